Context: an optimization exercise on an open-source flow, tuned for small area and a short achievable clock period. The choices shown serve that exercise and are no tape-out recipe. Where RTL was checked, it was by simulation tests only, not by an equivalence proof against the original. Order is by start time. A run may have started before the one above it ended, and the first run may already hold edits. Not every run is shown, and edits may drop behaviour that the tests do not exercise. The RTL of runs 1 to 5 was laid out without a check of its function. Power figures rest on the tool's default switching activity, not on a simulated workload.

### design/flow/flow/run.sh
#!/bin/bash
# Standard layout, with plain buffers on the ports and sizing not tied to cell footprints.
set -euo pipefail
bash standard.sh BUFFER_PORTS_ARGS="-buffer_cell sky130_fd_sc_hd__buf_2" MATCH_CELL_FOOTPRINT=0 finish > flow_make.log 2>&1
### design/flow/standard.sh
#!/bin/bash
# synth_recipe.tcl (not shown) runs the flow's synth.tcl, then flattens the netlist and writes it again
# the make line also repeats each setting of config.mk as NAME=value (left out here)
make -C /OpenROAD-flow-scripts/flow DESIGN_CONFIG=/design/flow/config.mk WORK_HOME=/design/flow/orfs CLKGATE_MAP_FILE= SYNTH_SCRIPT=/design/flow/synth_recipe.tcl "${@:-finish}"
### design/flow/config.mk
export PLATFORM = sky130hd
export DESIGN_NAME = rs_alu
export DESIGN_NICKNAME = rs_alu
export VERILOG_FILES = /design/flow/design.v
export SDC_FILE = /design/flow/constraint.sdc
export NUM_CORES = 4
export LEC_CHECK = 0
export CAP_MARGIN = 20
export CORE_MARGIN = 2
export CORE_UTILIZATION = 60
export CTS_BUF_LIST = sky130_fd_sc_hd__clkbuf_16
export CTS_CLUSTER_DIAMETER = 100
export CTS_CLUSTER_SIZE = 20
export SETUP_SLACK_MARGIN = 5.0
export SLEW_MARGIN = 20
export TNS_END_PERCENT = 0
### design/flow/constraint.sdc
create_clock -name core_clock -period 7.5 [get_ports {clk}]
set_input_delay 1.5000 -clock core_clock [delete_from_list [all_inputs] [get_ports {clk}]]
set_output_delay 1.5000 -clock core_clock [all_outputs]
set_load 0.01 [all_outputs]
### design/flow/design.v
`timescale 1ns/1ps
package rs_pkg;
  localparam int N_ENT     = 8;
  localparam int ENT_SEL   = 3;
  localparam int TAG_W     = 6;    
  localparam int DATA_W    = 32;
  localparam int SPECTAG_W = 5;
  localparam int AGE_W     = 6;    
  localparam int DLY_W     = 3;    
  localparam int OP_W      = 4;
  typedef enum logic [OP_W-1:0] {
    ALU_ADD  = 4'd0,
    ALU_SUB  = 4'd1,
    ALU_AND  = 4'd2,
    ALU_OR   = 4'd3,
    ALU_XOR  = 4'd4,
    ALU_SLL  = 4'd5,
    ALU_SRL  = 4'd6,
    ALU_SRA  = 4'd7,
    ALU_SLT  = 4'd8,
    ALU_SLTU = 4'd9
  } alu_op_e;
  typedef struct packed {
    logic [TAG_W-1:0]     src_a;
    logic [TAG_W-1:0]     src_b;
    logic [DATA_W-1:0]    imm;
    logic [TAG_W-1:0]     dest;
    logic                 dest_valid;
    alu_op_e              alu_op;
    logic [SPECTAG_W-1:0] spectag;
    logic [AGE_W-1:0]     age;
    logic [DLY_W-1:0]     delay;     
  } rs_payload_t;
  localparam int PL_W = 2*TAG_W + DATA_W + TAG_W + 1 + OP_W + SPECTAG_W + AGE_W + DLY_W;   
  localparam int OFS_DLY  = 0;
  localparam int OFS_AGE  = OFS_DLY + DLY_W;
  localparam int OFS_STAG = OFS_AGE + AGE_W;
  localparam int OFS_OP   = OFS_STAG + SPECTAG_W;
  localparam int OFS_DV   = OFS_OP + OP_W;
  localparam int OFS_DEST = OFS_DV + 1;
  localparam int OFS_IMM  = OFS_DEST + TAG_W;
  localparam int OFS_SRCB = OFS_IMM + DATA_W;
  localparam int OFS_SRCA = OFS_SRCB + TAG_W;
endpackage
`timescale 1ns/1ps
import rs_pkg::*;
module rs_alloc (
  input  logic             disp_valid,
  input  logic [N_ENT-1:0] busy,
  output logic [N_ENT-1:0] we             
);
  always_comb
  begin
    for (int i = 0; i < N_ENT; i++)
    begin
      we[i] = disp_valid && !busy[i];
      for (int k = 0; k < i; k++)
        we[i] = we[i] && busy[k];
    end
  end
endmodule
`timescale 1ns/1ps
import rs_pkg::*;
module rs_entry (
  input  logic                 clk,
  input  logic                 rst,
  input  logic                 we,
  input  rs_pkg::rs_payload_t  wr_payload,
  input  logic                 wr_rdy_a,
  input  logic                 wr_rdy_b,
  input  logic                 wr_specbit,
  input  logic                 grant,
  output logic                 ready,
  output logic                 busy,
  output logic                 busy_nx,     
  output rs_pkg::rs_payload_t  payload,
  output logic                 specbit_o,
  input  logic                 wk_valid,    
  input  logic                 wk_fast,     
  input  logic [4*(TAG_W/2)-1:0] wk_oh,     
  input  logic [DLY_W-1:0]     wk_load,     
  input  logic                 br_valid,
  input  logic                 br_success,
  input  logic [SPECTAG_W-1:0] br_tag
);
  rs_pkg::rs_payload_t pl;
  logic             specbit;
  logic [1:0]       wt;              
  logic [DLY_W-1:0] ecnt;
  logic [DLY_W-1:0] ecnt_dec;
  logic [TAG_W-1:0] src_tag [2];
  logic [TAG_W-1:0] new_tag [2];
  logic [1:0]       new_rdy;
  logic [1:0]       eq;
  logic [1:0]       nq;
  logic [1:0]       hit;
  logic [1:0]       new_hit;
  logic [1:0]       src_rdy;
  logic             br_match;
  logic             kill;
  logic             disp_br_match;
  logic             disp_kill;
  always_comb
  begin
    src_tag[0] = pl.src_a;
    src_tag[1] = pl.src_b;
    new_tag[0] = wr_payload.src_a;
    new_tag[1] = wr_payload.src_b;
    new_rdy    = {wr_rdy_b, wr_rdy_a};
    for (int s = 0; s < 2; s++)
    begin
      eq[s]      = 1'b1;
      nq[s]      = 1'b1;
      for (int k = 0; k < TAG_W/2; k++)
      begin
        eq[s] = eq[s] && wk_oh[4*k + src_tag[s][2*k +: 2]];
        nq[s] = nq[s] && wk_oh[4*k + new_tag[s][2*k +: 2]];
      end
      hit[s]     = wt[s] && wk_valid && eq[s];
      new_hit[s] = wk_valid && nq[s];
      src_rdy[s] = !wt[s] || (wk_fast && eq[s]);
    end
  end
  assign ecnt_dec = (ecnt == '0) ? '0 : ecnt - 1'b1;
  assign br_match      = br_valid && (br_tag == pl.spectag);
  assign kill          = br_match && !br_success && specbit;
  assign disp_br_match = br_valid && (br_tag == wr_payload.spectag);
  assign disp_kill     = disp_br_match && !br_success && wr_specbit;
  assign busy_nx = we ? !disp_kill : (busy && !kill);
  always_ff @(posedge clk)
  begin
    if (!rst)
      busy <= 1'b0;
    else
      busy <= busy_nx && !grant;
  end
  always_ff @(posedge clk)
  begin
    if (!busy)
    begin
      pl      <= wr_payload;
      specbit <= wr_specbit && !disp_br_match;
      wt      <= ~new_rdy & ~new_hit;
      ecnt    <= |(~new_rdy & new_hit) ? wk_load : '0;
    end
    else
    begin
      if (br_match && br_success)
        specbit <= 1'b0;
      wt <= wt & ~hit;
      if (|hit && wk_load > ecnt_dec)
        ecnt <= wk_load;
      else
        ecnt <= ecnt_dec;
    end
  end
  assign ready     = busy && (ecnt == '0) && src_rdy[0] && src_rdy[1];
  assign payload   = pl;
  assign specbit_o = specbit;
endmodule
`timescale 1ns/1ps
import rs_pkg::*;
module rs_issue_select (
  input  logic                  clk,
  input  logic [N_ENT-1:0]      busy,
  input  logic [AGE_W-1:0]      wr_age,
  input  logic [N_ENT*AGE_W-1:0] ages,       
  input  logic [N_ENT-1:0]      ready,
  output logic [N_ENT-1:0]      grant,
  output logic                  any
);
  logic             older [N_ENT][N_ENT];
  logic [N_ENT-1:0] below;   
  logic [AGE_W:0]   cmp_a, cmp_b;
  logic [AGE_W:0]   cmp_e;
  logic             cmp_t;
  logic [N_ENT-1:0] c;       
  always_comb
  begin
    for (int k = 0; k < N_ENT; k++)
    begin
      below[k] = 1'b1;
      for (int m = 0; m <= k; m++)
        below[k] = below[k] && busy[m];
      cmp_a = {ages[k*AGE_W +: AGE_W], 1'b0};
      cmp_b = {wr_age, below[k]};
      cmp_e = ~(cmp_a ^ cmp_b);
      c[k]  = 1'b0;
      for (int n = 0; n <= AGE_W; n++)
      begin
        cmp_t = !cmp_a[n] && cmp_b[n];
        for (int m = n + 1; m <= AGE_W; m++)
          cmp_t = cmp_t && cmp_e[m];
        c[k] = c[k] || cmp_t;
      end
    end
  end
  always_ff @(posedge clk)
  begin
    for (int i = 0; i < N_ENT; i++)
      for (int j = i + 1; j < N_ENT; j++)
        if (!busy[j])
          older[i][j] <= c[i];         
        else if (!busy[i])
          older[i][j] <= !c[j];        
  end
  always_comb
  begin
    for (int j = 0; j < N_ENT; j++)
    begin
      grant[j] = ready[j];
      for (int i = 0; i < N_ENT; i++)
        if (i < j)
          grant[j] = grant[j] && !(ready[i] && older[i][j]);
        else if (i > j)
          grant[j] = grant[j] && !(ready[i] && !older[j][i]);
    end
  end
  assign any = |ready;
endmodule
`timescale 1ns/1ps
import rs_pkg::*;
module rs_alu (
  input  logic                 clk,
  input  logic                 rst,
  input  logic                 disp_valid,
  input  logic [TAG_W-1:0]     disp_src_a,
  input  logic [TAG_W-1:0]     disp_src_b,
  input  logic [TAG_W-1:0]     disp_dest,
  input  logic                 disp_rdy_a,
  input  logic                 disp_rdy_b,
  input  logic [DATA_W-1:0]    disp_imm,
  input  logic                 disp_dest_valid,
  input  logic [OP_W-1:0]      disp_alu_op,
  input  logic [SPECTAG_W-1:0] disp_spectag,
  input  logic                 disp_specbit,
  input  logic [AGE_W-1:0]     disp_age,
  input  logic [DLY_W-1:0]     disp_delay,
  input  logic                 br_valid,
  input  logic                 br_success,
  input  logic [SPECTAG_W-1:0] br_tag,
  output logic                 full,
  output logic                 issue_valid,
  output logic [TAG_W-1:0]     issue_src_a,
  output logic [TAG_W-1:0]     issue_src_b,
  output logic [TAG_W-1:0]     issue_dest,
  output logic [DATA_W-1:0]    issue_imm,
  output logic                 issue_dest_valid,
  output logic [OP_W-1:0]      issue_alu_op,
  output logic [SPECTAG_W-1:0] issue_spectag,
  output logic                 issue_specbit
);
  rs_pkg::rs_payload_t       disp_payload;
  logic [N_ENT*PL_W-1:0]     payloads;
  logic [N_ENT-1:0]          we;
  logic [N_ENT-1:0]          ready;
  logic [N_ENT-1:0]          busy;
  logic [N_ENT-1:0]          busy_nx;
  logic [N_ENT-1:0]          specbits;
  logic [N_ENT-1:0]          grant;
  logic                      any;
  logic [N_ENT*AGE_W-1:0]    ages;
  logic [TAG_W-1:0]          iss_dest;
  logic                      iss_dv;
  logic [DLY_W-1:0]          iss_dly;
  logic                      wk_valid;    
  logic                      wk_fast;     
  logic [4*(TAG_W/2)-1:0]    wk_oh;       
  logic [4*(TAG_W/2)-1:0]    oh;
  logic [DLY_W-1:0]          wk_load;
  always_comb
  begin
    disp_payload.src_a      = disp_src_a;
    disp_payload.src_b      = disp_src_b;
    disp_payload.imm        = disp_imm;
    disp_payload.dest       = disp_dest;
    disp_payload.dest_valid = disp_dest_valid;
    disp_payload.alu_op     = rs_pkg::alu_op_e'(disp_alu_op);
    disp_payload.spectag    = disp_spectag;
    disp_payload.age        = disp_age;
    disp_payload.delay      = disp_delay;
  end
  rs_alloc u_alloc (
    .disp_valid (disp_valid),
    .busy       (busy),
    .we         (we)
  );
  assign wk_load  = (iss_dly == '0) ? '0 : iss_dly - 1'b1;
  genvar g;
  generate
    for (g = 0; g < N_ENT; g++)
    begin : g_ent
      rs_entry u_ent (
        .clk        (clk),
        .rst        (rst),
        .we         (we[g]),
        .wr_payload (disp_payload),
        .wr_rdy_a   (disp_rdy_a),
        .wr_rdy_b   (disp_rdy_b),
        .wr_specbit (disp_specbit),
        .grant      (grant[g]),
        .ready      (ready[g]),
        .busy       (busy[g]),
        .busy_nx    (busy_nx[g]),
        .payload    (payloads[g*PL_W +: PL_W]),
        .specbit_o  (specbits[g]),
        .wk_valid   (wk_valid),
        .wk_oh      (wk_oh),
        .wk_fast    (wk_fast),
        .wk_load    (wk_load),
        .br_valid   (br_valid),
        .br_success (br_success),
        .br_tag     (br_tag)
      );
    end
  endgenerate
  always_comb
  begin
    for (int i = 0; i < N_ENT; i++)
    begin
      ages[i*AGE_W +: AGE_W] = payloads[i*PL_W+OFS_AGE +: AGE_W];
    end
  end
  rs_issue_select u_sel (
    .clk    (clk),
    .busy   (busy),
    .wr_age (disp_age),
    .ages   (ages),
    .ready  (ready),
    .grant  (grant),
    .any    (any)
  );
  always_ff @(posedge clk)
  begin
    if (!rst)
    begin
      issue_valid <= 1'b0;
      full        <= 1'b0;
    end
    else
    begin
      issue_valid <= any;
      full        <= !any && (&busy_nx);
    end
  end
  logic [PL_W-1:0]  p;
  logic             sb;
  logic             gv;
  logic             gf;
  always_comb
  begin
    p  = '0;
    sb = 1'b0;
    gv = 1'b0;
    gf = 1'b0;
    for (int i = 0; i < N_ENT; i++)
    begin
      p  = p  | ({PL_W{grant[i]}} & payloads[i*PL_W +: PL_W]);
      sb = sb | (grant[i] & specbits[i]);
      gv = gv | (grant[i] & payloads[i*PL_W+OFS_DV]);
      gf = gf | (grant[i] & payloads[i*PL_W+OFS_DV] & (payloads[i*PL_W+OFS_DLY +: DLY_W] == '0));
    end
  end
  always_comb
  begin
    for (int k = 0; k < TAG_W/2; k++)
      for (int v = 0; v < 4; v++)
        oh[4*k + v] = (p[OFS_DEST + 2*k +: 2] == v);
  end
  always_ff @(posedge clk)
  begin
    issue_src_a   <= p[OFS_SRCA +: TAG_W];
    issue_src_b   <= p[OFS_SRCB +: TAG_W];
    issue_imm     <= p[OFS_IMM +: DATA_W];
    issue_alu_op  <= p[OFS_OP +: OP_W];
    issue_spectag <= p[OFS_STAG +: SPECTAG_W];
    iss_dest      <= p[OFS_DEST +: TAG_W];
    iss_dv        <= p[OFS_DV];
    iss_dly       <= p[OFS_DLY +: DLY_W];
    issue_specbit <= sb;
    wk_valid      <= rst && gv;
    wk_fast       <= rst && gf;
    wk_oh         <= oh;
  end
  assign issue_dest       = iss_dest;
  assign issue_dest_valid = iss_dv;
endmodule
==> results.txt, run 1 <==
cells after synthesis=1967; initial DRC count=2704; synth cell count leaders=edfxtp_1 (588), dfxtp_1 (128), inv_1 (120), a222oi_1 (114), nand2_1 (91); Via density=6.90; crit path to=issue_src_b[2]; post-layout util=68.3%; RSZ-0062 raised after global routing=yes; CP Buf/Inv Count=2; initial core utilization=60.5%; #FFs+latches synth=716; Post-DP HPWL=48.8 mm; Routed Antenna Nets=0; Most used DFF post-synth=edfxtp_1; Post-synth EDFFs=588; reg2reg setup slack=4.38 ns; crit path cell chain=mux4_2 -> a41o_1 -> and3_4 -> a2111oi_4 -> nor4b_4 -> buf_4 -> buf_12 -> a22oi_1 -> nand3_1; Die Height=225 microns; GRT Total Usage=33.7%; worst setup path start=g_ent[0].u_ent.pl[65]; placed cell count=2660; power density of the placed cells=229 mW/mm^2; count leader, synth=edfxtp_1; clock period minus final worst setup slack=3.12 ns; GPL Wtd Cong=0.955; Clock Latency Late Sink=0.62 ns; Synth Cell Area=0.0294 sq mm; CP peak stage delay=0.57 ns; # setup viols final=0; overflow left after global routing=0; Worst Path Arrival=3.67 ns; status=finished clean; share of cells above drive strength 1=19.8%; top post-synthesis cells by area=edfxtp_1 (60%), dfxtp_1 (8.7%), mux4_2 (4.1%), a222oi_1 (3.9%), ha_1 (3.7%); core area=0.0486 sq mm; cell row count=81; r2r worst-path depth=9; Synthesized Nets=2137; total CTS buffers=42; Max-Cap Viols=0; Hold Violations, Final=0; Worst EP required=8.05 ns; critical path's slowest cell=mux4_2; Netlist cell types=60; RR Endpoint=issue_src_b[2]; Area Growth Syn to Fin=12.9%; 1st-pass router iterations=10; # port buffers=144; crit end category=register; antenna violations before repair=6; Critical R2R Launch=g_ent[0].u_ent.pl[65]; actual slew at the worst max-slew pin=1.13 ns; worst hold path type=register to register; setup TNS=0 ns; Ys Warns=7; largest net degree at the start of global routing=61; clock root buffer=clkbuf_16; WL final=84.9 mm; Clock Path Buffers=3; critical path launch point type=register; post-synthesis async set-or-reset flop share=0%; dominant cell type by area after synthesis=edfxtp_1; CP max FO=30; H-tree depth=2; Finished Layout Cells=2787; drt wl/cell=30.5 microns; Static Leak=12.8 nW; Seq/Total Area, Yosys=68.7%; Clock Skews=0.0260 ns; CTS tree=built; FMAX=320 MHz; Worst-path clk slew=0.08 ns; clk sinks=716; Worst VDD drop=250 uV; period utilization=41.6%; hold_buf cts=0; Die W=225 microns; first-pass GRT wire length=123 mm; final count of pins violating max slew=0; syn_area_per_cell=15.0 sq um; Top Ports=145; CP Depth=9; Total Die Area=0.0508 sq mm; via count=19.2k; CP Class=register to register; nets=2298; max_slew headroom=24.1%; drt drc=0; CP top delay family=compound AO/OA/AOI/OAI gates; vias in the first global route=18.6k; top cell type's share of synthesized area=60.0%
## metal layers
layer | GRT usage (%) | part of all wire (%)
met2 | 53.4 | 47
met3 | 6.25 | 10
met5 | 0 | 0.052
met4 | 13.9 | 4.0
met1 | 46.4 | 38
## flip-flops by register name (all words and copies together) (netlist names)
register / flops
g_ent.u_ent.pl: 552
issue_imm: 32
u_sel.older: 28
g_ent.u_ent.ecnt: 24
g_ent.u_ent.wt: 16
wk_oh: 12
g_ent.u_ent.busy: 8
g_ent.u_ent.specbit: 8
iss_dest: 6
issue_src_a: 6
issue_src_b: 6
issue_spectag: 5
issue_alu_op: 4
iss_dly: 3
full: 1
iss_dv: 1
issue_specbit: 1
issue_valid: 1
wk_fast: 1
wk_valid: 1
## logic make-up (layout without fill, tap and decap cells)
logic type	Yosys count	in the layout	share of synthesized area, %
buffers and inverters	227	420	3.06
flip-flops	716	716	68.7
AND/OR/NAND/NOR	393	395	7.08
AO/OA/AOI/OAI	433	433	11.6
adder cells (fa/ha/maj)	88	88	3.74
XOR/XNOR	45	45	1.34
other	0	3	0
multiplexers	65	65	4.51
## worst min-delay path by stage
stage,start,to,slack (ns),depth (start not counted)
after global placement,g_ent[6].u_ent.pl[33],issue_imm[8],0.45,2
final,g_ent[6].u_ent.pl[54],issue_imm[29],0.47,2
after CTS,g_ent[6].u_ent.pl[54],issue_imm[29],0.47,2
after detailed placement,g_ent[6].u_ent.pl[54],issue_imm[29],0.45,2
after floorplan,g_ent[3].u_ent.pl[14],issue_alu_op[0],0.44,2
after global routing,g_ent[6].u_ent.pl[42],issue_imm[17],0.49,2
## power breakdown
group	internal [mW]	total [mW]	switching [mW]
clock	1.06	2.35	1.29
combinational	0.211	0.547	0.336
sequential	4.56	4.72	0.151
## tightest hold or removal path, cell delays in order, from the launching register on
cell and delay (ns):
edfxtp_1 0.32, a22oi_1 0.06, nand3_1 0.06
## final cells by class
type | count | area [sq um]
Sequential cell | 716 | 20300
Clock inverter | 35 | 178
Tap cell | 622 | 778
Multi-Input combinational cell | 1026 | 8910
Timing Repair Buffer | 218 | 1550
Fill cell | 3366 | 15400
Antenna cell | 3 | 7.51
Clock buffer | 43 | 1080
Inverter | 124 | 480
## through the flow
stage	hold WS (ns)	total power, mW	area, sq um	setup slack, ns
after floorplan	0.442	5.03	29500	4.42
after global routing	0.489	7.83	33200	4.30
after detailed placement	0.452	5.30	30800	3.18
after CTS	0.471	7.62	33200	4.46
final	0.469	7.61	33200	4.38
after global placement	0.453	5.28	30800	3.12
## what timing repair did
item                       CTS  global route
gates cloned                14             0
pin swaps                   19             3
gates resized for setup    144             9
setup endpoints to repair  231           330
setup buffers               32             0
## cells in the final DEF, fill, tap and decap left out, types with 53 or more instances in the layout
cell type	n
inv_1	144
a21oi_1	53
a22oi_1	67
nor2_1	72
nand2_1	90
nand3_1	79
buf_2	143
dfxtp_1	115
a222oi_1	114
mux4_2	54
edfxtp_1	588
ha_1	85
==> run 2, diff against run 1 <==
--- a/design/flow/design.v
+++ b/design/flow/design.v
@@ -344,4 +344,6 @@
     end
   end
+  logic [N_ENT-1:0] iss_sel;       
+  logic [N_ENT-1:0] iss_sel_imm;   
   logic [PL_W-1:0]  p;
   logic             sb;
@@ -370,9 +372,6 @@
   always_ff @(posedge clk)
   begin
-    issue_src_a   <= p[OFS_SRCA +: TAG_W];
-    issue_src_b   <= p[OFS_SRCB +: TAG_W];
-    issue_imm     <= p[OFS_IMM +: DATA_W];
-    issue_alu_op  <= p[OFS_OP +: OP_W];
-    issue_spectag <= p[OFS_STAG +: SPECTAG_W];
+    iss_sel       <= grant;
+    iss_sel_imm   <= rst ? grant : '0;
     iss_dest      <= p[OFS_DEST +: TAG_W];
     iss_dv        <= p[OFS_DV];
@@ -383,4 +382,20 @@
     wk_oh         <= oh;
   end
+  always_comb
+  begin
+    issue_src_a   = '0;
+    issue_src_b   = '0;
+    issue_imm     = '0;
+    issue_alu_op  = '0;
+    issue_spectag = '0;
+    for (int i = 0; i < N_ENT; i++)
+    begin
+      issue_src_a   = issue_src_a   | ({TAG_W{iss_sel[i]}}     & payloads[i*PL_W+OFS_SRCA +: TAG_W]);
+      issue_src_b   = issue_src_b   | ({TAG_W{iss_sel[i]}}     & payloads[i*PL_W+OFS_SRCB +: TAG_W]);
+      issue_imm     = issue_imm     | ({DATA_W{iss_sel_imm[i]}} & payloads[i*PL_W+OFS_IMM +: DATA_W]);
+      issue_alu_op  = issue_alu_op  | ({OP_W{iss_sel[i]}}      & payloads[i*PL_W+OFS_OP +: OP_W]);
+      issue_spectag = issue_spectag | ({SPECTAG_W{iss_sel[i]}} & payloads[i*PL_W+OFS_STAG +: SPECTAG_W]);
+    end
+  end
   assign issue_dest       = iss_dest;
   assign issue_dest_valid = iss_dv;
==> run 2 against run 1 <==
  * Final cell count fell by 0.93%
  * Synthesized cell count increased by 0.15%
  * Critical path depth stayed put
  * Clock skew fell by 0.014 ns
  * Global-route usage is 2.2 points lower
  * Critical path type unchanged
  * Highest routed layer unchanged
==> results.txt, run 2 <==
1st-pass router iterations=6; post-synthesis async set-or-reset flop share=0%; initial core utilization=60.8%; Synthesized Nets=2140; synth cell count leaders=edfxtp_1 (588), a22oi_1 (226), inv_1 (118), dfxtp_1 (91), nand2_1 (91); Netlist cell types=75; Routed Antenna Nets=0; syn_area_per_cell=14.8 sq um; main combinational cell family by area after synthesis=compound AO/OA/AOI/OAI gates; Synth Cell Area=0.0291 sq mm; first-pass GRT wire length=116 mm; setup TNS=0 ns; max reg flops=552; critical path's slowest cell=mux4_1; WL final=79.4 mm; largest net degree at the start of global routing=59; Static Leak=12.4 nW; Worst Path Arrival=3.74 ns; initial DRC count=2397; Total Die Area=0.0503 sq mm; simple-gate share of the synthesized area=7.29%; total CTS buffers=40; top cell type's share of synthesized area=60.7%; top post-synthesis cells by area=edfxtp_1 (61%), dfxtp_1 (6.3%), a22oi_1 (5.8%), ha_1 (3.8%), mux4_1 (2.4%); Most used DFF post-synth=edfxtp_1; # setup viols final=0; complex-gate fraction of the synthesized area=12.6%; CP peak stage delay=0.67 ns; status=finished clean; CP Buf/Inv Count=1; cell row count=80; Clock Skews=0.0121 ns; met3 Use GR=5.83%; power density of the placed cells=223 mW/mm^2; period utilization=43.3%; drt drc=0; Worst VDD drop=239 uV; Ys Warns=7; FMAX=308 MHz; share of cells above drive strength 1=18.2%; Die Height=224 microns; # port buffers=144; met2 Use GR=48.1%; clk sinks=679; max_slew headroom=29.2%; core area=0.0478 sq mm; #FFs+latches synth=679; Worst EP required=7.99 ns; RSZ-0062 raised after global routing=yes; Worst-path clk slew=0.09 ns; Reg with most FFs=g_ent.u_ent.pl; H-tree depth=2; vias in the first global route=18.1k; cells after synthesis=1970; Max-Cap Viols=0; drt wl/cell=28.7 microns; GRT Total Usage=31.5%; worst setup path start=g_ent[3].u_ent.pl[59]; Area Growth Syn to Fin=11.3%; mux cell area share after synthesis=4.87%; GR Util met1=46.2%; crit path to=wk_fast; commonest non-fill, non-tap cell in the layout=edfxtp_1; crit end category=register; adder-cell share of the synthesized area=3.78%; Clock Path Buffers=3; crit path cell chain=mux4_1 -> a41o_1 -> and4_4 -> a2111oi_4 -> nand2_2 -> inv_2 -> nand2_1 -> o41ai_2 -> o41a_1; Via density=6.73; critical path launch point type=register; antenna violations before repair=11; CP top delay family=compound AO/OA/AOI/OAI gates; Die W=224 microns; Post-DP HPWL=48.4 mm; GRT busiest layer=met2; clock period minus final worst setup slack=3.25 ns; Largest regs=g_ent.u_ent.pl: 552 flops, u_sel.older: 28 flops, g_ent.u_ent.ecnt: 24 flops; via count=18.6k; clock root buffer=clkbuf_16; hold_buf cts=0; r2r worst-path depth=9; final count of pins violating max slew=0; dominant cell type by area after synthesis=edfxtp_1; CP max FO=7; worst hold path type=register to register; GPL Wtd Cong=0.989; actual slew at the worst max-slew pin=1.06 ns; Post-synth EDFFs=588; CP Depth=9; hold_ws=0.498 ns; Seq/Total Area, Yosys=66.9%; nets=2283; post-layout util=67.7%; Clock Latency Late Sink=0.59 ns; CP Class=register to register; Hold Violations, Final=0; Top Ports=145; RR Endpoint=wk_fast; most frequent cells in the layout=edfxtp_1 (588), a22oi_1 (206), buf_2 (143), inv_1 (139), nand2_1 (89); overflow left after global routing=0; xor-xnor portion of the synthesized cell area=1.35%; count leader, synth=edfxtp_1; CTS tree=built; Critical R2R Launch=g_ent[3].u_ent.pl[59]; reg2reg setup slack=4.25 ns
==> run 2: changes by cell type after synthesis, moves of 7 or more <==
cell and delta:
dfxtp_1 -37, mux4_2 -27, nand3_1 -41, a41oi_1 -8, or4_1 -7, nor3_1 -8, a22oi_1 +159, a2111oi_4 +7
nand4_1 +43, a222oi_1 -106, mux4_1 +27
==> run 2: worst min path at each step <==
stage	endpoint	cells past startpoint	start
after floorplan	g_ent[0].u_ent.wt[0]	2	g_ent[0].u_ent.wt[0]
after global placement	g_ent[5].u_ent.wt[0]	2	g_ent[5].u_ent.wt[0]
after detailed placement	g_ent[1].u_ent.wt[1]	2	g_ent[1].u_ent.wt[1]
after CTS	g_ent[1].u_ent.wt[1]	2	g_ent[1].u_ent.wt[1]
after global routing	g_ent[6].u_ent.wt[0]	2	g_ent[6].u_ent.wt[0]
final	g_ent[1].u_ent.wt[1]	2	g_ent[1].u_ent.wt[1]
==> run 2: metal layers <==
layer / part of all wire (%) / wire [microns] / vias to the layer above
met2: 46 / 36800 / 962
met5: 0.15 / 120 / -
met3: 9.2 / 7300 / 151
met4: 2.9 / 2280 / 20
li1: - / - / 8100
met1: 41 / 32900 / 9349
==> run 2: cell families (layout without fill, tap and decap cells) <==
| family | after synthesis | count (layout) |
|---|---|---|
| AND/OR/NAND/NOR | 389 | 389 |
| XOR/XNOR | 45 | 45 |
| adder cells (fa/ha/maj) | 88 | 88 |
| other | 0 | 2 |
| AO/OA/AOI/OAI | 478 | 478 |
| buffers and inverters | 227 | 401 |
| multiplexers | 64 | 64 |
| flip-flops | 679 | 679 |
==> run 2: report_power, final <==
group          switching (mW)  internal [mW]  total, mW  leakage (nW)
clock network            1.20           1.03       2.23         0.684
logic                   0.306          0.197      0.503          4.75
registers               0.140           4.34       4.48          6.94
==> run 2: worst reg2reg max path, stage by stage, from the launching register on <==
cell and delay, ns:
edfxtp_1 0.38, mux4_1 0.67, a41o_1 0.31, and4_4 0.25, a2111oi_4 0.47, nand2_2 0.16, inv_2 0.21, nand2_1 0.14
o41ai_2 0.26, o41a_1 0.29
==> run 2: final cells by class <==
class | count | area (sq um)
Multi-Input combinational cell | 1064 | 8990
Fill cell | 3424 | 15400
Tap cell | 615 | 769
Clock inverter | 31 | 146
Timing Repair Buffer | 199 | 1400
Inverter | 129 | 508
Clock buffer | 42 | 1050
Sequential cell | 679 | 19500
Antenna cell | 2 | 5.00
==> run 2: what timing repair did <==
item	CTS	global route
setup buffers	3	12
resized for setup	82	43
setup endpoints to repair	217	218
cloned	4	1
pin swaps	10	19
hold endpoints to repair	0	0
==> run 2: stage by stage <==
stage | total power, mW | setup slack (ns) | instances | instance area (sq um)
3_5_place_dp | 5.04 | 3.58 | 2666 | 30500
4_1_cts | 7.23 | 4.26 | 2746 | 32100
5_1_grt | 7.42 | 4.22 | 2760 | 32400
2_1_floorplan | 4.79 | 4.39 | 1970 | 29200
3_3_place_gp | 5.02 | 3.63 | 2666 | 30500
6_report | 7.22 | 4.25 | 2761 | 32400
==> run 3, diff against run 2 <==
--- a/design/flow/design.v
+++ b/design/flow/design.v
@@ -78,5 +78,5 @@
   input  logic                 wk_valid,    
   input  logic                 wk_fast,     
-  input  logic [4*(TAG_W/2)-1:0] wk_oh,     
+  input  logic [TAG_W-1:0]     wk_tag,
   input  logic [DLY_W-1:0]     wk_load,     
   input  logic                 br_valid,
@@ -93,5 +93,4 @@
   logic [1:0]       new_rdy;
   logic [1:0]       eq;
-  logic [1:0]       nq;
   logic [1:0]       hit;
   logic [1:0]       new_hit;
@@ -110,13 +109,7 @@
     for (int s = 0; s < 2; s++)
     begin
-      eq[s]      = 1'b1;
-      nq[s]      = 1'b1;
-      for (int k = 0; k < TAG_W/2; k++)
-      begin
-        eq[s] = eq[s] && wk_oh[4*k + src_tag[s][2*k +: 2]];
-        nq[s] = nq[s] && wk_oh[4*k + new_tag[s][2*k +: 2]];
-      end
+      eq[s]      = (wk_tag == src_tag[s]);
       hit[s]     = wt[s] && wk_valid && eq[s];
-      new_hit[s] = wk_valid && nq[s];
+      new_hit[s] = wk_valid && (wk_tag == new_tag[s]);
       src_rdy[s] = !wt[s] || (wk_fast && eq[s]);
     end
@@ -266,6 +259,4 @@
   logic                      wk_valid;    
   logic                      wk_fast;     
-  logic [4*(TAG_W/2)-1:0]    wk_oh;       
-  logic [4*(TAG_W/2)-1:0]    oh;
   logic [DLY_W-1:0]          wk_load;
   always_comb
@@ -306,5 +297,5 @@
         .specbit_o  (specbits[g]),
         .wk_valid   (wk_valid),
-        .wk_oh      (wk_oh),
+        .wk_tag     (iss_dest),
         .wk_fast    (wk_fast),
         .wk_load    (wk_load),
@@ -346,4 +337,6 @@
   logic [N_ENT-1:0] iss_sel;       
   logic [N_ENT-1:0] iss_sel_imm;   
+  logic [N_ENT-1:0] iss_sel_hi;    
+  logic [N_ENT-1:0] iss_sel_src;   
   logic [PL_W-1:0]  p;
   logic             sb;
@@ -364,14 +357,14 @@
     end
   end
-  always_comb
-  begin
-    for (int k = 0; k < TAG_W/2; k++)
-      for (int v = 0; v < 4; v++)
-        oh[4*k + v] = (p[OFS_DEST + 2*k +: 2] == v);
-  end
   always_ff @(posedge clk)
   begin
     iss_sel       <= grant;
     iss_sel_imm   <= rst ? grant : '0;
+    if (any)
+      iss_sel_hi  <= grant;
+    if (!rst)
+      iss_sel_src <= '0;
+    else if (any)
+      iss_sel_src <= grant;
     iss_dest      <= p[OFS_DEST +: TAG_W];
     iss_dv        <= p[OFS_DV];
@@ -380,5 +373,4 @@
     wk_valid      <= rst && gv;
     wk_fast       <= rst && gf;
-    wk_oh         <= oh;
   end
   always_comb
@@ -391,7 +383,8 @@
     for (int i = 0; i < N_ENT; i++)
     begin
-      issue_src_a   = issue_src_a   | ({TAG_W{iss_sel[i]}}     & payloads[i*PL_W+OFS_SRCA +: TAG_W]);
-      issue_src_b   = issue_src_b   | ({TAG_W{iss_sel[i]}}     & payloads[i*PL_W+OFS_SRCB +: TAG_W]);
-      issue_imm     = issue_imm     | ({DATA_W{iss_sel_imm[i]}} & payloads[i*PL_W+OFS_IMM +: DATA_W]);
+      issue_src_a   = issue_src_a   | ({TAG_W{iss_sel_src[i]}} & payloads[i*PL_W+OFS_SRCA +: TAG_W]);
+      issue_src_b   = issue_src_b   | ({TAG_W{iss_sel_src[i]}} & payloads[i*PL_W+OFS_SRCB +: TAG_W]);
+      issue_imm     = issue_imm     | {{(DATA_W/2){iss_sel_hi[i]}} & payloads[i*PL_W+OFS_IMM+DATA_W/2 +: DATA_W/2],
+                                       {(DATA_W/2){iss_sel_imm[i]}} & payloads[i*PL_W+OFS_IMM +: DATA_W/2]};
       issue_alu_op  = issue_alu_op  | ({OP_W{iss_sel[i]}}      & payloads[i*PL_W+OFS_OP +: OP_W]);
       issue_spectag = issue_spectag | ({SPECTAG_W{iss_sel[i]}} & payloads[i*PL_W+OFS_STAG +: SPECTAG_W]);
==> run 3 against run 2 <==
  * Count of clock-buffer cells in the layout shrank 1
  * Global-route usage decreased by 1.4 points
  * Hold slack got worse by 0.019 ns
  * Combinational power rose by 6.8%
  * Clock power hardly changed
  * Core utilization shrank 1.1 points
  * Clock skew grew 0.013 ns
  * Flip-flop and latch count is 4 higher
  * Register-to-register slack gained 0.07 ns
  * Total power is 0.62% higher
  * Non-clock buffer count fell by 11
  * Sequential power about the same
  * Critical path type is now register to primary output
  * Critical endpoint is now issue_spectag[3]
  * Highest routed layer unchanged
==> results.txt, run 3 <==
power density of the placed cells=228 mW/mm^2; simple-gate share of the synthesized area=7.57%; CTS tree=built; initial core utilization=60.9%; largest net degree at the start of global routing=60; setup TNS=0 ns; Die Height=224 microns; Seq/Total Area, Yosys=67.4%; Worst Path Arrival=1.75 ns; Total Die Area=0.0503 sq mm; post-synthesis async set-or-reset flop share=0%; drt drc=0; overflow left after global routing=0; Clock Skews=0.0251 ns; Post-synth EDFFs=596; Max-Cap Viols=0; Reg with most FFs=g_ent.u_ent.pl; xor-xnor portion of the synthesized cell area=4.73%; Worst EP required=6.00 ns; syn_area_per_cell=14.1 sq um; Routed Antenna Nets=0; diode count=0; critical path launch point type=register; CP Class=register to primary output; Netlist cell types=84; Largest regs=g_ent.u_ent.pl: 552 flops, u_sel.older: 28 flops, g_ent.u_ent.ecnt: 24 flops; Hold Violations, Final=0; Clock Path Buffers=3; vias in the first global route=18.1k; period utilization=43.3%; clk sinks=683; fillers=3471; max_slew headroom=25.0%; Clock Latency Late Sink=0.60 ns; Via density=6.44; Post-DP HPWL=46.5 mm; commonest non-fill, non-tap cell in the layout=edfxtp_1; GRT Total Usage=30.0%; H-tree depth=2; FMAX=308 MHz; cells after synthesis=2067; WL final=75.4 mm; main combinational cell family by area after synthesis=compound AO/OA/AOI/OAI gates; status=finished clean; adder-cell share of the synthesized area=3.78%; synth cell count leaders=edfxtp_1 (596), a22oi_1 (257), inv_1 (112), nand2_1 (101), ha_1 (88); Static Leak=12.0 nW; CP peak stage delay=0.68 ns; Worst VDD drop=249 uV; Most used DFF post-synth=edfxtp_1; drt wl/cell=26.6 microns; share of cells above drive strength 1=15.4%; setup ws final=4.25 ns; top cell type's share of synthesized area=61.4%; actual slew at the worst max-slew pin=1.12 ns; crit path cell chain=a22oi_1 -> nand4_1 -> buf_2; critical path's slowest cell=dfxtp_1; clock period minus final worst setup slack=3.25 ns; via count=18.3k; core area=0.0478 sq mm; total CTS buffers=40; # setup viols final=0; cell row count=80; Area Growth Syn to Fin=9.40%; nets=2361; Synth Cell Area=0.0291 sq mm; count leader, synth=edfxtp_1; crit end category=primary output; first-pass GRT wire length=112 mm; max reg flops=552; top post-synthesis cells by area=edfxtp_1 (61%), a22oi_1 (6.6%), dfxtp_1 (6.0%), ha_1 (3.8%), xnor2_1 (2.3%); hold_buf cts=0; Synthesized Nets=2237; setup slack at placement=3.49 ns; CP max FO=9; mux cell area share after synthesis=0.451%; Ys Warns=7; # port buffers=144; 1st-pass router iterations=5; most frequent cells in the layout=edfxtp_1 (596), a22oi_1 (253), buf_2 (143), inv_1 (131), nand2_1 (101); final count of pins violating max slew=0; Die W=224 microns; worst hold path type=register to register; clock root buffer=clkbuf_16; complex-gate fraction of the synthesized area=12.7%; Worst-path clk slew=0.08 ns; #FFs+latches synth=683; initial DRC count=2101; RSZ-0062 raised after global routing=yes; dominant cell type by area after synthesis=edfxtp_1; GPL Wtd Cong=0.923; antenna violations before repair=3; Top Ports=145
-- run 3: final cells by class --
type,count,area (sq um),area share (%)
Tap cell,615,769,2.41
Clock buffer,41,1030,3.22
Clock inverter,31,149,0.467
Sequential cell,683,19700,61.7
Multi-Input combinational cell,1164,8620,27.1
Inverter,114,448,1.41
Timing Repair Buffer,188,1180,3.70
-- run 3: cells by family (layout without fill, tap and decap cells) --
| group | count (synthesis) | in the layout |
|---|---|---|
| and+or+nand+nor | 418 | 418 |
| adders and majority gates | 88 | 88 |
| buffers and inverters | 220 | 374 |
| AOI/OAI and AO/OA | 492 | 492 |
| muxes | 13 | 13 |
| DFF | 683 | 683 |
| xor gates and xnor gates | 153 | 153 |
-- run 3: per-layer routing --
layer  part of all wire [%]  track usage, %  vias up
met5                  0.054               0        -
met4                    2.5            8.74        6
met3                    7.7            4.25      135
met2                     47            48.3      801
met1                     42            43.2     9145
li1                       -               -     8167
-- run 3: stage by stage --
step | util [%] | hold slack (ns) | area [sq um] | std cells | total power [mW]
after detailed placement | 63.3 | 0.459 | 30300 | 2745 | 5.10
after floorplan | - | 0.421 | 29200 | 2067 | 4.86
after global placement | 63.3 | 0.430 | 30300 | 2745 | 5.08
final | 66.6 | 0.479 | 31900 | 2836 | 7.26
after global routing | 66.6 | 0.506 | 31900 | 2836 | 7.49
after CTS | 66.5 | 0.479 | 31800 | 2836 | 7.28
-- run 3: what timing repair did --
item | CTS | global route
resized for setup | 31 | 13
endpoints found under the setup margin | 178 | 181
setup buffers | 19 | 0
pin swaps | 5 | 1
-- run 3: critical path, delay by kind of cell, from the launching register on --
family / cells / cell delay, ns
buffers and inverters: 1 / 0.15
and+or+nand+nor: 1 / 0.14
DFF: 1 / 0.68
AOI/OAI and AO/OA: 1 / 0.17
-- run 3: worst paths after layout --
| path | start | to | slack, ns | depth (start not counted) |
|---|---|---|---|---|
| worst max-delay path | iss_sel[4] | issue_spectag[3] | 4.25 | 3 |
| worst min-delay path | g_ent[1].u_ent.pl[22] | iss_dest[3] | 0.48 | 2 |
| worst min register to register | g_ent[1].u_ent.pl[22] | iss_dest[3] | 0.48 | 2 |
| worst max register to register | iss_dest[5] | iss_dly[2] | 4.32 | 10 |
-- run 3: where the power goes --
part | internal [mW] | switching, mW
logic | 0.195 | 0.341
registers | 4.37 | 0.127
clock network | 1.01 | 1.22
==> run 4, diff against run 3 <==
--- a/design/flow/design.v
+++ b/design/flow/design.v
@@ -166,6 +166,5 @@
   logic [N_ENT-1:0] below;   
   logic [AGE_W:0]   cmp_a, cmp_b;
-  logic [AGE_W:0]   cmp_e;
-  logic             cmp_t;
+  logic             cmp_eq;
   logic [N_ENT-1:0] c;       
   always_comb
@@ -176,14 +175,12 @@
       for (int m = 0; m <= k; m++)
         below[k] = below[k] && busy[m];
-      cmp_a = {ages[k*AGE_W +: AGE_W], 1'b0};
-      cmp_b = {wr_age, below[k]};
-      cmp_e = ~(cmp_a ^ cmp_b);
-      c[k]  = 1'b0;
-      for (int n = 0; n <= AGE_W; n++)
+      cmp_a  = {ages[k*AGE_W +: AGE_W], 1'b0};
+      cmp_b  = {wr_age, below[k]};
+      c[k]   = 1'b0;
+      cmp_eq = 1'b1;
+      for (int n = AGE_W; n >= 0; n--)
       begin
-        cmp_t = !cmp_a[n] && cmp_b[n];
-        for (int m = n + 1; m <= AGE_W; m++)
-          cmp_t = cmp_t && cmp_e[m];
-        c[k] = c[k] || cmp_t;
+        c[k]   = c[k] || (cmp_eq && !cmp_a[n] && cmp_b[n]);
+        cmp_eq = cmp_eq && (cmp_a[n] == cmp_b[n]);
       end
     end
@@ -337,6 +334,4 @@
   logic [N_ENT-1:0] iss_sel;       
   logic [N_ENT-1:0] iss_sel_imm;   
-  logic [N_ENT-1:0] iss_sel_hi;    
-  logic [N_ENT-1:0] iss_sel_src;   
   logic [PL_W-1:0]  p;
   logic             sb;
@@ -361,10 +356,4 @@
     iss_sel       <= grant;
     iss_sel_imm   <= rst ? grant : '0;
-    if (any)
-      iss_sel_hi  <= grant;
-    if (!rst)
-      iss_sel_src <= '0;
-    else if (any)
-      iss_sel_src <= grant;
     iss_dest      <= p[OFS_DEST +: TAG_W];
     iss_dv        <= p[OFS_DV];
@@ -383,8 +372,7 @@
     for (int i = 0; i < N_ENT; i++)
     begin
-      issue_src_a   = issue_src_a   | ({TAG_W{iss_sel_src[i]}} & payloads[i*PL_W+OFS_SRCA +: TAG_W]);
-      issue_src_b   = issue_src_b   | ({TAG_W{iss_sel_src[i]}} & payloads[i*PL_W+OFS_SRCB +: TAG_W]);
-      issue_imm     = issue_imm     | {{(DATA_W/2){iss_sel_hi[i]}} & payloads[i*PL_W+OFS_IMM+DATA_W/2 +: DATA_W/2],
-                                       {(DATA_W/2){iss_sel_imm[i]}} & payloads[i*PL_W+OFS_IMM +: DATA_W/2]};
+      issue_src_a   = issue_src_a   | ({TAG_W{iss_sel[i]}}     & payloads[i*PL_W+OFS_SRCA +: TAG_W]);
+      issue_src_b   = issue_src_b   | ({TAG_W{iss_sel[i]}}     & payloads[i*PL_W+OFS_SRCB +: TAG_W]);
+      issue_imm     = issue_imm     | ({DATA_W{iss_sel_imm[i]}} & payloads[i*PL_W+OFS_IMM +: DATA_W]);
       issue_alu_op  = issue_alu_op  | ({OP_W{iss_sel[i]}}      & payloads[i*PL_W+OFS_OP +: OP_W]);
       issue_spectag = issue_spectag | ({SPECTAG_W{iss_sel[i]}} & payloads[i*PL_W+OFS_STAG +: SPECTAG_W]);
==> run 4 against run 3 <==
  * Hold slack better by 0.00075 ns
  * Largest cell class unchanged
  * Global-route usage up 1.6 points
  * Wire length up 1.6%
  * Worst setup slack worse by 0.057 ns
  * Count of clock-buffer cells in the layout down 1
  * Total power down 3.0%
  * Fmax down 1.7%
  * Sequential power down 2%
  * Sequential share of layout area up 0.19 points
  * Die area down 3.4%
  * Clock skew down 0.0096 ns
  * Clock power down 3%
  * Still clean on timing, DRC and antenna
==> results.txt, run 4 <==
syn_area_per_cell=14.1 sq um; Reg with most FFs=g_ent.u_ent.pl; H-tree depth=2; Static Leak=11.3 nW; 1st-pass router iterations=6; # port buffers=144; Seq pwr share=62.7%; setup TNS=0 ns; Hold Violations, Final=0; max_slew headroom=30.5%; Clock Latency Late Sink=0.59 ns; count leader, synth=edfxtp_1; sw frac=23.0%; Int Pwr=5.43 mW; Clock Skews=0.0155 ns; post-synthesis async set-or-reset flop share=0%; top cell type's share of synthesized area=62.8%; status=finished clean; core area=0.0465 sq mm; Synth Cell Area=0.0281 sq mm; period utilization=44.0%; cells after synthesis=1991; largest net degree at the start of global routing=56; Die W=221 microns; overflow left after global routing=0; total CTS buffers=39; Top Ports=145; Worst Path Arrival=1.80 ns; Largest regs=g_ent.u_ent.pl: 552 flops, u_sel.older: 28 flops, g_ent.u_ent.ecnt: 24 flops; via count=18.1k; drt drc=0; r2r worst-path depth=7; initial DRC count=2049; share of cells above drive strength 1=15.1%; cell row count=79; dominant cell type by area after synthesis=edfxtp_1; Most used DFF post-synth=edfxtp_1; Max-Cap Viols=0; Via density=6.54; Post-Place Cell Area=0.0295 sq mm; first-pass GRT wire length=112 mm; #FFs+latches synth=667; Worst EP required=6.00 ns; # setup viols final=0; Netlist cell types=84; GRT Total Usage=31.7%; multi-input logic area=0.00819 sq mm; hold_buf cts=0; Seq/Total Area, Yosys=68.4%; antenna violations before repair=10; drt wl/cell=27.6 microns; actual slew at the worst max-slew pin=1.04 ns; Worst-path clk slew=0.08 ns; worst hold path type=register to register; vias in the first global route=17.8k; Logic pwr share=6.7%; max reg flops=552; most frequent cells in the layout=edfxtp_1 (588), a22oi_1 (247), buf_2 (144), inv_1 (103), nand2_1 (101); WL final=76.6 mm; CTS tree=built; top post-synthesis cells by area=edfxtp_1 (63%), a22oi_1 (6.8%), dfxtp_1 (5.6%), xor2_1 (2.5%), xnor2_1 (2.3%); synth cell count leaders=edfxtp_1 (588), a22oi_1 (255), nand2_1 (101), inv_1 (84), xor2_1 (80); RSZ-0062 raised after global routing=yes; Post-DP HPWL=46.9 mm; simple-gate share of the synthesized area=8.07%; clk sinks=667; fin area=0.0311 sq mm; cell depth of the worst hold path=2; Post-synth EDFFs=588; Register Area=0.0193 sq mm; Ys Warns=7; xor-xnor portion of the synthesized cell area=4.91%; Total Die Area=0.0486 sq mm; FMAX=303 MHz; Area Growth Syn to Fin=10.5%; clock period minus final worst setup slack=3.30 ns; commonest non-fill, non-tap cell in the layout=edfxtp_1; Clock Path Buffers=3; setup ws final=4.20 ns; Worst VDD drop=244 uV; nets=2256; fillers=3329; overall power=7.04 mW; clock root buffer=clkbuf_16; Routed Antenna Nets=0; initial core utilization=60.6%; CP max FO=6; GPL Wtd Cong=0.934; main combinational cell family by area after synthesis=compound AO/OA/AOI/OAI gates; mux cell area share after synthesis=0.462%; critical path launch point type=register; adder-cell share of the synthesized area=2.71%; power density of the placed cells=226 mW/mm^2; CP Class=register to primary output; setup slack at placement=3.46 ns; clock group share of total power=30.7%; crit end category=primary output; Synthesized Nets=2121; complex-gate fraction of the synthesized area=12.5%; final count of pins violating max slew=0; Die Height=221 microns; P_sw=1.62 mW
[run 4: worst paths after layout]
kind	start	slack, ns	end
worst max-delay path	iss_sel[0]	4.20	issue_src_b[3]
worst min-delay path	g_ent[3].u_ent.pl[24]	0.48	iss_dest[5]
worst max register to register	wk_valid	4.21	g_ent[0].u_ent.ecnt[2]
worst min register to register	g_ent[3].u_ent.pl[24]	0.48	iss_dest[5]
[run 4: power groups by stage]
stage,Clock [mW],Combinational [mW],Sequential [mW]
final,2.16,0.470,4.41
after global routing,2.32,0.504,4.43
after CTS,2.19,0.462,4.41
after detailed placement,0,0.452,4.49
after global placement,0,0.445,4.48
after floorplan,0,0.280,4.44
[run 4: layout make-up]
cell class | count | area share (%)
Sequential cell | 667 | 61.9
Clock inverter | 32 | 0.475
Clock buffer | 40 | 3.22
Timing Repair Buffer | 195 | 4.34
Inverter | 89 | 1.19
Tap cell | 607 | 2.44
Antenna cell | 10 | 0.0805
Multi-Input combinational cell | 1134 | 26.3
[run 4: cells by family (layout without fill, tap and decap cells)]
group / Yosys count / after routing
flip-flops: 667 / 667
AO/OA/AOI/OAI: 481 / 481
AND/OR/NAND/NOR: 421 / 421
buffers and inverters: 190 / 356
XOR/XNOR: 156 / 156
adder cells (fa/ha/maj): 64 / 64
multiplexers: 12 / 12
other: 0 / 10
[run 4: stage by stage]
stage	std cells	hold slack, ns	util [%]
2_1_floorplan	1991	0.442	-
3_3_place_gp	2680	0.461	63.4
3_5_place_dp	2680	0.474	63.4
4_1_cts	2762	0.486	66.6
5_1_grt	2771	0.509	66.9
6_report	2774	0.480	67.0
[run 4: metal layers]
layer	track usage, %	up-vias	share of wire (%)
li1	-	8000	-
met1	42.6	9077	40
met2	51.1	868	47
met3	5.86	181	8.2
met4	13.5	4	4.1
met5	0	-	0.035
[run 4: what timing repair did]
item / CTS / global route
pin swaps: 9 / 3
hold endpoints to repair: 0 / 0
gates resized for setup: 58 / 20
endpoints found under the setup margin: 170 / 173
setup buffers: 6 / 0
gates cloned: 4 / 2
[run 4: critical path: stages, from the launching register on]
cell     delay (ns)
dfxtp_4        0.39
buf_12         0.16
a22oi_2        0.15
nand4_1        0.26
buf_2          0.24
==> run 5, diff against run 4 <==
--- a/design/flow/design.v
+++ b/design/flow/design.v
@@ -166,5 +166,6 @@
   logic [N_ENT-1:0] below;   
   logic [AGE_W:0]   cmp_a, cmp_b;
-  logic             cmp_eq;
+  logic [AGE_W:0]   cmp_e;
+  logic             cmp_t;
   logic [N_ENT-1:0] c;       
   always_comb
@@ -175,12 +176,14 @@
       for (int m = 0; m <= k; m++)
         below[k] = below[k] && busy[m];
-      cmp_a  = {ages[k*AGE_W +: AGE_W], 1'b0};
-      cmp_b  = {wr_age, below[k]};
-      c[k]   = 1'b0;
-      cmp_eq = 1'b1;
-      for (int n = AGE_W; n >= 0; n--)
+      cmp_a = {ages[k*AGE_W +: AGE_W], 1'b0};
+      cmp_b = {wr_age, below[k]};
+      cmp_e = ~(cmp_a ^ cmp_b);
+      c[k]  = 1'b0;
+      for (int n = 0; n <= AGE_W; n++)
       begin
-        c[k]   = c[k] || (cmp_eq && !cmp_a[n] && cmp_b[n]);
-        cmp_eq = cmp_eq && (cmp_a[n] == cmp_b[n]);
+        cmp_t = !cmp_a[n] && cmp_b[n];
+        for (int m = n + 1; m <= AGE_W; m++)
+          cmp_t = cmp_t && cmp_e[m];
+        c[k] = c[k] || cmp_t;
       end
     end
@@ -246,5 +249,4 @@
   logic [N_ENT-1:0]          ready;
   logic [N_ENT-1:0]          busy;
-  logic [N_ENT-1:0]          busy_nx;
   logic [N_ENT-1:0]          specbits;
   logic [N_ENT-1:0]          grant;
@@ -290,5 +292,5 @@
         .ready      (ready[g]),
         .busy       (busy[g]),
-        .busy_nx    (busy_nx[g]),
+        .busy_nx    (),
         .payload    (payloads[g*PL_W +: PL_W]),
         .specbit_o  (specbits[g]),
@@ -319,16 +321,11 @@
     .any    (any)
   );
+  assign full = &busy;
   always_ff @(posedge clk)
   begin
     if (!rst)
-    begin
       issue_valid <= 1'b0;
-      full        <= 1'b0;
-    end
     else
-    begin
       issue_valid <= any;
-      full        <= !any && (&busy_nx);
-    end
   end
   logic [N_ENT-1:0] iss_sel;       
==> run 5 against run 4 <==
  * Wire length increased by 5.6%
  * Largest power group unchanged
  * Fmax shrank 0.13%
  * Final cell count increased by 1.5%
  * Critical path depth rose by 6
  * Clock power is essentially flat
==> results.txt, run 5 <==
status=finished clean; RSZ-0062 raised after global routing=yes; placed cell count=2716; max reg flops=552; count leader, synth=edfxtp_1; CTS tree=built; Clock Skews=0.0247 ns; dominant cell type by area after synthesis=edfxtp_1; Worst-path clk slew=0.08 ns; 1st-pass router iterations=6; max_slew headroom=26.2%; nets=2351; crit path cell chain=buf_6 -> xor2_1 -> nor4_2 -> o2bb2ai_1 -> and2_2 -> a22o_1 -> nor3_4 -> buf_12 -> a2111oi_1 -> nand3_1; setup TNS=0 ns; power density of the placed cells=220 mW/mm^2; share of cells above drive strength 1=17.4%; hold_ws=0.484 ns; cell row count=80; antenna violations before repair=7; Die W=223 microns; CP top delay family=compound AO/OA/AOI/OAI gates; setup ws final=4.19 ns; synth cell count leaders=edfxtp_1 (588), a22oi_1 (250), inv_1 (122), ha_1 (88), nand2_1 (87); most frequent cells in the layout=edfxtp_1 (588), a22oi_1 (245), buf_2 (144), inv_1 (126), nand2_1 (87); largest net degree at the start of global routing=54; Most used DFF post-synth=edfxtp_1; via count=18.6k; vias in the first global route=18.2k; #FFs+latches synth=666; Max-Cap Viols=0; total CTS buffers=39; syn_area_per_cell=14.2 sq um; Routed Antenna Nets=0; top cell type's share of synthesized area=61.5%; Netlist cell types=83; FMAX=302 MHz; Die Height=223 microns; Area Growth Syn to Fin=11.7%; Via density=6.62; Worst Path Arrival=3.76 ns; clk sinks=666; CP Buf/Inv Count=2; clock root buffer=clkbuf_16; WL final=80.9 mm; post-synthesis async set-or-reset flop share=0%; drt wl/cell=28.7 microns; Reg with most FFs=g_ent.u_ent.pl; critical path launch point type=register; Post-DP HPWL=49.0 mm; clock period minus final worst setup slack=3.31 ns; Finished Layout Cells=2815; Static Leak=11.9 nW; crit end category=register; Worst VDD drop=233 uV; initial core utilization=60.5%; # setup viols final=0; # port buffers=144; Post-synth EDFFs=588; Synth Cell Area=0.0287 sq mm; Total Die Area=0.0496 sq mm; actual slew at the worst max-slew pin=1.10 ns; Hold Violations, Final=0; GRT Total Usage=32.6%; CP max FO=19; Synthesized Nets=2188; Seq/Total Area, Yosys=67.0%; Top Ports=145; H-tree depth=2; cells after synthesis=2018; drt drc=0; Largest regs=g_ent.u_ent.pl: 552 flops, u_sel.older: 28 flops, g_ent.u_ent.ecnt: 24 flops; Worst EP required=7.95 ns; final count of pins violating max slew=0; core area=0.0474 sq mm; CP peak stage delay=0.50 ns; overall power=7.04 mW; Clock Latency Late Sink=0.60 ns; critical path's slowest cell=nor4_2; top post-synthesis cells by area=edfxtp_1 (62%), a22oi_1 (6.5%), dfxtp_1 (5.4%), ha_1 (3.8%), xnor2_1 (2.4%); GPL Wtd Cong=0.938; CP Class=register to register; Ys Warns=7; period utilization=44.1%; commonest non-fill, non-tap cell in the layout=edfxtp_1; worst hold path type=register to register; Clock Path Buffers=3; initial DRC count=2400; setup slack at placement=3.61 ns; first-pass GRT wire length=119 mm; overflow left after global routing=0
run 5: cell types whose count changed after synthesis, sizes merged, moves of 13 or more:
| cell | delta |
|---|---|
| nand2 | -14 |
| nor3 | +13 |
| inv | +38 |
| maj3 | -16 |
| ha | +40 |
| a21o | +27 |
run 5: layer usage:
metal | GRT usage [%] | share of wire (%) | vias to the layer above
met4 | 12.0 | 3.5 | 8
met3 | 6.06 | 9.5 | 170
met1 | 45.5 | 40 | 9320
met5 | 0 | 0.064 | -
li1 | - | - | 8109
met2 | 51.5 | 47 | 1041
run 5: path summary, 6_finish.rpt:
kind,startpoint,endpoint,slack [ns],cells after the start
max,iss_dest[5],iss_dest[4],4.19,10
min reg2reg,g_ent[4].u_ent.pl[22],iss_dest[3],0.48,2
min,g_ent[4].u_ent.pl[22],iss_dest[3],0.48,2
max reg2reg,iss_dest[5],iss_dest[4],4.19,10
run 5: cell families (layout without fill, tap and decap cells):
| logic type | after synthesis | after routing | synth area share [%] |
|---|---|---|---|
| buffers and inverters | 216 | 396 | 3.27 |
| DFF | 666 | 666 | 67.0 |
| AOI/OAI and AO/OA | 481 | 481 | 12.9 |
| xor gates and xnor gates | 153 | 153 | 4.70 |
| muxes | 14 | 14 | 0.523 |
| adders and majority gates | 88 | 88 | 3.84 |
| and+or+nand+nor | 400 | 400 | 7.78 |
| other | 0 | 2 | 0 |
run 5: power breakdown:
group / switching, mW / internal [mW]
Combinational: 0.316 / 0.181
Clock: 1.17 / 0.971
Sequential: 0.136 / 4.27
run 5: worst reg2reg max path, stage by stage, from the launching register on:
cell and delay, ns:
dfxtp_1 0.41, buf_6 0.28, xor2_1 0.18, nor4_2 0.50, o2bb2ai_1 0.37, and2_2 0.34
a22o_1 0.23, nor3_4 0.07, buf_12 0.15, a2111oi_1 0.49, nand3_1 0.16
run 5: metrics by stage:
stage          util [%]  cell area (sq um)
3_5_place_dp       63.3              30000
5_1_grt            67.5              32000
6_report           67.5              32000
3_3_place_gp       63.3              30000
2_1_floorplan         -              28800
4_1_cts            67.2              31900
run 5: final cells by class:
cell class              count  area, sq um
flip-flops and latches    666        19300
fillers                  3365        15400
multi-input cells        1136         8720
repair buffers            216         1690
clock buffers              40         1000
well taps                 615          769
inverters                 122          477
clock inverters            18         97.6
diodes                      2         5.00
run 5: what timing repair did:
action | 4_1_cts | 5_1_grt
gates resized for setup | 101 | 18
hold buffers | 0 | 0
setup buffers | 23 | 8
setup endpoints to repair | 163 | 202
gates cloned | 8 | 0
pin swaps | 6 | 5
hold endpoints to repair | 0 | 0
==> run 6, diff against run 5 <==
--- a/design/flow/design.v
+++ b/design/flow/design.v
@@ -249,4 +249,5 @@
   logic [N_ENT-1:0]          ready;
   logic [N_ENT-1:0]          busy;
+  logic [N_ENT-1:0]          busy_nx;
   logic [N_ENT-1:0]          specbits;
   logic [N_ENT-1:0]          grant;
@@ -292,5 +293,5 @@
         .ready      (ready[g]),
         .busy       (busy[g]),
-        .busy_nx    (),
+        .busy_nx    (busy_nx[g]),
         .payload    (payloads[g*PL_W +: PL_W]),
         .specbit_o  (specbits[g]),
@@ -321,11 +322,16 @@
     .any    (any)
   );
-  assign full = &busy;
   always_ff @(posedge clk)
   begin
     if (!rst)
+    begin
       issue_valid <= 1'b0;
+      full        <= 1'b0;
+    end
     else
+    begin
       issue_valid <= any;
+      full        <= !any && (&busy_nx);
+    end
   end
   logic [N_ENT-1:0] iss_sel;       
--- a/design/flow/config.mk
+++ b/design/flow/config.mk
@@ -11,5 +11,5 @@
 export CTS_BUF_LIST = sky130_fd_sc_hd__clkbuf_16
 export CTS_CLUSTER_DIAMETER = 100
-export CTS_CLUSTER_SIZE = 20
+export CTS_CLUSTER_SIZE = 24
 export SETUP_SLACK_MARGIN = 5.0
 export SLEW_MARGIN = 20
==> run 6 against run 5 <==
  * Clock power fell by about 10%
  * Count of clock-buffer cells in the layout down 9
  * Sequential share of layout area is 1.4 points higher
  * Largest power group unchanged
==> results.txt, run 6 <==
Via density=6.48; Reg with most FFs=g_ent.u_ent.pl; power density of the placed cells=218 mW/mm^2; dominant cell type by area after synthesis=edfxtp_1; core area=0.0467 sq mm; FMAX=302 MHz; worst hold path type=register to register; cell row count=79; Seq/Total Area, Yosys=67.7%; Clock Path Buffers=3; 1st-pass router iterations=17; Largest regs=g_ent.u_ent.pl: 552 flops, u_sel.older: 28 flops, g_ent.u_ent.ecnt: 24 flops; top cell type's share of synthesized area=62.1%; Post-DP HPWL=49.2 mm; via count=18.2k; largest net degree at the start of global routing=59; total CTS buffers=31; max_slew headroom=28.4%; # port buffers=144; vias in the first global route=17.9k; GRT Total Usage=31.3%; Ys Warns=7; Synth Cell Area=0.0284 sq mm; count leader, synth=edfxtp_1; status=finished clean; clock root buffer=clkbuf_16; CP max FO=6; #FFs+latches synth=667; Post-synth EDFFs=588; Die Height=222 microns; share of cells above drive strength 1=14.5%; Max-Cap Viols=0; Routed Antenna Nets=0; crit end category=primary output; drt drc=0; clock period minus final worst setup slack=3.31 ns; CTS tree=built; Worst-path clk slew=0.11 ns; nets=2345; Worst Path Arrival=1.81 ns; Netlist cell types=66; overall power=6.81 mW; setup slack at placement=3.61 ns; setup TNS=0 ns; Area Growth Syn to Fin=9.95%; synth cell count leaders=edfxtp_1 (588), a22oi_1 (246), inv_1 (125), nand2_1 (99), ha_1 (88); Static Leak=11.8 nW; first-pass GRT wire length=115 mm; final count of pins violating max slew=0; cells after synthesis=2042; Worst VDD drop=234 uV; Clock Skews=0.0207 ns; placed cell count=2740; H-tree depth=1; Register Area=0.0193 sq mm; Clock Latency Late Sink=0.65 ns; syn_area_per_cell=13.9 sq um; GPL Wtd Cong=0.974; Total Die Area=0.0491 sq mm; initial DRC count=1984; drt wl/cell=27.7 microns; multi-input logic area=0.00853 sq mm; Die W=222 microns; post-layout util=67.0%; RSZ-0062 raised after global routing=yes; Worst EP required=6.00 ns; setup ws final=4.19 ns; Synthesized Nets=2212; initial core utilization=60.9%; # setup viols final=0; actual slew at the worst max-slew pin=1.07 ns; Finished Layout Cells=2807; antenna violations before repair=5; post-synthesis async set-or-reset flop share=0%; commonest non-fill, non-tap cell in the layout=edfxtp_1; top post-synthesis cells by area=edfxtp_1 (62%), a22oi_1 (6.5%), dfxtp_1 (5.6%), ha_1 (3.9%), xor2_1 (2.5%); fillers=3382; WL final=77.8 mm; period utilization=44.1%; max reg flops=552; overflow left after global routing=0; critical path launch point type=register; Top Ports=145; clk sinks=667; CP Class=register to primary output; Most used DFF post-synth=edfxtp_1; Hold Violations, Final=0; most frequent cells in the layout=edfxtp_1 (588), a22oi_1 (231), buf_2 (144), inv_1 (139), nand2_1 (99)
[run 6: cell types whose count changed after synthesis, sizes merged, moves of 5 or more]
cell / delta
nor4: -5
nand2: +8
o21ai: -17
a21oi: +22
nor2: +29
xnor2: -8
xor2: +8
mux2: -7
mux2i: +7
a21o: -5
[run 6: cell families (layout without fill, tap and decap cells)]
group / after synthesis / count (layout) / synth area share, %
flip-flops: 667 / 667 / 67.7
adder cells (fa/ha/maj): 88 / 88 / 3.87
multiplexers: 14 / 14 / 0.497
XOR/XNOR: 153 / 153 / 4.71
other: 0 / 1 / 0
buffers and inverters: 220 / 377 / 3.30
AND/OR/NAND/NOR: 422 / 422 / 7.75
AO/OA/AOI/OAI: 478 / 478 / 12.2
[run 6: worst paths after layout]
| path | slack, ns | cells after the start | start | to |
|---|---|---|---|---|
| setup / recovery | 4.19 | 4 | iss_sel[3] | issue_src_b[5] |
| setup reg to reg | 4.29 | 10 | iss_dest[2] | wk_valid |
| hold reg to reg | 0.48 | 2 | g_ent[4].u_ent.pl[22] | iss_dest[3] |
| hold / removal | 0.48 | 2 | g_ent[4].u_ent.pl[22] | iss_dest[3] |
[run 6: critical path: stages, from the launching register on]
cell and delay (ns):
dfxtp_4 0.40, buf_12 0.15, a22oi_2 0.15, nand4_1 0.23, buf_2 0.22
[run 6: layer usage]
metal  track usage (%)  share of wire [%]
met5                 0              0.067
met4              10.8                4.4
met2              52.5                 48
met1              42.2                 40
met3              4.70                7.3
[run 6: cell type report]
class | instances | area share [%]
multi-input cells | 1155 | 27.3
well taps | 607 | 2.43
clock inverters | 26 | 0.448
inverters | 126 | 1.57
diodes | 1 | 0.00801
clock buffers | 31 | 2.48
repair buffers | 194 | 4.16
flip-flops and latches | 667 | 61.6
[run 6: report_power, final]
part           total, mW  switching [mW]  internal (mW)
registers           4.40           0.123           4.27
clock network       1.92            1.13          0.795
logic              0.493           0.324          0.169
total               6.81            1.57           5.24
[run 6: what timing repair did]
action,CTS,global route
setup buffers,0,6
pin swaps,2,6
gates resized for setup,51,40
endpoints found under the setup margin,155,175
hold buffers,0,0
gates cloned,2,1
[run 6: per-stage QoR]
stage | hold WS, ns | area (sq um)
finish | 0.476 | 31300
global route | 0.506 | 31300
CTS | 0.479 | 31000
detailed placement | 0.459 | 29800
global placement | 0.459 | 29800
floorplan | 0.440 | 28500
==> run 7, diff against run 6 <==
--- a/design/flow/config.mk
+++ b/design/flow/config.mk
@@ -11,5 +11,6 @@
 export CTS_BUF_LIST = sky130_fd_sc_hd__clkbuf_16
 export CTS_CLUSTER_DIAMETER = 100
-export CTS_CLUSTER_SIZE = 24
+export CTS_CLUSTER_SIZE = 20
+export GPL_ROUTABILITY_DRIVEN = 0
 export SETUP_SLACK_MARGIN = 5.0
 export SLEW_MARGIN = 20
==> run 7 against run 6 <==
  * Cell area increased by 0.99%
  * Worst setup slack gained 0.083 ns
  * Register-to-register slack is essentially flat
  * Via count rose by 1.1%
  * Area after synthesis unchanged
  * Wire length down 0.63%
  * Critical path depth unchanged
  * Sequential share of layout area down 0.59 points
  * Clock power rose by 11%
  * Flip-flop and latch count unchanged
  * Synthesized cell count stayed put
  * Largest power group unchanged
  * Highest routed layer unchanged
==> results.txt, run 7 <==
Area Growth Syn to Fin=11.0%; largest net degree at the start of global routing=60; max_slew headroom=25.1%; Netlist cell types=66; CP max FO=6; share of cells above drive strength 1=15.2%; CP peak stage delay=0.40 ns; 1st-pass router iterations=19; Top Ports=145; crit path cell chain=buf_12 -> a22oi_2 -> nand4_1 -> buf_2; # setup viols final=0; hold_buf cts=0; Ys Warns=7; Static Leak=11.9 nW; clock root buffer=clkbuf_16; first-pass GRT wire length=115 mm; Max-Cap Viols=0; setup ws final=4.28 ns; period utilization=43.0%; antenna violations before repair=4; Reg with most FFs=g_ent.u_ent.pl; WL final=77.3 mm; #FFs+latches synth=667; Post-synth EDFFs=588; GRT Total Usage=31.3%; Die W=222 microns; Clock Path Buffers=3; core area=0.0467 sq mm; Worst Path Arrival=1.72 ns; Die Height=222 microns; count leader, synth=edfxtp_1; via count=18.4k; Worst-path clk slew=0.09 ns; dominant cell type by area after synthesis=edfxtp_1; top post-synthesis cells by area=edfxtp_1 (62%), a22oi_1 (6.5%), dfxtp_1 (5.6%), ha_1 (3.9%), xor2_1 (2.5%); cells after synthesis=2042; initial core utilization=60.9%; drt wl/cell=27.4 microns; Hold Violations, Final=0; reg2reg setup slack=4.29 ns; crit end category=primary output; CP Class=register to primary output; top cell type's share of synthesized area=62.1%; cell row count=79; Post-DP HPWL=48.3 mm; # port buffers=144; setup TNS=0 ns; critical path's slowest cell=dfxtp_4; Via density=6.51; CTS tree=built; nets=2358; Clock Latency Late Sink=0.60 ns; Seq/Total Area, Yosys=67.7%; Worst EP required=6.00 ns; Synth Cell Area=0.0284 sq mm; Clock Skews=0.0407 ns; critical path launch point type=register; syn_area_per_cell=13.9 sq um; Most used DFF post-synth=edfxtp_1; initial DRC count=2156; vias in the first global route=17.9k; FMAX=310 MHz; Largest regs=g_ent.u_ent.pl: 552 flops, u_sel.older: 28 flops, g_ent.u_ent.ecnt: 24 flops; commonest non-fill, non-tap cell in the layout=edfxtp_1; power density of the placed cells=222 mW/mm^2; most frequent cells in the layout=edfxtp_1 (588), a22oi_1 (232), buf_2 (143), inv_1 (138), nand2_1 (99); Total Die Area=0.0491 sq mm; status=finished clean; max reg flops=552; Synthesized Nets=2212; total CTS buffers=39; worst hold path type=register to register; Worst VDD drop=226 uV; overflow left after global routing=0; actual slew at the worst max-slew pin=1.12 ns; clock period minus final worst setup slack=3.22 ns; post-synthesis async set-or-reset flop share=0%; clk sinks=667; synth cell count leaders=edfxtp_1 (588), a22oi_1 (246), inv_1 (125), nand2_1 (99), ha_1 (88); H-tree depth=2; overall power=7.02 mW; final count of pins violating max slew=0; Routed Antenna Nets=0; drt drc=0; RSZ-0062 raised after global routing=yes; setup slack at placement=3.27 ns
-- run 7: what timing repair did --
item                       CTS  global route
pin swaps                   10             8
gates resized for setup     72            25
setup endpoints to repair  202           205
cloned                       6             0
setup buffers                7             4
-- run 7: metrics by stage --
step,area (sq um),hold slack [ns],instances,utilization [%]
3_3_place_gp,29800,0.469,2737,63.9
4_1_cts,31400,0.484,2816,67.4
3_5_place_dp,29800,0.461,2737,63.9
6_report,31600,0.480,2821,67.7
5_1_grt,31600,0.501,2821,67.7
2_1_floorplan,28500,0.440,2042,-
-- run 7: cell type report --
| class | count | area, sq um |
|---|---|---|
| diodes | 1 | 2.50 |
| clock buffers | 39 | 976 |
| clock inverters | 27 | 129 |
| fillers | 3289 | 15100 |
| inverters | 126 | 493 |
| multi-input cells | 1155 | 8520 |
| flip-flops and latches | 667 | 19300 |
| well taps | 607 | 759 |
| repair buffers | 199 | 1420 |
-- run 7: final timing paths --
check                              from             end  depth (start not counted)
setup / recovery             iss_sel[0]  issue_src_b[5]                          4
hold / removal    g_ent[3].u_ent.pl[21]     iss_dest[2]                          2
setup reg to reg            iss_dest[2]   issue_specbit                         10
hold reg to reg   g_ent[3].u_ent.pl[21]     iss_dest[2]                          2
-- run 7: logic make-up after synthesis --
kind of cell,share of synthesized area [%]
flops,67.7
simple gates,7.75
buf+inv,3.30
xor+xnor,4.71
compound gates,12.2
fa+ha+maj,3.87
mux,0.497
-- run 7: worst max-delay path, delay by kind of cell (launching register included) --
kind                   cells  cell delay [ns]
AO/OA/AOI/OAI              1             0.16
buffers and inverters      2             0.36
flip-flops                 1             0.40
AND/OR/NAND/NOR            1             0.20
-- run 7: layer usage --
metal	global-route usage (%)	wire length, microns	vias to the layer above
met1	42.6	30600	9141
met2	52.1	37500	915
met5	0	41	-
li1	-	-	8126
met3	4.85	6430	188
met4	10.6	2790	6
-- run 7: power by group --
part           internal (mW)  switching (mW)  total, mW
clock                  0.956            1.18       2.13
sequential              4.27           0.121       4.39
combinational          0.173           0.322      0.495
==> run 8, diff against run 7 <==
--- a/design/flow/config.mk
+++ b/design/flow/config.mk
@@ -12,5 +12,5 @@
 export CTS_CLUSTER_DIAMETER = 100
 export CTS_CLUSTER_SIZE = 20
-export GPL_ROUTABILITY_DRIVEN = 0
+export PLACE_DENSITY = 0.7
 export SETUP_SLACK_MARGIN = 5.0
 export SLEW_MARGIN = 20
==> run 8 against run 7 <==
  * Largest cell class unchanged
  * Critical endpoint is now issue_src_b[0]
  * Synthesized cell count did not move
  * Still clean
  * Total power rose by 0.23%
  * Wire length grew 0.85%
  * First-iteration DRC count increased by 18%
  * Area after synthesis unchanged
==> results.txt, run 8 <==
status=finished clean; Static Leak=11.8 nW; GRT Total Usage=31.3%; RR Endpoint=iss_dly[1]; Most used DFF post-synth=edfxtp_1; via count=18.5k; worst setup path start=iss_sel[2]; worst hold path type=register to register; count leader, synth=edfxtp_1; share of cells above drive strength 1=15.3%; commonest non-fill, non-tap cell in the layout=edfxtp_1; Seq/Total Area, Yosys=67.7%; power density of the placed cells=223 mW/mm^2; max reg flops=552; clock period minus final worst setup slack=3.25 ns; CP Class=register to primary output; top post-synthesis cells by area=edfxtp_1 (62%), a22oi_1 (6.5%), dfxtp_1 (5.6%), ha_1 (3.9%), xor2_1 (2.5%); worst hold endpoint=g_ent[1].u_ent.wt[0]; CTS tree=built; Worst-path clk slew=0.09 ns; setup TNS=0 ns; cell row count=79; Clock Path Buffers=3; # setup viols final=0; Netlist cell types=66; Register Area=0.0193 sq mm; fillers=3301; Worst VDD drop=235 uV; Ys Warns=7; Reg with most FFs=g_ent.u_ent.pl; Routed Antenna Nets=0; r2r worst-path depth=9; core area=0.0467 sq mm; initial DRC count=2549; CP max FO=21; Total Die Area=0.0491 sq mm; top cell type's share of synthesized area=62.1%; setup ws final=4.25 ns; Top Ports=145; actual slew at the worst max-slew pin=1.12 ns; nets=2350; Area Growth Syn to Fin=10.8%; vias in the first global route=18.3k; clock root buffer=clkbuf_16; Critical R2R Launch=iss_dest[5]; Worst EP required=6.00 ns; post-synthesis async set-or-reset flop share=0%; crit end category=primary output; initial core utilization=60.9%; period utilization=43.3%; antenna violations before repair=7; multi-input logic area=0.00856 sq mm; #FFs+latches synth=667; most frequent cells in the layout=edfxtp_1 (588), a22oi_1 (230), buf_2 (143), inv_1 (127), nand2_1 (99); Synth Cell Area=0.0284 sq mm; final count of pins violating max slew=0; 1st-pass router iterations=17; FMAX=308 MHz; Synthesized Nets=2212; total CTS buffers=39; Post-DP HPWL=48.4 mm; syn_area_per_cell=13.9 sq um; critical path launch point type=register; drt drc=0; setup slack at placement=3.49 ns; hold_sp=g_ent[1].u_ent.wt[0]; dominant cell type by area after synthesis=edfxtp_1; Clock Latency Late Sink=0.60 ns; # port buffers=144; Via density=6.59; Largest regs=g_ent.u_ent.pl: 552 flops, u_sel.older: 28 flops, g_ent.u_ent.ecnt: 24 flops; Die Height=222 microns; GPL Wtd Cong=0.963; Clock Skews=0.0179 ns; cells after synthesis=2042; Hold Violations, Final=0; WL final=78.0 mm; drt wl/cell=27.8 microns; clk sinks=667; H-tree depth=2; hold_buf cts=0; Worst Path Arrival=1.75 ns; reg2reg setup slack=4.33 ns; largest net degree at the start of global routing=61; Post-synth EDFFs=588; Max-Cap Viols=0; synth cell count leaders=edfxtp_1 (588), a22oi_1 (246), inv_1 (125), nand2_1 (99), ha_1 (88); Die W=222 microns; overflow left after global routing=0; cell depth of the worst hold path=2; first-pass GRT wire length=115 mm; RSZ-0062 raised after global routing=yes; max_slew headroom=25.2%
## run 8: changes by cell type in the layout (fill, tap and decap cells not counted), sizes merged
cell / before / now
inv: 151 / 139
buf: 192 / 187
clkbuf: 46 / 43
clkinv: 2 / 3
diode: 1 / 2
## run 8: area by class of cell
class | count | share of cell area (%)
clock buffers | 39 | 3.10
repair buffers | 191 | 4.19
flip-flops and latches | 667 | 61.2
clock inverters | 16 | 0.350
inverters | 126 | 1.56
multi-input cells | 1155 | 27.2
diodes | 2 | 0.0159
well taps | 607 | 2.41
## run 8: logic make-up after synthesis
group,Yosys count,share of synthesized area [%]
AND/OR/NAND/NOR,422,7.75
flip-flops,667,67.7
adder cells (fa/ha/maj),88,3.87
buffers and inverters,220,3.30
multiplexers,14,0.497
XOR/XNOR,153,4.71
AO/OA/AOI/OAI,478,12.2
## run 8: repair_timing
| item | 4_1_cts | 5_1_grt |
|---|---|---|
| resized for setup | 65 | 41 |
| setup endpoints to repair | 201 | 240 |
| setup buffers | 3 | 9 |
| pin swaps | 5 | 6 |
| cloned | 1 | 2 |
## run 8: worst max path at each step
stage | end | slack [ns] | cells past startpoint
2_1_floorplan | u_sel.older[1] | 4.44 | 8
5_1_grt | wk_valid | 4.21 | 12
3_5_place_dp | wk_valid | 3.49 | 8
3_3_place_gp | wk_valid | 3.55 | 8
6_report | issue_src_b[0] | 4.25 | 4
4_1_cts | issue_src_b[1] | 4.27 | 4
## run 8: report_power, final
part	internal [mW]	switching (mW)	total [mW]
combinational	0.171	0.316	0.488
clock	0.957	1.19	2.14
sequential	4.27	0.132	4.41
total	5.40	1.64	7.04
## run 8: layer usage
layer | vias to the layer above | wire [microns] | GRT usage (%) | part of all wire [%]
li1 | 8099 | - | - | -
met1 | 9193 | 30500 | 42.2 | 39
met2 | 978 | 37100 | 50.6 | 48
met3 | 199 | 7030 | 5.41 | 9.0
met4 | 10 | 3230 | 13.3 | 4.1
met5 | - | 65 | 0 | 0.083
## run 8: stage by stage
step | util (%) | hold WS (ns) | cell area (sq um) | instances | total power [mW]
final | 67.5 | 0.488 | 31500 | 2803 | 7.04
after global routing | 67.5 | 0.504 | 31500 | 2803 | 7.24
after CTS | 66.8 | 0.487 | 31100 | 2790 | 7.03
after detailed placement | 63.8 | 0.469 | 29800 | 2731 | 4.94
after global placement | 63.8 | 0.451 | 29800 | 2731 | 4.92
after floorplan | - | 0.440 | 28500 | 2042 | 4.71
## run 8: critical path, cell delays in order, from the launching register on
cell     delay [ns]
dfxtp_1        0.31
buf_6          0.19
a22oi_2        0.24
nand4_1        0.21
buf_2          0.20

-- re-timing with driven ports --
Ports are ideal in the flow. The routed layouts listed here were re-timed in OpenROAD.
Step 1 sets driving cells, clkbuf_16 on the clock port and buf_2 on the other inputs (assumed; they add their load-dependent delay and slew).
Step 2 times the ports against the registers' clock, not the clock port: input delays grow and output delays shrink by t, the midpoint of the rising clock arrivals with the driver on.
a / b / c = ideal ports / drivers / drivers and shift; a / b = the first two.
run | shift t [ns] | slack for setup (ns) | hold WS [ns]
run 1 | 0.665 | 4.378 / 4.378 / 3.775 | 0.469 / 0.469 / 0.469
run 2 | 0.641 | 4.252 / 4.201 / 3.776 | 0.498 / 0.498 / 0.498
run 3 | 0.644 | 4.254 / 4.194 / 3.744 | 0.479 / 0.479 / 0.479
run 4 | 0.637 | 4.197 / 4.140 / 3.734 | 0.480 / 0.480 / 0.480
run 5 | 0.647 | 4.193 / 4.185 / 3.728 | 0.484 / 0.484 / 0.484
run 6 | 0.694 | 4.193 / 4.136 / 3.748 | 0.476 / 0.476 / 0.476
run 7 | 0.643 | 4.276 / 4.215 / 3.865 | 0.480 / 0.480 / 0.480
run 8 | 0.646 | 4.254 / 4.195 / 3.674 | 0.488 / 0.488 / 0.488
After both steps every run listed still meets setup and hold. The setup slack of run 1, which loses most, moves by 0.000 ns with the drivers and by -0.603 ns with both steps.
